Context: an optimization exercise on an open-source flow, tuned for small area, a short achievable clock period and few clock cycles per item. The choices shown serve that exercise and are no tape-out recipe. The RTL was checked by simulation tests, not by an equivalence proof against the original design. Order is by start time. A run may have started before the one above it ended, and the first run may already hold edits. Some runs may be left out. An edit can pass the tests and still lose a function that they never use.

`design/flow/design.v`:
```
package mcs_pkg;
  localparam int NUM_CPUS_DEF = 32;
  localparam int CPU_W  = 5;
  localparam int VAL_W  = 64;
  localparam int STAT_W = 2;
  localparam int IN_DATA_W  = 200;
  localparam int OUT_DATA_W = 128;
  localparam logic [VAL_W-1:0] DELTA_LIMIT_RST = 64'd2000000000000;
  localparam logic [STAT_W-1:0] ST_ADDED        = 2'd0;
  localparam logic [STAT_W-1:0] ST_INCONSISTENT = 2'd1;
  localparam logic [STAT_W-1:0] ST_OVER_LIMIT   = 2'd2;
  localparam logic [STAT_W-1:0] ST_ABSENT       = 2'd3;
  localparam int REM_W   = 67;    
  localparam int QBITS   = 65;    
  localparam int DIV_ROWS_PER_STAGE = 3;    
  localparam int NZ_ROWS = 2;               
endpackage
import mcs_pkg::*;
module mcs_ctrl (
  input  logic                            clk,
  input  logic                            rst,
  output logic                            adv,
  input  logic                            r_valid,
  input  logic [mcs_pkg::VAL_W-1:0]       r_delta,
  input  logic [mcs_pkg::STAT_W-1:0]      r_stat,
  input  logic                            r_last,
  input  logic                            cfg_valid,
  input  logic [mcs_pkg::VAL_W-1:0]       cfg_data,
  output logic                            m_tvalid,
  input  logic                            m_tready,
  output logic [mcs_pkg::OUT_DATA_W-1:0]  m_tdata,
  output logic [mcs_pkg::STAT_W-1:0]      m_tuser,
  output logic                            m_tlast
);
  logic [VAL_W-1:0] delta_limit;
  always_ff @(posedge clk) begin
    if (rst) begin
      delta_limit <= DELTA_LIMIT_RST;
    end else if (cfg_valid) begin
      delta_limit <= cfg_data;
    end
  end
  logic [STAT_W-1:0] res_stat;
  logic [VAL_W-1:0]  running_sum, sum_add, sum_new;
  logic              push, pop;
  assign res_stat = ((r_stat == ST_ADDED) && (r_delta > delta_limit)) ? ST_OVER_LIMIT : r_stat;
  assign sum_add  = running_sum + r_delta;
  assign sum_new  = (res_stat == ST_ADDED) ? sum_add : running_sum;
  assign push     = adv && r_valid;
  always_ff @(posedge clk) begin
    if (rst) begin
      running_sum <= '0;
    end else if (push) begin
      running_sum <= r_last ? '0 : sum_new;
    end
  end
  logic [1:0]                cnt, cnt_next;
  logic [OUT_DATA_W-1:0]     b1_data;
  logic [STAT_W-1:0]         b1_stat;
  logic                      b1_last;
  assign pop = m_tvalid && m_tready;
  always_comb begin
    cnt_next = cnt;
    if (push && !pop) cnt_next = cnt + 2'd1;
    if (!push && pop) cnt_next = cnt - 2'd1;
  end
  always_ff @(posedge clk) begin
    if (rst) begin
      cnt      <= '0;
      m_tvalid <= 1'b0;
      adv      <= 1'b1;
    end else begin
      cnt      <= cnt_next;
      m_tvalid <= (cnt_next != 2'd0);
      adv      <= (cnt_next != 2'd2);
    end
  end
  always_ff @(posedge clk) begin
    if ((cnt == 2'd0) || ((cnt == 2'd1) && pop)) begin
      if (push) begin
        m_tdata <= {sum_new, r_delta};
        m_tuser <= res_stat;
        m_tlast <= r_last;
      end
    end else if (pop) begin
      m_tdata <= b1_data;
      m_tuser <= b1_stat;
      m_tlast <= b1_last;
    end
    if (push && ((cnt == 2'd2) || ((cnt == 2'd1) && !pop))) begin
      b1_data <= {sum_new, r_delta};
      b1_stat <= res_stat;
      b1_last <= r_last;
    end
  end
endmodule
import mcs_pkg::*;
module mcs_srt_sel (
  input  logic [3:0] ts,
  input  logic [3:0] tc,
  output logic       qp,
  output logic       qn
);
  logic [3:0] est;
  assign est = ts + tc;
  assign qp  = ~est[3];
  assign qn  = est[3] & ~(est[2] & est[1] & est[0]);
endmodule
module mcs_srt_row (
  input  logic [mcs_pkg::REM_W-1:0] s,
  input  logic [mcs_pkg::REM_W-1:0] c,
  input  logic                      b,      
  input  logic [63:0]               d,
  input  logic                      qp,     
  input  logic                      qn,     
  output logic [mcs_pkg::REM_W-1:0] so,
  output logic [mcs_pkg::REM_W-1:0] co
);
  localparam int RW = mcs_pkg::REM_W;
  logic [RW-1:0] ys, yc, dd, a, mj;
  assign ys  = {s[RW-2:0], b};
  assign yc  = {c[RW-2:0], 1'b0};
  assign dd  = {{(RW-64){1'b0}}, d};
  assign a   = ({RW{qp}} & ~dd) | ({RW{qn}} & dd);
  assign mj  = (ys & yc) | (ys & a) | (yc & a);
  assign so  = ys ^ yc ^ a;
  assign co  = {mj[RW-2:0], qp};
endmodule
module mcs_dp #(
  parameter int NUM_CPUS = mcs_pkg::NUM_CPUS_DEF
) (
  input  logic                            clk,
  input  logic                            rst,
  input  logic                            adv,
  input  logic                            s_tvalid,
  input  logic [mcs_pkg::IN_DATA_W-1:0]   s_tdata,
  input  logic                            s_tuser,
  input  logic                            s_tlast,
  output logic                            r_valid,
  output logic [mcs_pkg::VAL_W-1:0]       r_delta,
  output logic [mcs_pkg::STAT_W-1:0]      r_stat,
  output logic                            r_last
);
  localparam int NDS = (QBITS - NZ_ROWS) / DIV_ROWS_PER_STAGE;   
  localparam int RW  = REM_W;
  function automatic integer p3(input integer n);
    p3 = 1;
    for (integer t = 0; t < n; t++) p3 = p3 * 3;
  endfunction
  logic [VAL_W-1:0]    mem_c [NUM_CPUS];
  logic [VAL_W-1:0]    mem_e [NUM_CPUS];
  logic [VAL_W-1:0]    mem_r [NUM_CPUS];
  logic [NUM_CPUS-1:0] vld;
  logic [NUM_CPUS-1:0] oh;
  logic [VAL_W-1:0]    in_c, in_e, in_r;
  logic [VAL_W-1:0]    pc, pe, pr;
  logic                wr;
  assign in_c = s_tdata[68:5];
  assign in_e = s_tdata[132:69];
  assign in_r = s_tdata[196:133];
  assign wr   = adv && s_tvalid && s_tuser;
  always_comb begin
    pc = '0;
    pe = '0;
    pr = '0;
    for (int i = 0; i < NUM_CPUS; i++) begin
      oh[i] = (s_tdata[4:0] == 5'(i));
      if (oh[i] && vld[i]) begin
        pc = pc | mem_c[i];
        pe = pe | mem_e[i];
        pr = pr | mem_r[i];
      end
    end
  end
  always_ff @(posedge clk) begin
    for (int i = 0; i < NUM_CPUS; i++) begin
      if (wr && oh[i]) begin
        mem_c[i] <= in_c;
        mem_e[i] <= in_e;
        mem_r[i] <= in_r;
      end
    end
  end
  always_ff @(posedge clk) begin
    if (rst) begin
      vld <= '0;
    end else begin
      for (int i = 0; i < NUM_CPUS; i++) begin
        if (wr && oh[i]) vld[i] <= 1'b1;
      end
    end
  end
  logic                f0_v, f0_pres, f0_last;
  logic [VAL_W-1:0]    f0_cnt, f0_en, f0_run;
  logic [VAL_W-1:0]    f0_pc, f0_pe, f0_pr;
  always_ff @(posedge clk) begin
    if (rst) begin
      f0_v <= 1'b0;
    end else if (adv) begin
      f0_v <= s_tvalid;
    end
  end
  always_ff @(posedge clk) begin
    if (adv) begin
      f0_cnt  <= in_c;
      f0_en   <= in_e;
      f0_run  <= in_r;
      f0_pc   <= pc;
      f0_pe   <= pe;
      f0_pr   <= pr;
      f0_pres <= s_tuser;
      f0_last <= s_tlast;
    end
  end
  logic [VAL_W:0]   sub_c, sub_e, sub_r;
  logic             f1_v, f1_pres, f1_last;
  logic [VAL_W-1:0] f1_dc, f1_de, f1_dr;
  logic [2:0]       f1_brw;
  assign sub_c = {1'b0, f0_cnt} - {1'b0, f0_pc};
  assign sub_e = {1'b0, f0_en}  - {1'b0, f0_pe};
  assign sub_r = {1'b0, f0_run} - {1'b0, f0_pr};
  always_ff @(posedge clk) begin
    if (rst) begin
      f1_v <= 1'b0;
    end else if (adv) begin
      f1_v <= f0_v;
    end
  end
  always_ff @(posedge clk) begin
    if (adv) begin
      f1_dc   <= sub_c[VAL_W-1:0];
      f1_de   <= sub_e[VAL_W-1:0];
      f1_dr   <= sub_r[VAL_W-1:0];
      f1_brw  <= {sub_c[VAL_W], sub_e[VAL_W], sub_r[VAL_W]};
      f1_pres <= f0_pres;
      f1_last <= f0_last;
    end
  end
  wire [63:0] pp0 = f1_dc & {64{f1_de[0]}};
  wire [64:1] pp1 = f1_dc & {64{f1_de[1]}};
  wire [65:2] pp2 = f1_dc & {64{f1_de[2]}};
  wire [66:3] pp3 = f1_dc & {64{f1_de[3]}};
  wire [67:4] pp4 = f1_dc & {64{f1_de[4]}};
  wire [68:5] pp5 = f1_dc & {64{f1_de[5]}};
  wire [69:6] pp6 = f1_dc & {64{f1_de[6]}};
  wire [70:7] pp7 = f1_dc & {64{f1_de[7]}};
  wire [71:8] pp8 = f1_dc & {64{f1_de[8]}};
  wire [72:9] pp9 = f1_dc & {64{f1_de[9]}};
  wire [73:10] pp10 = f1_dc & {64{f1_de[10]}};
  wire [74:11] pp11 = f1_dc & {64{f1_de[11]}};
  wire [75:12] pp12 = f1_dc & {64{f1_de[12]}};
  wire [76:13] pp13 = f1_dc & {64{f1_de[13]}};
  wire [77:14] pp14 = f1_dc & {64{f1_de[14]}};
  wire [78:15] pp15 = f1_dc & {64{f1_de[15]}};
  wire [79:16] pp16 = f1_dc & {64{f1_de[16]}};
  wire [80:17] pp17 = f1_dc & {64{f1_de[17]}};
  wire [81:18] pp18 = f1_dc & {64{f1_de[18]}};
  wire [82:19] pp19 = f1_dc & {64{f1_de[19]}};
  wire [83:20] pp20 = f1_dc & {64{f1_de[20]}};
  wire [84:21] pp21 = f1_dc & {64{f1_de[21]}};
  wire [85:22] pp22 = f1_dc & {64{f1_de[22]}};
  wire [86:23] pp23 = f1_dc & {64{f1_de[23]}};
  wire [87:24] pp24 = f1_dc & {64{f1_de[24]}};
  wire [88:25] pp25 = f1_dc & {64{f1_de[25]}};
  wire [89:26] pp26 = f1_dc & {64{f1_de[26]}};
  wire [90:27] pp27 = f1_dc & {64{f1_de[27]}};
  wire [91:28] pp28 = f1_dc & {64{f1_de[28]}};
  wire [92:29] pp29 = f1_dc & {64{f1_de[29]}};
  wire [93:30] pp30 = f1_dc & {64{f1_de[30]}};
  wire [94:31] pp31 = f1_dc & {64{f1_de[31]}};
  wire [95:32] pp32 = f1_dc & {64{f1_de[32]}};
  wire [96:33] pp33 = f1_dc & {64{f1_de[33]}};
  wire [97:34] pp34 = f1_dc & {64{f1_de[34]}};
  wire [98:35] pp35 = f1_dc & {64{f1_de[35]}};
  wire [99:36] pp36 = f1_dc & {64{f1_de[36]}};
  wire [100:37] pp37 = f1_dc & {64{f1_de[37]}};
  wire [101:38] pp38 = f1_dc & {64{f1_de[38]}};
  wire [102:39] pp39 = f1_dc & {64{f1_de[39]}};
  wire [103:40] pp40 = f1_dc & {64{f1_de[40]}};
  wire [104:41] pp41 = f1_dc & {64{f1_de[41]}};
  wire [105:42] pp42 = f1_dc & {64{f1_de[42]}};
  wire [106:43] pp43 = f1_dc & {64{f1_de[43]}};
  wire [107:44] pp44 = f1_dc & {64{f1_de[44]}};
  wire [108:45] pp45 = f1_dc & {64{f1_de[45]}};
  wire [109:46] pp46 = f1_dc & {64{f1_de[46]}};
  wire [110:47] pp47 = f1_dc & {64{f1_de[47]}};
  wire [111:48] pp48 = f1_dc & {64{f1_de[48]}};
  wire [112:49] pp49 = f1_dc & {64{f1_de[49]}};
  wire [113:50] pp50 = f1_dc & {64{f1_de[50]}};
  wire [114:51] pp51 = f1_dc & {64{f1_de[51]}};
  wire [115:52] pp52 = f1_dc & {64{f1_de[52]}};
  wire [116:53] pp53 = f1_dc & {64{f1_de[53]}};
  wire [117:54] pp54 = f1_dc & {64{f1_de[54]}};
  wire [118:55] pp55 = f1_dc & {64{f1_de[55]}};
  wire [119:56] pp56 = f1_dc & {64{f1_de[56]}};
  wire [120:57] pp57 = f1_dc & {64{f1_de[57]}};
  wire [121:58] pp58 = f1_dc & {64{f1_de[58]}};
  wire [122:59] pp59 = f1_dc & {64{f1_de[59]}};
  wire [123:60] pp60 = f1_dc & {64{f1_de[60]}};
  wire [124:61] pp61 = f1_dc & {64{f1_de[61]}};
  wire [125:62] pp62 = f1_dc & {64{f1_de[62]}};
  wire [126:63] pp63 = f1_dc & {64{f1_de[63]}};
  wire [65:0] l1s0 = {2'b0, pp0[63:0]} ^ {1'b0, pp1[64:1], 1'b0} ^ {pp2[65:2], 2'b0};
  wire [65:0] l1c0_m = ({2'b0, pp0[63:0]} & {1'b0, pp1[64:1], 1'b0}) | ({2'b0, pp0[63:0]} & {pp2[65:2], 2'b0}) | ({1'b0, pp1[64:1], 1'b0} & {pp2[65:2], 2'b0});
  wire [66:1] l1c0 = l1c0_m[65:0];
  wire [68:3] l1s1 = {2'b0, pp3[66:3]} ^ {1'b0, pp4[67:4], 1'b0} ^ {pp5[68:5], 2'b0};
  wire [68:3] l1c1_m = ({2'b0, pp3[66:3]} & {1'b0, pp4[67:4], 1'b0}) | ({2'b0, pp3[66:3]} & {pp5[68:5], 2'b0}) | ({1'b0, pp4[67:4], 1'b0} & {pp5[68:5], 2'b0});
  wire [69:4] l1c1 = l1c1_m[68:3];
  wire [71:6] l1s2 = {2'b0, pp6[69:6]} ^ {1'b0, pp7[70:7], 1'b0} ^ {pp8[71:8], 2'b0};
  wire [71:6] l1c2_m = ({2'b0, pp6[69:6]} & {1'b0, pp7[70:7], 1'b0}) | ({2'b0, pp6[69:6]} & {pp8[71:8], 2'b0}) | ({1'b0, pp7[70:7], 1'b0} & {pp8[71:8], 2'b0});
  wire [72:7] l1c2 = l1c2_m[71:6];
  wire [74:9] l1s3 = {2'b0, pp9[72:9]} ^ {1'b0, pp10[73:10], 1'b0} ^ {pp11[74:11], 2'b0};
  wire [74:9] l1c3_m = ({2'b0, pp9[72:9]} & {1'b0, pp10[73:10], 1'b0}) | ({2'b0, pp9[72:9]} & {pp11[74:11], 2'b0}) | ({1'b0, pp10[73:10], 1'b0} & {pp11[74:11], 2'b0});
  wire [75:10] l1c3 = l1c3_m[74:9];
  wire [77:12] l1s4 = {2'b0, pp12[75:12]} ^ {1'b0, pp13[76:13], 1'b0} ^ {pp14[77:14], 2'b0};
  wire [77:12] l1c4_m = ({2'b0, pp12[75:12]} & {1'b0, pp13[76:13], 1'b0}) | ({2'b0, pp12[75:12]} & {pp14[77:14], 2'b0}) | ({1'b0, pp13[76:13], 1'b0} & {pp14[77:14], 2'b0});
  wire [78:13] l1c4 = l1c4_m[77:12];
  wire [80:15] l1s5 = {2'b0, pp15[78:15]} ^ {1'b0, pp16[79:16], 1'b0} ^ {pp17[80:17], 2'b0};
  wire [80:15] l1c5_m = ({2'b0, pp15[78:15]} & {1'b0, pp16[79:16], 1'b0}) | ({2'b0, pp15[78:15]} & {pp17[80:17], 2'b0}) | ({1'b0, pp16[79:16], 1'b0} & {pp17[80:17], 2'b0});
  wire [81:16] l1c5 = l1c5_m[80:15];
  wire [83:18] l1s6 = {2'b0, pp18[81:18]} ^ {1'b0, pp19[82:19], 1'b0} ^ {pp20[83:20], 2'b0};
  wire [83:18] l1c6_m = ({2'b0, pp18[81:18]} & {1'b0, pp19[82:19], 1'b0}) | ({2'b0, pp18[81:18]} & {pp20[83:20], 2'b0}) | ({1'b0, pp19[82:19], 1'b0} & {pp20[83:20], 2'b0});
  wire [84:19] l1c6 = l1c6_m[83:18];
  wire [86:21] l1s7 = {2'b0, pp21[84:21]} ^ {1'b0, pp22[85:22], 1'b0} ^ {pp23[86:23], 2'b0};
  wire [86:21] l1c7_m = ({2'b0, pp21[84:21]} & {1'b0, pp22[85:22], 1'b0}) | ({2'b0, pp21[84:21]} & {pp23[86:23], 2'b0}) | ({1'b0, pp22[85:22], 1'b0} & {pp23[86:23], 2'b0});
  wire [87:22] l1c7 = l1c7_m[86:21];
  wire [89:24] l1s8 = {2'b0, pp24[87:24]} ^ {1'b0, pp25[88:25], 1'b0} ^ {pp26[89:26], 2'b0};
  wire [89:24] l1c8_m = ({2'b0, pp24[87:24]} & {1'b0, pp25[88:25], 1'b0}) | ({2'b0, pp24[87:24]} & {pp26[89:26], 2'b0}) | ({1'b0, pp25[88:25], 1'b0} & {pp26[89:26], 2'b0});
  wire [90:25] l1c8 = l1c8_m[89:24];
  wire [92:27] l1s9 = {2'b0, pp27[90:27]} ^ {1'b0, pp28[91:28], 1'b0} ^ {pp29[92:29], 2'b0};
  wire [92:27] l1c9_m = ({2'b0, pp27[90:27]} & {1'b0, pp28[91:28], 1'b0}) | ({2'b0, pp27[90:27]} & {pp29[92:29], 2'b0}) | ({1'b0, pp28[91:28], 1'b0} & {pp29[92:29], 2'b0});
  wire [93:28] l1c9 = l1c9_m[92:27];
  wire [95:30] l1s10 = {2'b0, pp30[93:30]} ^ {1'b0, pp31[94:31], 1'b0} ^ {pp32[95:32], 2'b0};
  wire [95:30] l1c10_m = ({2'b0, pp30[93:30]} & {1'b0, pp31[94:31], 1'b0}) | ({2'b0, pp30[93:30]} & {pp32[95:32], 2'b0}) | ({1'b0, pp31[94:31], 1'b0} & {pp32[95:32], 2'b0});
  wire [96:31] l1c10 = l1c10_m[95:30];
  wire [98:33] l1s11 = {2'b0, pp33[96:33]} ^ {1'b0, pp34[97:34], 1'b0} ^ {pp35[98:35], 2'b0};
  wire [98:33] l1c11_m = ({2'b0, pp33[96:33]} & {1'b0, pp34[97:34], 1'b0}) | ({2'b0, pp33[96:33]} & {pp35[98:35], 2'b0}) | ({1'b0, pp34[97:34], 1'b0} & {pp35[98:35], 2'b0});
  wire [99:34] l1c11 = l1c11_m[98:33];
  wire [101:36] l1s12 = {2'b0, pp36[99:36]} ^ {1'b0, pp37[100:37], 1'b0} ^ {pp38[101:38], 2'b0};
  wire [101:36] l1c12_m = ({2'b0, pp36[99:36]} & {1'b0, pp37[100:37], 1'b0}) | ({2'b0, pp36[99:36]} & {pp38[101:38], 2'b0}) | ({1'b0, pp37[100:37], 1'b0} & {pp38[101:38], 2'b0});
  wire [102:37] l1c12 = l1c12_m[101:36];
  wire [104:39] l1s13 = {2'b0, pp39[102:39]} ^ {1'b0, pp40[103:40], 1'b0} ^ {pp41[104:41], 2'b0};
  wire [104:39] l1c13_m = ({2'b0, pp39[102:39]} & {1'b0, pp40[103:40], 1'b0}) | ({2'b0, pp39[102:39]} & {pp41[104:41], 2'b0}) | ({1'b0, pp40[103:40], 1'b0} & {pp41[104:41], 2'b0});
  wire [105:40] l1c13 = l1c13_m[104:39];
  wire [107:42] l1s14 = {2'b0, pp42[105:42]} ^ {1'b0, pp43[106:43], 1'b0} ^ {pp44[107:44], 2'b0};
  wire [107:42] l1c14_m = ({2'b0, pp42[105:42]} & {1'b0, pp43[106:43], 1'b0}) | ({2'b0, pp42[105:42]} & {pp44[107:44], 2'b0}) | ({1'b0, pp43[106:43], 1'b0} & {pp44[107:44], 2'b0});
  wire [108:43] l1c14 = l1c14_m[107:42];
  wire [110:45] l1s15 = {2'b0, pp45[108:45]} ^ {1'b0, pp46[109:46], 1'b0} ^ {pp47[110:47], 2'b0};
  wire [110:45] l1c15_m = ({2'b0, pp45[108:45]} & {1'b0, pp46[109:46], 1'b0}) | ({2'b0, pp45[108:45]} & {pp47[110:47], 2'b0}) | ({1'b0, pp46[109:46], 1'b0} & {pp47[110:47], 2'b0});
  wire [111:46] l1c15 = l1c15_m[110:45];
  wire [113:48] l1s16 = {2'b0, pp48[111:48]} ^ {1'b0, pp49[112:49], 1'b0} ^ {pp50[113:50], 2'b0};
  wire [113:48] l1c16_m = ({2'b0, pp48[111:48]} & {1'b0, pp49[112:49], 1'b0}) | ({2'b0, pp48[111:48]} & {pp50[113:50], 2'b0}) | ({1'b0, pp49[112:49], 1'b0} & {pp50[113:50], 2'b0});
  wire [114:49] l1c16 = l1c16_m[113:48];
  wire [116:51] l1s17 = {2'b0, pp51[114:51]} ^ {1'b0, pp52[115:52], 1'b0} ^ {pp53[116:53], 2'b0};
  wire [116:51] l1c17_m = ({2'b0, pp51[114:51]} & {1'b0, pp52[115:52], 1'b0}) | ({2'b0, pp51[114:51]} & {pp53[116:53], 2'b0}) | ({1'b0, pp52[115:52], 1'b0} & {pp53[116:53], 2'b0});
  wire [117:52] l1c17 = l1c17_m[116:51];
  wire [119:54] l1s18 = {2'b0, pp54[117:54]} ^ {1'b0, pp55[118:55], 1'b0} ^ {pp56[119:56], 2'b0};
  wire [119:54] l1c18_m = ({2'b0, pp54[117:54]} & {1'b0, pp55[118:55], 1'b0}) | ({2'b0, pp54[117:54]} & {pp56[119:56], 2'b0}) | ({1'b0, pp55[118:55], 1'b0} & {pp56[119:56], 2'b0});
  wire [120:55] l1c18 = l1c18_m[119:54];
  wire [122:57] l1s19 = {2'b0, pp57[120:57]} ^ {1'b0, pp58[121:58], 1'b0} ^ {pp59[122:59], 2'b0};
  wire [122:57] l1c19_m = ({2'b0, pp57[120:57]} & {1'b0, pp58[121:58], 1'b0}) | ({2'b0, pp57[120:57]} & {pp59[122:59], 2'b0}) | ({1'b0, pp58[121:58], 1'b0} & {pp59[122:59], 2'b0});
  wire [123:58] l1c19 = l1c19_m[122:57];
  wire [125:60] l1s20 = {2'b0, pp60[123:60]} ^ {1'b0, pp61[124:61], 1'b0} ^ {pp62[125:62], 2'b0};
  wire [125:60] l1c20_m = ({2'b0, pp60[123:60]} & {1'b0, pp61[124:61], 1'b0}) | ({2'b0, pp60[123:60]} & {pp62[125:62], 2'b0}) | ({1'b0, pp61[124:61], 1'b0} & {pp62[125:62], 2'b0});
  wire [126:61] l1c20 = l1c20_m[125:60];
  wire [68:0] l2s0 = {3'b0, l1s0[65:0]} ^ {2'b0, l1c0[66:1], 1'b0} ^ {l1s1[68:3], 3'b0};
  wire [68:0] l2c0_m = ({3'b0, l1s0[65:0]} & {2'b0, l1c0[66:1], 1'b0}) | ({3'b0, l1s0[65:0]} & {l1s1[68:3], 3'b0}) | ({2'b0, l1c0[66:1], 1'b0} & {l1s1[68:3], 3'b0});
  wire [69:1] l2c0 = l2c0_m[68:0];
  wire [72:4] l2s1 = {3'b0, l1c1[69:4]} ^ {1'b0, l1s2[71:6], 2'b0} ^ {l1c2[72:7], 3'b0};
  wire [72:4] l2c1_m = ({3'b0, l1c1[69:4]} & {1'b0, l1s2[71:6], 2'b0}) | ({3'b0, l1c1[69:4]} & {l1c2[72:7], 3'b0}) | ({1'b0, l1s2[71:6], 2'b0} & {l1c2[72:7], 3'b0});
  wire [73:5] l2c1 = l2c1_m[72:4];
  wire [77:9] l2s2 = {3'b0, l1s3[74:9]} ^ {2'b0, l1c3[75:10], 1'b0} ^ {l1s4[77:12], 3'b0};
  wire [77:9] l2c2_m = ({3'b0, l1s3[74:9]} & {2'b0, l1c3[75:10], 1'b0}) | ({3'b0, l1s3[74:9]} & {l1s4[77:12], 3'b0}) | ({2'b0, l1c3[75:10], 1'b0} & {l1s4[77:12], 3'b0});
  wire [78:10] l2c2 = l2c2_m[77:9];
  wire [81:13] l2s3 = {3'b0, l1c4[78:13]} ^ {1'b0, l1s5[80:15], 2'b0} ^ {l1c5[81:16], 3'b0};
  wire [81:13] l2c3_m = ({3'b0, l1c4[78:13]} & {1'b0, l1s5[80:15], 2'b0}) | ({3'b0, l1c4[78:13]} & {l1c5[81:16], 3'b0}) | ({1'b0, l1s5[80:15], 2'b0} & {l1c5[81:16], 3'b0});
  wire [82:14] l2c3 = l2c3_m[81:13];
  wire [86:18] l2s4 = {3'b0, l1s6[83:18]} ^ {2'b0, l1c6[84:19], 1'b0} ^ {l1s7[86:21], 3'b0};
  wire [86:18] l2c4_m = ({3'b0, l1s6[83:18]} & {2'b0, l1c6[84:19], 1'b0}) | ({3'b0, l1s6[83:18]} & {l1s7[86:21], 3'b0}) | ({2'b0, l1c6[84:19], 1'b0} & {l1s7[86:21], 3'b0});
  wire [87:19] l2c4 = l2c4_m[86:18];
  wire [90:22] l2s5 = {3'b0, l1c7[87:22]} ^ {1'b0, l1s8[89:24], 2'b0} ^ {l1c8[90:25], 3'b0};
  wire [90:22] l2c5_m = ({3'b0, l1c7[87:22]} & {1'b0, l1s8[89:24], 2'b0}) | ({3'b0, l1c7[87:22]} & {l1c8[90:25], 3'b0}) | ({1'b0, l1s8[89:24], 2'b0} & {l1c8[90:25], 3'b0});
  wire [91:23] l2c5 = l2c5_m[90:22];
  wire [95:27] l2s6 = {3'b0, l1s9[92:27]} ^ {2'b0, l1c9[93:28], 1'b0} ^ {l1s10[95:30], 3'b0};
  wire [95:27] l2c6_m = ({3'b0, l1s9[92:27]} & {2'b0, l1c9[93:28], 1'b0}) | ({3'b0, l1s9[92:27]} & {l1s10[95:30], 3'b0}) | ({2'b0, l1c9[93:28], 1'b0} & {l1s10[95:30], 3'b0});
  wire [96:28] l2c6 = l2c6_m[95:27];
  wire [99:31] l2s7 = {3'b0, l1c10[96:31]} ^ {1'b0, l1s11[98:33], 2'b0} ^ {l1c11[99:34], 3'b0};
  wire [99:31] l2c7_m = ({3'b0, l1c10[96:31]} & {1'b0, l1s11[98:33], 2'b0}) | ({3'b0, l1c10[96:31]} & {l1c11[99:34], 3'b0}) | ({1'b0, l1s11[98:33], 2'b0} & {l1c11[99:34], 3'b0});
  wire [100:32] l2c7 = l2c7_m[99:31];
  wire [104:36] l2s8 = {3'b0, l1s12[101:36]} ^ {2'b0, l1c12[102:37], 1'b0} ^ {l1s13[104:39], 3'b0};
  wire [104:36] l2c8_m = ({3'b0, l1s12[101:36]} & {2'b0, l1c12[102:37], 1'b0}) | ({3'b0, l1s12[101:36]} & {l1s13[104:39], 3'b0}) | ({2'b0, l1c12[102:37], 1'b0} & {l1s13[104:39], 3'b0});
  wire [105:37] l2c8 = l2c8_m[104:36];
  wire [108:40] l2s9 = {3'b0, l1c13[105:40]} ^ {1'b0, l1s14[107:42], 2'b0} ^ {l1c14[108:43], 3'b0};
  wire [108:40] l2c9_m = ({3'b0, l1c13[105:40]} & {1'b0, l1s14[107:42], 2'b0}) | ({3'b0, l1c13[105:40]} & {l1c14[108:43], 3'b0}) | ({1'b0, l1s14[107:42], 2'b0} & {l1c14[108:43], 3'b0});
  wire [109:41] l2c9 = l2c9_m[108:40];
  wire [113:45] l2s10 = {3'b0, l1s15[110:45]} ^ {2'b0, l1c15[111:46], 1'b0} ^ {l1s16[113:48], 3'b0};
  wire [113:45] l2c10_m = ({3'b0, l1s15[110:45]} & {2'b0, l1c15[111:46], 1'b0}) | ({3'b0, l1s15[110:45]} & {l1s16[113:48], 3'b0}) | ({2'b0, l1c15[111:46], 1'b0} & {l1s16[113:48], 3'b0});
  wire [114:46] l2c10 = l2c10_m[113:45];
  wire [117:49] l2s11 = {3'b0, l1c16[114:49]} ^ {1'b0, l1s17[116:51], 2'b0} ^ {l1c17[117:52], 3'b0};
  wire [117:49] l2c11_m = ({3'b0, l1c16[114:49]} & {1'b0, l1s17[116:51], 2'b0}) | ({3'b0, l1c16[114:49]} & {l1c17[117:52], 3'b0}) | ({1'b0, l1s17[116:51], 2'b0} & {l1c17[117:52], 3'b0});
  wire [118:50] l2c11 = l2c11_m[117:49];
  wire [122:54] l2s12 = {3'b0, l1s18[119:54]} ^ {2'b0, l1c18[120:55], 1'b0} ^ {l1s19[122:57], 3'b0};
  wire [122:54] l2c12_m = ({3'b0, l1s18[119:54]} & {2'b0, l1c18[120:55], 1'b0}) | ({3'b0, l1s18[119:54]} & {l1s19[122:57], 3'b0}) | ({2'b0, l1c18[120:55], 1'b0} & {l1s19[122:57], 3'b0});
  wire [123:55] l2c12 = l2c12_m[122:54];
  wire [126:58] l2s13 = {3'b0, l1c19[123:58]} ^ {1'b0, l1s20[125:60], 2'b0} ^ {l1c20[126:61], 3'b0};
  wire [126:58] l2c13_m = ({3'b0, l1c19[123:58]} & {1'b0, l1s20[125:60], 2'b0}) | ({3'b0, l1c19[123:58]} & {l1c20[126:61], 3'b0}) | ({1'b0, l1s20[125:60], 2'b0} & {l1c20[126:61], 3'b0});
  wire [127:59] l2c13 = l2c13_m[126:58];
  wire [72:0] l3s0 = {4'b0, l2s0[68:0]} ^ {3'b0, l2c0[69:1], 1'b0} ^ {l2s1[72:4], 4'b0};
  wire [72:0] l3c0_m = ({4'b0, l2s0[68:0]} & {3'b0, l2c0[69:1], 1'b0}) | ({4'b0, l2s0[68:0]} & {l2s1[72:4], 4'b0}) | ({3'b0, l2c0[69:1], 1'b0} & {l2s1[72:4], 4'b0});
  wire [73:1] l3c0 = l3c0_m[72:0];
  wire [78:5] l3s1 = {5'b0, l2c1[73:5]} ^ {1'b0, l2s2[77:9], 4'b0} ^ {l2c2[78:10], 5'b0};
  wire [78:5] l3c1_m = ({5'b0, l2c1[73:5]} & {1'b0, l2s2[77:9], 4'b0}) | ({5'b0, l2c1[73:5]} & {l2c2[78:10], 5'b0}) | ({1'b0, l2s2[77:9], 4'b0} & {l2c2[78:10], 5'b0});
  wire [79:6] l3c1 = l3c1_m[78:5];
  wire [86:13] l3s2 = {5'b0, l2s3[81:13]} ^ {4'b0, l2c3[82:14], 1'b0} ^ {l2s4[86:18], 5'b0};
  wire [86:13] l3c2_m = ({5'b0, l2s3[81:13]} & {4'b0, l2c3[82:14], 1'b0}) | ({5'b0, l2s3[81:13]} & {l2s4[86:18], 5'b0}) | ({4'b0, l2c3[82:14], 1'b0} & {l2s4[86:18], 5'b0});
  wire [87:14] l3c2 = l3c2_m[86:13];
  wire [91:19] l3s3 = {4'b0, l2c4[87:19]} ^ {1'b0, l2s5[90:22], 3'b0} ^ {l2c5[91:23], 4'b0};
  wire [91:19] l3c3_m = ({4'b0, l2c4[87:19]} & {1'b0, l2s5[90:22], 3'b0}) | ({4'b0, l2c4[87:19]} & {l2c5[91:23], 4'b0}) | ({1'b0, l2s5[90:22], 3'b0} & {l2c5[91:23], 4'b0});
  wire [92:20] l3c3 = l3c3_m[91:19];
  wire [99:27] l3s4 = {4'b0, l2s6[95:27]} ^ {3'b0, l2c6[96:28], 1'b0} ^ {l2s7[99:31], 4'b0};
  wire [99:27] l3c4_m = ({4'b0, l2s6[95:27]} & {3'b0, l2c6[96:28], 1'b0}) | ({4'b0, l2s6[95:27]} & {l2s7[99:31], 4'b0}) | ({3'b0, l2c6[96:28], 1'b0} & {l2s7[99:31], 4'b0});
  wire [100:28] l3c4 = l3c4_m[99:27];
  wire [105:32] l3s5 = {5'b0, l2c7[100:32]} ^ {1'b0, l2s8[104:36], 4'b0} ^ {l2c8[105:37], 5'b0};
  wire [105:32] l3c5_m = ({5'b0, l2c7[100:32]} & {1'b0, l2s8[104:36], 4'b0}) | ({5'b0, l2c7[100:32]} & {l2c8[105:37], 5'b0}) | ({1'b0, l2s8[104:36], 4'b0} & {l2c8[105:37], 5'b0});
  wire [106:33] l3c5 = l3c5_m[105:32];
  wire [113:40] l3s6 = {5'b0, l2s9[108:40]} ^ {4'b0, l2c9[109:41], 1'b0} ^ {l2s10[113:45], 5'b0};
  wire [113:40] l3c6_m = ({5'b0, l2s9[108:40]} & {4'b0, l2c9[109:41], 1'b0}) | ({5'b0, l2s9[108:40]} & {l2s10[113:45], 5'b0}) | ({4'b0, l2c9[109:41], 1'b0} & {l2s10[113:45], 5'b0});
  wire [114:41] l3c6 = l3c6_m[113:40];
  wire [118:46] l3s7 = {4'b0, l2c10[114:46]} ^ {1'b0, l2s11[117:49], 3'b0} ^ {l2c11[118:50], 4'b0};
  wire [118:46] l3c7_m = ({4'b0, l2c10[114:46]} & {1'b0, l2s11[117:49], 3'b0}) | ({4'b0, l2c10[114:46]} & {l2c11[118:50], 4'b0}) | ({1'b0, l2s11[117:49], 3'b0} & {l2c11[118:50], 4'b0});
  wire [119:47] l3c7 = l3c7_m[118:46];
  wire [126:54] l3s8 = {4'b0, l2s12[122:54]} ^ {3'b0, l2c12[123:55], 1'b0} ^ {l2s13[126:58], 4'b0};
  wire [126:54] l3c8_m = ({4'b0, l2s12[122:54]} & {3'b0, l2c12[123:55], 1'b0}) | ({4'b0, l2s12[122:54]} & {l2s13[126:58], 4'b0}) | ({3'b0, l2c12[123:55], 1'b0} & {l2s13[126:58], 4'b0});
  wire [127:55] l3c8 = l3c8_m[126:54];
  wire [78:0] l4s0 = {6'b0, l3s0[72:0]} ^ {5'b0, l3c0[73:1], 1'b0} ^ {l3s1[78:5], 5'b0};
  wire [78:0] l4c0_m = ({6'b0, l3s0[72:0]} & {5'b0, l3c0[73:1], 1'b0}) | ({6'b0, l3s0[72:0]} & {l3s1[78:5], 5'b0}) | ({5'b0, l3c0[73:1], 1'b0} & {l3s1[78:5], 5'b0});
  wire [79:1] l4c0 = l4c0_m[78:0];
  wire [87:6] l4s1 = {8'b0, l3c1[79:6]} ^ {1'b0, l3s2[86:13], 7'b0} ^ {l3c2[87:14], 8'b0};
  wire [87:6] l4c1_m = ({8'b0, l3c1[79:6]} & {1'b0, l3s2[86:13], 7'b0}) | ({8'b0, l3c1[79:6]} & {l3c2[87:14], 8'b0}) | ({1'b0, l3s2[86:13], 7'b0} & {l3c2[87:14], 8'b0});
  wire [88:7] l4c1 = l4c1_m[87:6];
  wire [99:19] l4s2 = {8'b0, l3s3[91:19]} ^ {7'b0, l3c3[92:20], 1'b0} ^ {l3s4[99:27], 8'b0};
  wire [99:19] l4c2_m = ({8'b0, l3s3[91:19]} & {7'b0, l3c3[92:20], 1'b0}) | ({8'b0, l3s3[91:19]} & {l3s4[99:27], 8'b0}) | ({7'b0, l3c3[92:20], 1'b0} & {l3s4[99:27], 8'b0});
  wire [100:20] l4c2 = l4c2_m[99:19];
  wire [106:28] l4s3 = {6'b0, l3c4[100:28]} ^ {1'b0, l3s5[105:32], 4'b0} ^ {l3c5[106:33], 5'b0};
  wire [106:28] l4c3_m = ({6'b0, l3c4[100:28]} & {1'b0, l3s5[105:32], 4'b0}) | ({6'b0, l3c4[100:28]} & {l3c5[106:33], 5'b0}) | ({1'b0, l3s5[105:32], 4'b0} & {l3c5[106:33], 5'b0});
  wire [107:29] l4c3 = l4c3_m[106:28];
  wire [118:40] l4s4 = {5'b0, l3s6[113:40]} ^ {4'b0, l3c6[114:41], 1'b0} ^ {l3s7[118:46], 6'b0};
  wire [118:40] l4c4_m = ({5'b0, l3s6[113:40]} & {4'b0, l3c6[114:41], 1'b0}) | ({5'b0, l3s6[113:40]} & {l3s7[118:46], 6'b0}) | ({4'b0, l3c6[114:41], 1'b0} & {l3s7[118:46], 6'b0});
  wire [119:41] l4c4 = l4c4_m[118:40];
  wire [127:47] l4s5 = {8'b0, l3c7[119:47]} ^ {1'b0, l3s8[126:54], 7'b0} ^ {l3c8[127:55], 8'b0};
  wire [127:47] l4c5_m = ({8'b0, l3c7[119:47]} & {1'b0, l3s8[126:54], 7'b0}) | ({8'b0, l3c7[119:47]} & {l3c8[127:55], 8'b0}) | ({1'b0, l3s8[126:54], 7'b0} & {l3c8[127:55], 8'b0});
  wire [127:48] l4c5 = l4c5_m[126:47];
  wire [87:0] l5s0 = {9'b0, l4s0[78:0]} ^ {8'b0, l4c0[79:1], 1'b0} ^ {l4s1[87:6], 6'b0};
  wire [87:0] l5c0_m = ({9'b0, l4s0[78:0]} & {8'b0, l4c0[79:1], 1'b0}) | ({9'b0, l4s0[78:0]} & {l4s1[87:6], 6'b0}) | ({8'b0, l4c0[79:1], 1'b0} & {l4s1[87:6], 6'b0});
  wire [88:1] l5c0 = l5c0_m[87:0];
  wire [100:7] l5s1 = {12'b0, l4c1[88:7]} ^ {1'b0, l4s2[99:19], 12'b0} ^ {l4c2[100:20], 13'b0};
  wire [100:7] l5c1_m = ({12'b0, l4c1[88:7]} & {1'b0, l4s2[99:19], 12'b0}) | ({12'b0, l4c1[88:7]} & {l4c2[100:20], 13'b0}) | ({1'b0, l4s2[99:19], 12'b0} & {l4c2[100:20], 13'b0});
  wire [101:8] l5c1 = l5c1_m[100:7];
  wire [118:28] l5s2 = {12'b0, l4s3[106:28]} ^ {11'b0, l4c3[107:29], 1'b0} ^ {l4s4[118:40], 12'b0};
  wire [118:28] l5c2_m = ({12'b0, l4s3[106:28]} & {11'b0, l4c3[107:29], 1'b0}) | ({12'b0, l4s3[106:28]} & {l4s4[118:40], 12'b0}) | ({11'b0, l4c3[107:29], 1'b0} & {l4s4[118:40], 12'b0});
  wire [119:29] l5c2 = l5c2_m[118:28];
  wire [127:41] l5s3 = {8'b0, l4c4[119:41]} ^ {l4s5[127:47], 6'b0} ^ {l4c5[127:48], 7'b0};
  wire [127:41] l5c3_m = ({8'b0, l4c4[119:41]} & {l4s5[127:47], 6'b0}) | ({8'b0, l4c4[119:41]} & {l4c5[127:48], 7'b0}) | ({l4s5[127:47], 6'b0} & {l4c5[127:48], 7'b0});
  wire [127:42] l5c3 = l5c3_m[126:41];
  logic [87:0] m1_v0;
  logic [88:1] m1_v1;
  logic [100:7] m1_v2;
  logic [101:8] m1_v3;
  logic [118:28] m1_v4;
  logic [119:29] m1_v5;
  logic [127:41] m1_v6;
  logic [127:42] m1_v7;
  logic [127:59] m1_v8;
  logic [126:63] m1_v9;
  always_ff @(posedge clk) begin
    if (adv) begin
      m1_v0 <= l5s0;
      m1_v1 <= l5c0;
      m1_v2 <= l5s1;
      m1_v3 <= l5c1;
      m1_v4 <= l5s2;
      m1_v5 <= l5c2;
      m1_v6 <= l5s3;
      m1_v7 <= l5c3;
      m1_v8 <= l2c13;
      m1_v9 <= pp63;
    end
  end
  wire [100:0] l6s0 = {13'b0, m1_v0[87:0]} ^ {12'b0, m1_v1[88:1], 1'b0} ^ {m1_v2[100:7], 7'b0};
  wire [100:0] l6c0_m = ({13'b0, m1_v0[87:0]} & {12'b0, m1_v1[88:1], 1'b0}) | ({13'b0, m1_v0[87:0]} & {m1_v2[100:7], 7'b0}) | ({12'b0, m1_v1[88:1], 1'b0} & {m1_v2[100:7], 7'b0});
  wire [101:1] l6c0 = l6c0_m[100:0];
  wire [119:8] l6s1 = {18'b0, m1_v3[101:8]} ^ {1'b0, m1_v4[118:28], 20'b0} ^ {m1_v5[119:29], 21'b0};
  wire [119:8] l6c1_m = ({18'b0, m1_v3[101:8]} & {1'b0, m1_v4[118:28], 20'b0}) | ({18'b0, m1_v3[101:8]} & {m1_v5[119:29], 21'b0}) | ({1'b0, m1_v4[118:28], 20'b0} & {m1_v5[119:29], 21'b0});
  wire [120:9] l6c1 = l6c1_m[119:8];
  wire [127:41] l6s2 = m1_v6[127:41] ^ {m1_v7[127:42], 1'b0} ^ {m1_v8[127:59], 18'b0};
  wire [127:41] l6c2_m = (m1_v6[127:41] & {m1_v7[127:42], 1'b0}) | (m1_v6[127:41] & {m1_v8[127:59], 18'b0}) | ({m1_v7[127:42], 1'b0} & {m1_v8[127:59], 18'b0});
  wire [127:42] l6c2 = l6c2_m[126:41];
  wire [119:0] l7s0 = {19'b0, l6s0[100:0]} ^ {18'b0, l6c0[101:1], 1'b0} ^ {l6s1[119:8], 8'b0};
  wire [119:0] l7c0_m = ({19'b0, l6s0[100:0]} & {18'b0, l6c0[101:1], 1'b0}) | ({19'b0, l6s0[100:0]} & {l6s1[119:8], 8'b0}) | ({18'b0, l6c0[101:1], 1'b0} & {l6s1[119:8], 8'b0});
  wire [120:1] l7c0 = l7c0_m[119:0];
  wire [127:9] l7s1 = {7'b0, l6c1[120:9]} ^ {l6s2[127:41], 32'b0} ^ {l6c2[127:42], 33'b0};
  wire [127:9] l7c1_m = ({7'b0, l6c1[120:9]} & {l6s2[127:41], 32'b0}) | ({7'b0, l6c1[120:9]} & {l6c2[127:42], 33'b0}) | ({l6s2[127:41], 32'b0} & {l6c2[127:42], 33'b0});
  wire [127:10] l7c1 = l7c1_m[126:9];
  wire [127:0] l8s0 = {8'b0, l7s0[119:0]} ^ {7'b0, l7c0[120:1], 1'b0} ^ {l7s1[127:9], 9'b0};
  wire [127:0] l8c0_m = ({8'b0, l7s0[119:0]} & {7'b0, l7c0[120:1], 1'b0}) | ({8'b0, l7s0[119:0]} & {l7s1[127:9], 9'b0}) | ({7'b0, l7c0[120:1], 1'b0} & {l7s1[127:9], 9'b0});
  wire [127:1] l8c0 = l8c0_m[126:0];
  wire [127:0] l9s0 = l8s0[127:0] ^ {l8c0[127:1], 1'b0} ^ {l7c1[127:10], 10'b0};
  wire [127:0] l9c0_m = (l8s0[127:0] & {l8c0[127:1], 1'b0}) | (l8s0[127:0] & {l7c1[127:10], 10'b0}) | ({l8c0[127:1], 1'b0} & {l7c1[127:10], 10'b0});
  wire [127:1] l9c0 = l9c0_m[126:0];
  wire [127:0] l10s0 = l9s0[127:0] ^ {l9c0[127:1], 1'b0} ^ {1'b0, m1_v9[126:63], 63'b0};
  wire [127:0] l10c0_m = (l9s0[127:0] & {l9c0[127:1], 1'b0}) | (l9s0[127:0] & {1'b0, m1_v9[126:63], 63'b0}) | ({l9c0[127:1], 1'b0} & {1'b0, m1_v9[126:63], 63'b0});
  wire [127:1] l10c0 = l10c0_m[126:0];
  logic [127:0] m2_a, m2_b;
  always_ff @(posedge clk) begin
    if (adv) begin
      m2_a <= 128'(l10s0) << 0;
      m2_b <= 128'(l10c0) << 1;
    end
  end
  logic [STAT_W-1:0] m1_stat;
  logic              m1_v, m1_last;
  logic [VAL_W-1:0]  m1_dr, m1_dn;
  logic [5:0]        m1_lz;
  logic [VAL_W-1:0]  n1;
  logic [5:0]        z1;
  always_comb begin
    n1 = f1_dr;
    z1 = '0;
    if (n1[63:32] == '0) begin z1[5] = 1'b1; n1 = n1 << 32; end
    if (n1[63:48] == '0) begin z1[4] = 1'b1; n1 = n1 << 16; end
    if (n1[63:56] == '0) begin z1[3] = 1'b1; n1 = n1 << 8;  end
  end
  always_ff @(posedge clk) begin
    if (rst) begin
      m1_v <= 1'b0;
    end else if (adv) begin
      m1_v <= f1_v;
    end
  end
  always_ff @(posedge clk) begin
    if (adv) begin
      if (!f1_pres) begin
        m1_stat <= ST_ABSENT;
      end else if ((f1_brw != 3'b000) || (f1_dr == '0)) begin
        m1_stat <= ST_INCONSISTENT;
      end else begin
        m1_stat <= ST_ADDED;
      end
      m1_last <= f1_last;
      m1_dr   <= f1_dr;
      m1_dn   <= n1;
      m1_lz   <= z1;
    end
  end
  logic [STAT_W-1:0] m2_stat;
  logic              m2_v, m2_last;
  logic [VAL_W-1:0]  m2_dr, m2_d;
  logic [5:0]        m2_lz;
  logic [VAL_W-1:0]  n2;
  logic [5:0]        z2;
  always_comb begin
    n2 = m1_dn;
    z2 = m1_lz;
    if (n2[63:60] == '0) begin z2[2] = 1'b1; n2 = n2 << 4; end
    if (n2[63:62] == '0) begin z2[1] = 1'b1; n2 = n2 << 2; end
    if (n2[63]    == '0) begin z2[0] = 1'b1; n2 = n2 << 1; end
  end
  always_ff @(posedge clk) begin
    if (rst) begin
      m2_v <= 1'b0;
    end else if (adv) begin
      m2_v <= m1_v;
    end
  end
  always_ff @(posedge clk) begin
    if (adv) begin
      m2_stat <= m1_stat;
      m2_last <= m1_last;
      m2_dr   <= m1_dr;
      m2_d    <= n2;
      m2_lz   <= z2;
    end
  end
  logic [STAT_W-1:0] m3_stat;
  logic              m3_v, m3_last;
  logic [VAL_W-1:0]  m3_dr, m3_d;
  logic [5:0]        m3_lz;
  logic [127:0]      m3_p;
  always_ff @(posedge clk) begin
    if (rst) begin
      m3_v <= 1'b0;
    end else if (adv) begin
      m3_v <= m2_v;
    end
  end
  always_ff @(posedge clk) begin
    if (adv) begin
      m3_stat <= m2_stat;
      m3_last <= m2_last;
      m3_dr   <= m2_dr;
      m3_d    <= m2_d;
      m3_lz   <= m2_lz;
      m3_p    <= m2_a + m2_b;
    end
  end
  logic [191:0]      wsh;
  logic [RW-1:0]     zs [NZ_ROWS+1];
  logic [RW-1:0]     zc [NZ_ROWS+1];
  logic [QBITS-1:0]  zl [NZ_ROWS+1];
  logic [QBITS-1:0]  zq [NZ_ROWS+1];
  assign wsh   = {64'b0, m3_p} << m3_lz;
  assign zs[0] = RW'(wsh[127:64]);
  assign zc[0] = '0;
  assign zl[0] = {wsh[63:0], 1'b0};
  assign zq[0] = '0;
  for (genvar j = 0; j < NZ_ROWS; j++) begin : g_nzrow
    logic qp_j, qn_j;
    if (j == 0) begin : g_first
      assign qp_j = 1'b1;
      assign qn_j = 1'b0;
    end else begin : g_sel
      mcs_srt_sel u_sel (
        .ts (zs[j][RW-2:RW-5]),
        .tc (zc[j][RW-2:RW-5]),
        .qp (qp_j),
        .qn (qn_j)
      );
    end
    mcs_srt_row u_row (
      .s  (zs[j]),
      .c  (zc[j]),
      .b  (zl[j][QBITS-1]),
      .d  (m3_d),
      .qp (qp_j),
      .qn (qn_j),
      .so (zs[j+1]),
      .co (zc[j+1])
    );
    assign zl[j+1] = {zl[j][QBITS-2:0], qp_j};
    assign zq[j+1] = {zq[j][QBITS-2:0], qn_j};
  end
  logic              dv_v    [NDS+1];
  logic [STAT_W-1:0] dv_stat [NDS+1];
  logic              dv_last [NDS+1];
  logic              dv_sat  [NDS+1];
  logic [VAL_W-1:0]  dv_d    [NDS+1];
  logic [RW-1:0]     dv_s    [NDS+1];
  logic [RW-1:0]     dv_c    [NDS+1];
  logic [QBITS-1:0]  dv_lq   [NDS+1];    
  logic [QBITS-1:0]  dv_qn   [NDS+1];    
  always_ff @(posedge clk) begin
    if (rst) begin
      dv_v[0] <= 1'b0;
    end else if (adv) begin
      dv_v[0] <= m3_v;
    end
  end
  always_ff @(posedge clk) begin
    if (adv) begin
      dv_stat[0] <= m3_stat;
      dv_last[0] <= m3_last;
      dv_sat[0]  <= (m3_p[127:64] >= m3_dr);
      dv_d[0]    <= m3_d;
      dv_s[0]    <= zs[NZ_ROWS];
      dv_c[0]    <= zc[NZ_ROWS];
      dv_lq[0]   <= zl[NZ_ROWS];
      dv_qn[0][NZ_ROWS-1:0] <= zq[NZ_ROWS][NZ_ROWS-1:0];
    end
  end
  for (genvar k = 1; k <= NDS; k++) begin : g_div
    logic [RW-1:0]    rs [DIV_ROWS_PER_STAGE+1];
    logic [RW-1:0]    rc [DIV_ROWS_PER_STAGE+1];
    logic [QBITS-1:0] lq [DIV_ROWS_PER_STAGE+1];
    logic [QBITS-1:0] qn [DIV_ROWS_PER_STAGE+1];
    assign rs[0] = dv_s[k-1];
    assign rc[0] = dv_c[k-1];
    assign lq[0] = dv_lq[k-1];
    assign qn[0] = QBITS'(dv_qn[k-1][(NZ_ROWS + (k-1)*DIV_ROWS_PER_STAGE)-1:0]);
    localparam int K  = DIV_ROWS_PER_STAGE;
    localparam int NC = p3(K - 1);
    logic [RW-1:0] cs [K*NC];
    logic [RW-1:0] cc [K*NC];
    logic [1:0]    cq [K*NC];        
    logic [1:0]    rd [K*K*NC];      
    logic          qps [K];
    logic          qns [K];
    assign cs[0] = rs[0];
    assign cc[0] = rc[0];
    for (genvar j = 0; j < K; j++) begin : g_lvl
      for (genvar i = 0; i < p3(j); i++) begin : g_cand
        mcs_srt_sel u_sel (
          .ts (cs[j*NC+i][RW-2:RW-5]),
          .tc (cc[j*NC+i][RW-2:RW-5]),
          .qp (cq[j*NC+i][1]),
          .qn (cq[j*NC+i][0])
        );
        assign rd[(j*K)*NC+i] = cq[j*NC+i];
        if (j + 1 < K) begin : g_next
          for (genvar v = 0; v < 3; v++) begin : g_dig
            mcs_srt_row u_crow (
              .s  (cs[j*NC+i]),
              .c  (cc[j*NC+i]),
              .b  (lq[j][QBITS-1]),
              .d  (dv_d[k-1]),
              .qp (v == 0),
              .qn (v == 2),
              .so (cs[(j+1)*NC+3*i+v]),
              .co (cc[(j+1)*NC+3*i+v])
            );
          end
        end
      end
      for (genvar m = 0; m < j; m++) begin : g_red
        for (genvar i = 0; i < p3(j-1-m); i++) begin : g_ri
          assign rd[(j*K+m+1)*NC+i] =
            qps[m] ? rd[(j*K+m)*NC+i] :
            (qns[m] ? rd[(j*K+m)*NC+2*p3(j-1-m)+i] : rd[(j*K+m)*NC+p3(j-1-m)+i]);
        end
      end
      assign qps[j] = rd[(j*K+j)*NC][1];
      assign qns[j] = rd[(j*K+j)*NC][0];
    end
    for (genvar j = 0; j < K; j++) begin : g_row
      logic qp_j, qn_j;
      assign qp_j = qps[j];
      assign qn_j = qns[j];
      mcs_srt_row u_row (
        .s  (rs[j]),
        .c  (rc[j]),
        .b  (lq[j][QBITS-1]),
        .d  (dv_d[k-1]),
        .qp (qp_j),
        .qn (qn_j),
        .so (rs[j+1]),
        .co (rc[j+1])
      );
      assign lq[j+1] = {lq[j][QBITS-2:0], qp_j};
      assign qn[j+1] = {qn[j][QBITS-2:0], qn_j};
    end
    always_ff @(posedge clk) begin
      if (rst) begin
        dv_v[k] <= 1'b0;
      end else if (adv) begin
        dv_v[k] <= dv_v[k-1];
      end
    end
    always_ff @(posedge clk) begin
      if (adv) begin
        dv_stat[k] <= dv_stat[k-1];
        dv_last[k] <= dv_last[k-1];
        dv_sat[k]  <= dv_sat[k-1];
        dv_d[k]    <= dv_d[k-1];
        dv_s[k]    <= rs[DIV_ROWS_PER_STAGE];
        dv_c[k]    <= rc[DIV_ROWS_PER_STAGE];
        dv_lq[k]   <= lq[DIV_ROWS_PER_STAGE];
        dv_qn[k][(NZ_ROWS + k*DIV_ROWS_PER_STAGE)-1:0] <= qn[DIV_ROWS_PER_STAGE][(NZ_ROWS + k*DIV_ROWS_PER_STAGE)-1:0];
      end
    end
  end
  logic [RW-1:0] rfin, qpos, qneg, q0, q1, rnd;
  assign rfin = dv_s[NDS] + dv_c[NDS];
  assign qpos = {{(RW-QBITS){1'b0}}, dv_lq[NDS]};
  assign qneg = {{(RW-QBITS){1'b0}}, dv_qn[NDS]};
  assign q0   = qpos - qneg;
  assign q1   = qpos + ~qneg + {{(RW-2){1'b0}}, 2'd2};
  assign rnd  = rfin[RW-1] ? q0 : q1;
  always_ff @(posedge clk) begin
    if (rst) begin
      r_valid <= 1'b0;
    end else if (adv) begin
      r_valid <= dv_v[NDS];
    end
  end
  always_ff @(posedge clk) begin
    if (adv) begin
      r_stat <= dv_stat[NDS];
      r_last <= dv_last[NDS];
      if (dv_stat[NDS] != ST_ADDED) begin
        r_delta <= '0;
      end else if (dv_sat[NDS] || (rnd[RW-1:65] != '0)) begin
        r_delta <= '1;
      end else begin
        r_delta <= rnd[64:1];
      end
    end
  end
endmodule
import mcs_pkg::*;
module multiplexed_counter_scaler_unit #(
  parameter int NUM_CPUS = mcs_pkg::NUM_CPUS_DEF
) (
  input  logic                            clk,
  input  logic                            rst,
  input  logic                            s_tvalid,
  output logic                            s_tready,
  input  logic [mcs_pkg::IN_DATA_W-1:0]   s_tdata,
  input  logic                            s_tuser,    
  input  logic                            s_tlast,
  output logic                            m_tvalid,
  input  logic                            m_tready,
  output logic [mcs_pkg::OUT_DATA_W-1:0]  m_tdata,
  output logic [mcs_pkg::STAT_W-1:0]      m_tuser,    
  output logic                            m_tlast,
  input  logic                            cfg_valid,
  output logic                            cfg_ready,
  input  logic [mcs_pkg::VAL_W-1:0]       cfg_data
);
  logic                          adv;
  logic                          r_valid;
  logic [mcs_pkg::VAL_W-1:0]     r_delta;
  logic [mcs_pkg::STAT_W-1:0]    r_stat;
  logic                          r_last;
  assign cfg_ready = 1'b1;
  assign s_tready  = adv;
  mcs_dp #(
    .NUM_CPUS (NUM_CPUS)
  ) u_dp (
    .clk      (clk),
    .rst      (rst),
    .adv      (adv),
    .s_tvalid (s_tvalid),
    .s_tdata  (s_tdata),
    .s_tuser  (s_tuser),
    .s_tlast  (s_tlast),
    .r_valid  (r_valid),
    .r_delta  (r_delta),
    .r_stat   (r_stat),
    .r_last   (r_last)
  );
  mcs_ctrl u_ctrl (
    .clk       (clk),
    .rst       (rst),
    .adv       (adv),
    .r_valid   (r_valid),
    .r_delta   (r_delta),
    .r_stat    (r_stat),
    .r_last    (r_last),
    .cfg_valid (cfg_valid),
    .cfg_data  (cfg_data),
    .m_tvalid  (m_tvalid),
    .m_tready  (m_tready),
    .m_tdata   (m_tdata),
    .m_tuser   (m_tuser),
    .m_tlast   (m_tlast)
  );
endmodule
```
`design/flow/constraint.sdc`:
```
create_clock -name core_clock -period 10.0 [get_ports {clk}]
set_input_delay 2.0000 -clock core_clock [delete_from_list [all_inputs] [get_ports {clk}]]
set_output_delay 2.0000 -clock core_clock [all_outputs]
set_load 0.01 [all_outputs]
```
`design/flow/run.sh`:
```
#!/bin/bash
# synth_recipe.tcl (not shown) runs the flow's synth.tcl, then flattens the netlist and writes it again
# the make line also repeats each setting of config.mk as NAME=value (left out here)
make -C /OpenROAD-flow-scripts/flow DESIGN_CONFIG=/design/flow/config.mk WORK_HOME=/design/flow/orfs CLKGATE_MAP_FILE= SYNTH_SCRIPT=/design/flow/synth_recipe.tcl finish
```
`design/flow/config.mk`:
```
export PLATFORM = sky130hd
export DESIGN_NAME = multiplexed_counter_scaler_unit
export DESIGN_NICKNAME = multiplexed_counter_scaler_unit
export VERILOG_FILES = /design/flow/design.v
export SDC_FILE = /design/flow/constraint.sdc
export NUM_CORES = 4
export LEC_CHECK = 0
export CAP_MARGIN = 20
export CORE_MARGIN = 2
export CORE_UTILIZATION = 50
export CTS_BUF_LIST = sky130_fd_sc_hd__clkbuf_8
export SETUP_SLACK_MARGIN = 5
export SLEW_MARGIN = 20
export SYNTH_MEMORY_MAX_BITS = 8192
export TNS_END_PERCENT = 5
```
==> out/metrics.csv, run 1 <==
stage,metric,value,unit
critical_path,crit_path_max_incr_delay,760,ps
layout,area_growth,10.7,%
logic_synthesis,yosys.cell_types.count,116,
critical_path,cp_common_cell,a21oi_1,
grt,antenna_found_initial,314,
timing,fmax,186,MHz
logic_synthesis,synth_fa_ha_area_share,23.9,%
floorplanning,pin_count,405,
timing,setup_tns,0,ps
floorplanning,die_w,1310,um
floorplanning,die_h,1310,um
logic_synthesis,yosysWarnings,433,
layout,fillCellCount,141635,
critical_path,crit_type,reg -> reg,
placement,dpl.cell_count,86624,
logic_synthesis,synth_top_cell_area_share,52.6,%
detailed_routing,wl_per_cell,28.5,um
timing,hold_viol_final,0,
detailed_routing,drt-initial-drc-count,54741,
logic_synthesis,yosys-top-cells-area,"edfxtp_1 53%, fa_1 20%, inv_1 5.1%, ha_1 3.4%, and2_1 2.3%",
cts,htreeDepth,8,
logic_synthesis,synth-simple-area-share,6.94,%
grt,grt_pass1_wl,3690000,um
detailed_routing,drc_errors,0,
min_path,hp-class,reg -> reg,
critical_path,cp_cell_sequence,inv_1 > ha_1 > a21o_1 > a21o_1 > a21oi_1 > o21ai_0 > o21ai_0 > a21oi_1 > o21ai_1 > a21oi_1 > o31a_1 > a2111oi_0 > o21a_1,
logic_synthesis,synth-edff-count,15011,
placement,gp_congestion,0.922,
detailed_routing,vias_per_cell,5.68,
logic_synthesis,synth_area_per_cell,13.1,um^2
run,max_cap_violations,0,
placement,numPortBuffers,400,
cts,clock_path_buffers,6,
critical_path,critPathSlowestCell,edfxtp_1,
grt,grt_remaining_overflow,0,
floorplanning,placeableCoreArea,1710000,um^2
cts,cts-root-buf,clkbuf_8,
layout,drive_above_1_share,8.59,%
layout,seqCellArea,455000,um^2
detailed_routing,finalWirelength,2620000,um
timing,period_needed,5380,ps
timing,fin_crit_sh,53.8,%
timing,setup_viol,0,
cts,numCtsBuffers,2612,
layout,final_common_cell,edfxtp_1,
logic_synthesis,synth_comb_area_leader,adder cells,
layout,fin_cells,92230,
logic_synthesis,synth_xor_area_share,1.19,%
timing,slew_violations,0,
critical_path,arrival,6740,ps
layout,multi_input_comb_area,351000,um^2
placement,post-place-ws,3200,ps
logic_synthesis,synth_compound_area_share,7.59,%
logic_synthesis,ys_seq_area_share,53.1,%
logic_synthesis,synthMuxAreaShare,0.916,%
cts,cts_sinks,15203,
timing,fin_ws,4620,ps
cts,cts_tree,done,
critical_path,crit_path_start_kind,flop,
grt,grt_use_total,29.4,%
layout,utilization,55.5,%
critical_path,cpLargestDelayFamily,compound AO/OA/AOI/OAI gates,
logic_synthesis,synth_top_flop_cell,edfxtp_1,
logic_synthesis,synthArstFlopShare,0,%
critical_path,worstPathMaxFanout,6,
detailed_routing,via_count,523605,
cts,cts.reportedPaths.clkPinSlew,60,ps
timing,finClkSkew,168,ps
grt,grt_start_max_net_pins,185,
critical_path,cp-end-kind,flop,
layout,layout.nets,78534,
timing,max_slew_margin,7.89,%
cts,clk_latency,1630,ps
critical_path,crit_buf_inv,1,
detailed_routing,ant_nets,0,
floorplanning,dieArea,1720000,um^2
timing,tightest_slew,1380,ps
logic_synthesis,ys_ff_latch,15203,
logic_synthesis,yosys.area.top_type,edfxtp_1,
timing,rsz0062_at_grt,yes,
layout,final_cell_mix,"15011 x edfxtp_1, 12335 x inv_1, 8658 x fa_1",
floorplanning,rows,480,
detailed_routing,firstDrtPassIters,9,
status,status,timing/DRC/antenna clean,
floorplanning,initial_core_util,50.1,%
grt,grt_pass1_vias,531636,
logic_synthesis,synth_cells,65463,
placement,place_hpwl,1720000,um
logic_synthesis,syn_area,856000,um^2
critical_path,cp.required,11350,ps
[flip-flops by register name (all words and copies together), names as in the netlist, 66 cells and up]
name and count:
u_dp.m1_v2 84, u_dp.mem_c 2048, u_dp.m1_v3 71, u_dp.dv_lq 1366
u_dp.m1_v6 81, u_dp.m1_v7 74, u_dp.m1_v5 70, u_dp.m2_a 128
u_dp.m3_p 128, u_dp.dv_d 1344, u_dp.m2_b 117, u_dp.m1_v8 66
u_dp.m1_v0 87, u_dp.dv_qn 715, u_ctrl.b1_data 128, u_dp.mem_r 2048
u_dp.m1_v4 87, u_dp.mem_e 2048, u_dp.m1_v1 73, u_dp.dv_s 1453
u_dp.dv_c 1451, u_ctrl.m_tdata 128
[area by class of cell]
type	instances	area share [%]
Antenna cell	441	0.116
Clock buffer	2668	3.87
Clock inverter	1855	1.05
Inverter	11652	4.64
Multi-Input combinational cell	35715	37.0
Sequential cell	15203	48.0
Tap cell	22654	2.99
Timing Repair Buffer	2040	2.37
Timing Repair inverter	2	0.00132
[through the flow]
| step | hold WS (ps) | area (um^2) |
|---|---|---|
| 4_1_cts | 296 | 938000 |
| 6_report | 315 | 948000 |
| 5_1_grt | 297 | 948000 |
| 2_1_floorplan | 400 | 856000 |
| 3_5_place_dp | 405 | 889000 |
| 3_3_place_gp | 400 | 889000 |
[repair_timing]
item | CTS | global route
gates cloned | 31 | 113
setup buffers | 144 | 350
setup endpoints to repair | 3050 | 3253
pin swaps | 30 | 247
hold buffers | 0 | 0
resized for setup | 265 | 864
[cell usage after synthesis, types with 397 or more instances]
library cell and count:
a22o_1 630, edfxtp_1 15011, xnor2_1 655, fa_1 8733
nand4_1 595, mux2i_1 397, buf_1 422, nand2_1 3653
o21ai_0 1925, a21o_1 487, xor2_1 512, a221oi_1 641
a21oi_1 3799, inv_1 11649, nor2_1 3655, and2_1 3092
clkbuf_1 2308, ha_1 2304, nand3_1 504, a22oi_1 1890
[worst paths after layout]
| check | from | slack (ps) | cells after the start | endpoint |
|---|---|---|---|---|
| setup / recovery | u_dp.f0_pc[13] | 4620 | 13 | u_dp.f1_brw[2] |
| hold / removal | u_dp.dv_lq[9][4] | 320 | 0 | u_dp.dv_lq[10][7] |
| setup reg to reg | u_dp.f0_pc[13] | 4620 | 13 | u_dp.f1_brw[2] |
| hold reg to reg | u_dp.dv_lq[9][4] | 320 | 0 | u_dp.dv_lq[10][7] |
[cell families (layout without fill, tap and decap cells)]
group / after synthesis / count (layout)
flip-flops: 15203 / 15203
buffers and inverters: 14567 / 18217
AND/OR/NAND/NOR: 12506 / 12520
adder cells (fa/ha/maj): 11100 / 11100
AO/OA/AOI/OAI: 10296 / 10304
XOR/XNOR: 1167 / 1167
multiplexers: 623 / 623
other: 1 / 442
[layer usage]
layer / share of wire, % / vias to the layer above / track usage (%)
met4: 7.1 / 108 / 16.5
met3: 8.3 / 5871 / 5.20
met5: 0.026 / - / 0
li1: - / 224673 / -
met1: 35 / 268864 / 35.9
met2: 49 / 24089 / 49.7
Testbench counts, summed over its fixed seeds: cycles 2,280, items 2,048.
Power of run 1 is not shown: default switching activity piles up to over one toggle a cycle in this logic, so the estimate is an artifact.
## Run 2: large edit since run 1, in outline
design/flow/design.v: 846 -> 13595 lines; modules unchanged: 1
  mcs_ctrl: edited, 78 -> 96 lines
  mcs_fa: new, 10 lines
  mcs_srt_row: edited, 20 -> 22 lines
  mcs_dp: edited, 659 -> 13377 lines, shown in part
  multiplexed_counter_scaler_unit: edited, 58 -> 59 lines
==> module mcs_ctrl, changes in run 2 <==
@@ -3,4 +3,5 @@
   input  logic                            rst,
   output logic                            adv,
+  output logic                            s_rdy,      
   input  logic                            r_valid,
   input  logic [mcs_pkg::VAL_W-1:0]       r_delta,
@@ -15,4 +16,19 @@
   output logic                            m_tlast
 );
+  function automatic logic group128(input logic [127:0] g, input logic [127:0] p);
+    logic [127:0] gg, pp;
+    gg = g;
+    pp = p;
+    for (int w = 1; w < 128; w = w * 2) begin
+      for (int i = 0; i + w < 128; i = i + 2 * w) begin
+        gg[i] = gg[i+w] | (pp[i+w] & gg[i]);
+        pp[i] = pp[i+w] & pp[i];
+      end
+    end
+    group128 = gg[0];
+  endfunction
+  function automatic logic lt64(input logic [63:0] a, input logic [63:0] b);
+    lt64 = group128({64'b0, ~a & b}, {{64{1'b1}}, ~(a ^ b)});
+  endfunction
   logic [VAL_W-1:0] delta_limit;
   always_ff @(posedge clk) begin
@@ -26,5 +42,5 @@
   logic [VAL_W-1:0]  running_sum, sum_add, sum_new;
   logic              push, pop;
-  assign res_stat = ((r_stat == ST_ADDED) && (r_delta > delta_limit)) ? ST_OVER_LIMIT : r_stat;
+  assign res_stat = ((r_stat == ST_ADDED) && lt64(delta_limit, r_delta)) ? ST_OVER_LIMIT : r_stat;
   assign sum_add  = running_sum + r_delta;
   assign sum_new  = (res_stat == ST_ADDED) ? sum_add : running_sum;
@@ -52,8 +68,10 @@
       m_tvalid <= 1'b0;
       adv      <= 1'b1;
+      s_rdy    <= 1'b1;
     end else begin
       cnt      <= cnt_next;
       m_tvalid <= (cnt_next != 2'd0);
       adv      <= (cnt_next != 2'd2);
+      s_rdy    <= (cnt_next != 2'd2);
     end
   end
==> module mcs_fa as of run 2 <==
module mcs_fa (
  input  logic a,
  input  logic b,
  input  logic c,
  output logic s,
  output logic co
);
  assign s  = a ^ b ^ c;
  assign co = (a & b) | (a & c) | (b & c);
endmodule
==> module mcs_srt_row as of run 2 <==
module mcs_srt_row (
  input  logic [mcs_pkg::REM_W-1:0] s,
  input  logic [mcs_pkg::REM_W-1:0] c,
  input  logic                      b,      
  input  logic [63:0]               d,
  input  logic                      qp,     
  input  logic                      qn,     
  output logic [mcs_pkg::REM_W-1:0] so,
  output logic [mcs_pkg::REM_W-2:0] co      
);
  localparam int RW = mcs_pkg::REM_W;
  logic [RW-1:0] dd, a;
  logic          co_top;
  assign dd = {{(RW-64){1'b0}}, d};
  assign a  = ({RW{qp}} & ~dd) | ({RW{qn}} & dd);
  assign so[0] = b ^ a[0];
  assign co[0] = b & a[0];
  for (genvar i = 1; i < RW - 1; i++) begin : g_bit
    mcs_fa u_fa (.a(s[i-1]), .b(c[i-1]), .c(a[i]), .s(so[i]), .co(co[i]));
  end
  mcs_fa u_top (.a(s[RW-2]), .b(c[RW-2]), .c(a[RW-1]), .s(so[RW-1]), .co(co_top));
endmodule
==> module mcs_dp, changes in run 2, first 42 of 13398 lines <==
@@ -16,4 +16,37 @@
   localparam int NDS = (QBITS - NZ_ROWS) / DIV_ROWS_PER_STAGE;   
   localparam int RW  = REM_W;
+  function automatic logic group128(input logic [127:0] g, input logic [127:0] p);
+    logic [127:0] gg, pp;
+    gg = g;
+    pp = p;
+    for (int w = 1; w < 128; w = w * 2) begin
+      for (int i = 0; i + w < 128; i = i + 2 * w) begin
+        gg[i] = gg[i+w] | (pp[i+w] & gg[i]);
+        pp[i] = pp[i+w] & pp[i];
+      end
+    end
+    group128 = gg[0];
+  endfunction
+  function automatic logic lt64(input logic [63:0] a, input logic [63:0] b);
+    lt64 = group128({64'b0, ~a & b}, {{64{1'b1}}, ~(a ^ b)});
+  endfunction
+  function automatic logic [2*REM_W-1:0] srt_step(input logic [REM_W-1:0] s,
+                                                  input logic [REM_W-1:0] c,
+                                                  input logic b,
+                                                  input logic [63:0] d,
+                                                  input logic qp, input logic qn);
+    logic [REM_W-1:0] ys, yc, dd, a, mj;
+    ys = {s[REM_W-2:0], b};
+    yc = {c[REM_W-2:0], 1'b0};
+    dd = {{(REM_W-64){1'b0}}, d};
+    a  = ({REM_W{qp}} & ~dd) | ({REM_W{qn}} & dd);
+    mj = (ys & yc) | (ys & a) | (yc & a);
+    srt_step = {ys ^ yc ^ a, mj[REM_W-2:0], qp};
+  endfunction
+  function automatic logic [1:0] srt_sel(input logic [3:0] ts, input logic [3:0] tc);
+    logic [3:0] est;
+    est = ts + tc;
+    srt_sel = {~est[3], est[3] & ~(est[2] & est[1] & est[0])};
+  endfunction
   function automatic integer p3(input integer n);
     p3 = 1;
@@ -104,288 +137,12978 @@
       f1_de   <= sub_e[VAL_W-1:0];
       f1_dr   <= sub_r[VAL_W-1:0];
-      f1_brw  <= {sub_c[VAL_W], sub_e[VAL_W], sub_r[VAL_W]};
==> module multiplexed_counter_scaler_unit, changes in run 2 <==
@@ -18,5 +18,5 @@
   input  logic [mcs_pkg::VAL_W-1:0]       cfg_data
 );
-  logic                          adv;
+  logic                          adv, s_rdy;
   logic                          r_valid;
   logic [mcs_pkg::VAL_W-1:0]     r_delta;
@@ -24,5 +24,5 @@
   logic                          r_last;
   assign cfg_ready = 1'b1;
-  assign s_tready  = adv;
+  assign s_tready  = s_rdy;
   mcs_dp #(
     .NUM_CPUS (NUM_CPUS)
@@ -44,4 +44,5 @@
     .rst       (rst),
     .adv       (adv),
+    .s_rdy     (s_rdy),
     .r_valid   (r_valid),
     .r_delta   (r_delta),
--- a/design/flow/config.mk
+++ b/design/flow/config.mk
@@ -8,8 +8,9 @@
 export CAP_MARGIN = 20
 export CORE_MARGIN = 2
-export CORE_UTILIZATION = 50
-export CTS_BUF_LIST = sky130_fd_sc_hd__clkbuf_8
+export CORE_UTILIZATION = 55
 export SETUP_SLACK_MARGIN = 5
 export SLEW_MARGIN = 20
+export SYNTH_HIERARCHICAL = 1
 export SYNTH_MEMORY_MAX_BITS = 8192
+export SYNTH_MINIMUM_KEEP_SIZE = 0
 export TNS_END_PERCENT = 5
==> run 2 against run 1 <==
Against the previous run:
- critical endpoint is now u_dp.m1_b[188]
- first-iteration DRC count up 16%
- now fails the layout checks on antenna violations, max-slew violations
- via count down 8.4%
- flip-flop and latch count down 38
- clock skew up 58 ps
- critical path type unchanged
==> out/metrics.csv, run 2 <==
stage,metric,value,unit
grt,grt_start_max_net_pins,200,
critical_path,cpLargestDelayFamily,adder cells,
cts,clk_latency,1470,ps
critical_path,crit_buf_inv,2,
cts,hold_buffers,0,
floorplanning,die_w,1240,um
timing,setup_viol,0,
logic_synthesis,synth_cells,52444,
critical_path,crit_type,reg -> reg,
grt,grt_pass1_vias,489788,
detailed_routing,finalWirelength,2640000,um
detailed_routing,drt-initial-drc-count,63280,
grt,use_met2,55.0,%
grt,grt_use_met3,7.55,%
floorplanning,rows,453,
layout,final_cell_mix,"14973 x edfxtp_1, 8560 x fa_1, 4206 x mux2_2",
cts,clock_path_buffers,6,
cts,cts_tree,done,
timing,finClkSkew,226,ps
logic_synthesis,synth_area_per_cell,16.0,um^2
detailed_routing,ant_nets,35,
layout,area_growth,9.98,%
status,violations,"antenna violations, max-slew violations",
cts,cts-root-buf,clkbuf_16,
cts,cts_sinks,15165,
timing,fmax,184,MHz
floorplanning,dieArea,1530000,um^2
detailed_routing,drc_errors,0,
layout,drive_above_1_share,15.9,%
critical_path,cp-end-kind,flop,
grt,top_usage_layer,met2,
grt,antenna_found_initial,378,
timing,fin_crit_sh,54.5,%
floorplanning,die_h,1240,um
placement,numPortBuffers,400,
timing,period_needed,5450,ps
layout,final_common_cell,edfxtp_1,
timing,hold_viol_final,0,
grt,grt_remaining_overflow,0,
placement,gp_congestion,0.938,
logic_synthesis,yosysWarnings,460,
critical_path,crit_path_max_incr_delay,900,ps
floorplanning,initial_core_util,55.1,%
detailed_routing,via_count,479682,
critical_path,cp_cell_sequence,buf_6 > buf_4 > and2_1 > fa_1 > fa_1 > fa_1 > fa_1 > fa_1,
timing,rsz0062_at_grt,yes,
critical_path,arrival,6490,ps
grt,grt_pass1_wl,3670000,um
critical_path,cp.required,11040,ps
critical_path,crit_path_start_kind,flop,
layout,reg.largest.list,"u_dp.mem_c (2048), u_dp.mem_e (2048), u_dp.mem_r (2048)",
logic_synthesis,syn_area,838000,um^2
timing,slew_violations,162,
grt,grt_use_total,33.8,%
floorplanning,placeableCoreArea,1520000,um^2
run,max_cap_violations,2,
critical_path,critPathSlowestCell,edfxtp_1,
detailed_routing,wl_per_cell,34.9,um
min_path,hp-class,reg -> reg,
timing,tightest_slew,2140,ps
detailed_routing,firstDrtPassIters,7,
critical_path,worstPathMaxFanout,34,
layout,layout.nets,63830,
floorplanning,pin_count,405,
detailed_routing,vias_per_cell,6.34,
timing,setup_tns,0,ps
timing,max_slew_margin,-42.7,%
cts,htreeDepth,7,
status,status,"complete, but fails checks",
grt,met1_usage,42.0,%
placement,place_hpwl,1640000,um
critical_path,cp_common_cell,fa_1,
cts,cts.reportedPaths.clkPinSlew,60,ps
cts,numCtsBuffers,1626,
run 2: worst paths after layout:
check                                         from  slack [ps]                  to  depth (start not counted)
worst min-delay path            u_dp.dv_lq[11][22]         360  u_dp.dv_lq[12][25]                          0
worst max register to register       u_dp.f1_de[3]        4550      u_dp.m1_b[188]                          8
worst min register to register  u_dp.dv_lq[11][22]         360  u_dp.dv_lq[12][25]                          0
worst max-delay path                 u_dp.f1_de[3]        4550      u_dp.m1_b[188]                          8
run 2: timing repair:
action                     in CTS  in global routing
setup endpoints to repair    3888               4121
gates cloned                   17                 40
pin swaps                      20                 67
resized for setup             314                455
setup buffers                  85                180
run 2: final cells by class:
type,count,area (um^2)
diodes,1293,3240
clock buffers,1966,42400
clock inverters,894,8250
fillers,113204,598000
inverters,2349,8930
multi-input cells,32004,361000
flip-flops and latches,15165,453000
well taps,20247,25300
repair buffers,1700,18900
repair inverters,1,5.00
run 2: stage by stage:
step	utilization, %	setup WS, ps	hold slack, ps	cells	instance area (um^2)
floorplan	-	-72330	400	52509	838000
global placement	56.6	3560	401	71140	861000
detailed placement	56.7	3560	405	71143	861000
CTS	60.1	4700	336	74105	914000
global route	60.5	4610	341	74932	920000
finish	60.6	4550	358	75619	922000
run 2: per-layer routing:
layer,part of all wire [%],vias to the layer above
li1,-,192788
met1,34,249420
met2,48,30194
met3,10,7224
met4,7.1,56
met5,0.021,-
Testbench counts for the RTL of run 2, summed over its fixed seeds: cycles 2,280, items 2,048.
Power of run 2 is left out for the same reason.
==> run 3, diff against run 2 <==
--- a/design/flow/config.mk
+++ b/design/flow/config.mk
@@ -8,5 +8,6 @@
 export CAP_MARGIN = 20
 export CORE_MARGIN = 2
-export CORE_UTILIZATION = 55
+export CORE_UTILIZATION = 62
+export CTS_BUF_LIST = sky130_fd_sc_hd__clkbuf_8
 export SETUP_SLACK_MARGIN = 5
 export SLEW_MARGIN = 20
==> run 3 against run 2 <==
Against the previous run:
- the layout fails its checks (antenna violations, max-capacitance violations, max-slew violations)
- first-iteration DRC count grew 8.7%
- hold slack lost 30 ps
- critical path depth grew 4
- global-route usage grew 3.6 points
- synthesized cell count is the same
- critical endpoint is now u_dp.f1_de[50]
- register-to-register slack lost 50 ps
- final area shrank 1.1%
- non-clock buffer count shrank 106
- sequential share of layout area grew 0.54 points
- clock skew grew 92 ps
- final cell count shrank 1.4%
- core utilization grew 6.9 points
==> out/metrics.csv, run 3 <==
stage,metric,value,unit
floorplanning,rows,427,
critical_path,worstPathMaxFanout,12,
placement,numPortBuffers,400,
detailed_routing,drt-initial-drc-count,68791,
critical_path,cp.required,11010,ps
timing,slew_violations,53,
placement,post-place-ws,3400,ps
grt,met1_usage,45.9,%
critical_path,cp-end-kind,flop,
logic_synthesis,synth_area_per_cell,16.0,um^2
layout,final_cell_mix,"14973 x edfxtp_1, 8569 x fa_1, 4216 x mux2_2",
cts,clk_latency,1740,ps
min_path,min_path_cells,0,
timing,period_needed,5500,ps
grt,grt_use_met3,11.1,%
grt,grt_start_max_net_pins,182,
cts,cts-root-buf,clkbuf_8,
critical_path,crit_path_start_kind,flop,
floorplanning,die_w,1170,um
detailed_routing,finalWirelength,2580000,um
timing,finClkSkew,317,ps
run,max_cap_violations,2,
grt,grt_use_total,37.4,%
cts,htreeDepth,8,
cts,cts_sinks,15165,
timing,tightest_slew,1590,ps
grt,grt_pass1_wl,3620000,um
timing,fin_crit_sh,55.0,%
detailed_routing,via_count,489118,
floorplanning,initial_core_util,62.1,%
status,status,"complete, but fails checks",
grt,top_usage_layer,met2,
detailed_routing,wl_per_cell,34.6,um
min_path,hp-class,reg -> reg,
placement,gp_congestion,0.967,
critical_path,cpLargestDelayFamily,compound AO/OA/AOI/OAI gates,
critical_path,cp_cell_sequence,inv_1 > fa_2 > nor2b_1 > o21ai_1 > a21boi_2 > o21ai_0 > a21oi_2 > a41oi_2 > o31ai_4 > nand3b_1 > a31o_2 > xnor2_2,
status,violations,"antenna violations, max-capacitance violations, max-slew violations",
detailed_routing,firstDrtPassIters,9,
layout,drive_above_1_share,16.7,%
detailed_routing,drc_errors,0,
cts,cts.reportedPaths.clkPinSlew,60,ps
floorplanning,placeableCoreArea,1350000,um^2
layout,layout.nets,64567,
logic_synthesis,synth_cells,52444,
timing,setup_tns,0,ps
timing,rsz0062_at_grt,yes,
floorplanning,die_h,1170,um
detailed_routing,ant_nets,41,
floorplanning,dieArea,1360000,um^2
floorplanning,pin_count,405,
critical_path,crit_path_max_incr_delay,1150,ps
timing,fin_ws,4500,ps
critical_path,arrival,6510,ps
layout,area_growth,8.79,%
critical_path,ff2ff_path_depth,12,
critical_path,crit_type,reg -> reg,
cts,cts_tree,done,
detailed_routing,vias_per_cell,6.56,
critical_path,critPathSlowestCell,xnor2_2,
grt,use_met2,58.9,%
critical_path,cp_num_cells,12,
logic_synthesis,yosysWarnings,460,
grt,antenna_found_initial,379,
placement,place_hpwl,1590000,um
timing,hold_viol_final,0,
timing,max_slew_margin,-6.14,%
layout,final_common_cell,edfxtp_1,
grt,grt_remaining_overflow,0,
critical_path,crit_buf_inv,1,
cts,hold_buffers,0,
timing,setup_viol,0,
timing,fmax,182,MHz
layout,reg.largest.list,"u_dp.mem_c (2048), u_dp.mem_e (2048), u_dp.mem_r (2048)",
logic_synthesis,syn_area,838000,um^2
cts,clock_path_buffers,6,
cts,numCtsBuffers,2467,
grt,grt_pass1_vias,504277,
run 3: repair_timing:
item | in CTS | in global routing
pin swaps | 19 | 66
resized for setup | 321 | 428
setup endpoints to repair | 3354 | 3183
hold endpoints to repair | 0 | 0
cloned | 17 | 31
setup buffers | 94 | 162
run 3: routing by layer:
metal  routed length (um)  vias to the layer above
met3               329000                     8816
met1               846000                   249009
met5                 1290                        -
li1                     -                   194336
met4               199000                       92
met2              1210000                    36865
run 3: layout make-up:
class                      instances  area [um^2]
timing repair buffer            1594        18200
multi-input combinational      32006       361000
fill                           89704       438000
antenna                         1145         2870
clock buffer                    2510        34500
tap                            18018        22500
clock inverter                  1769         9910
inverter                        2349         8910
sequential                     15165       453000
timing repair inverter             1         7.51
run 3: worst paths after layout:
| kind | startpoint | endpoint | slack [ps] |
|---|---|---|---|
| worst max-delay path | u_dp.f0_en[1] | u_dp.f1_de[50] | 4500 |
| worst min-delay path | u_dp.m2_d[19] | u_dp.m3_d[19] | 330 |
| worst max register to register | u_dp.f0_en[1] | u_dp.f1_de[50] | 4500 |
| worst min register to register | u_dp.m2_d[19] | u_dp.m3_d[19] | 330 |
run 3: per-stage QoR:
stage | instance area, um^2 | instances | hold slack, ps | util, %
floorplan | 838000 | 52509 | 400 | -
global placement | 858000 | 68819 | 400 | 63.6
detailed placement | 858000 | 68824 | 405 | 63.6
CTS | 905000 | 73214 | 314 | 67.1
global route | 910000 | 73889 | 340 | 67.4
finish | 912000 | 74557 | 328 | 67.6
Power of run 3 is left out for the same reason.
==> run 4, diff against run 3 <==
--- a/design/flow/config.mk
+++ b/design/flow/config.mk
@@ -6,10 +6,10 @@
 export NUM_CORES = 4
 export LEC_CHECK = 0
-export CAP_MARGIN = 20
+export CAP_MARGIN = 35
 export CORE_MARGIN = 2
-export CORE_UTILIZATION = 62
+export CORE_UTILIZATION = 50
 export CTS_BUF_LIST = sky130_fd_sc_hd__clkbuf_8
 export SETUP_SLACK_MARGIN = 5
-export SLEW_MARGIN = 20
+export SLEW_MARGIN = 35
 export SYNTH_HIERARCHICAL = 1
 export SYNTH_MEMORY_MAX_BITS = 8192
==> run 4 against run 3 <==
Against the previous run:
- fails the layout checks on antenna violations, max-slew violations
- non-clock buffer count rose by 290
- die area rose by 24%
- via count fell by 0.85%
- register-to-register slack improved by 70 ps
- final area rose by 1.3%
- worst setup slack improved by 73 ps
- clock skew fell by 96 ps
- final cell count rose by 6.5%
- first-iteration DRC count fell by 12%
- global-route usage fell by 5.5 points
- routed wire length rose by 7.1%
- flip-flop and latch count did not move
- highest routed layer unchanged
==> out/metrics.csv, run 4 <==
stage,metric,value,unit
timing,fin_crit_sh,54.3,%
placement,gp_congestion,0.926,
layout,fillCellCount,133260,
cts,cts_tree,done,
detailed_routing,firstDrtPassIters,9,
logic_synthesis,yosysWarnings,460,
cts,cts_sinks,15165,
layout,final_common_cell,edfxtp_1,
cts,clk_latency,1690,ps
grt,grt_remaining_overflow,0,
layout,layout.nets,64958,
detailed_routing,ant_nets,49,
grt,antenna_found_initial,446,
grt,grt_start_max_net_pins,187,
cts,numCtsBuffers,2568,
floorplanning,initial_core_util,50.1,%
cts,hold_buffers,0,
layout,final_cell_mix,"14973 x edfxtp_1, 8554 x fa_1, 4175 x mux2_2",
floorplanning,rows,475,
grt,grt_pass1_wl,3810000,um
cts,clock_path_buffers,6,
detailed_routing,vias_per_cell,6.11,
placement,place_hpwl,1720000,um
logic_synthesis,syn_area,838000,um^2
detailed_routing,drt-initial-drc-count,60240,
cts,cts.reportedPaths.clkPinSlew,60,ps
cts,cts-root-buf,clkbuf_8,
run,max_cap_violations,0,
timing,slew_violations,12,
timing,period_needed,5430,ps
timing,setup_viol,0,
cts,htreeDepth,8,
layout,area_growth,10.2,%
critical_path,arrival,6710,ps
placement,numPortBuffers,400,
critical_path,cp.required,11280,ps
detailed_routing,finalWirelength,2770000,um
min_path,hp-class,reg -> reg,
critical_path,ff2ff_path_depth,8,
detailed_routing,drc_errors,0,
logic_synthesis,synth_cells,52444,
timing,timing.hold.ws,341,ps
status,status,"complete, but fails checks",
layout,drive_above_1_share,17.5,%
timing,hold_viol_final,0,
floorplanning,die_w,1300,um
logic_synthesis,synth_area_per_cell,16.0,um^2
layout,reg.largest.list,"u_dp.mem_c (2048), u_dp.mem_e (2048), u_dp.mem_r (2048)",
timing,setup_tns,0,ps
critical_path,worstPathMaxFanout,59,
critical_path,cp-end-kind,flop,
floorplanning,placeableCoreArea,1670000,um^2
floorplanning,die_h,1300,um
timing,max_slew_margin,-2.96,%
min_path,min_path_cells,0,
timing,tightest_slew,1540,ps
timing,rsz0062_at_grt,yes,
critical_path,crit_type,reg -> reg,
timing,finClkSkew,221,ps
detailed_routing,via_count,484964,
timing,fmax,184,MHz
grt,grt_pass1_vias,502898,
critical_path,crit_path_start_kind,flop,
layout,fin_cells,79380,
detailed_routing,wl_per_cell,34.8,um
floorplanning,dieArea,1690000,um^2
status,violations,"antenna violations, max-slew violations",
floorplanning,pin_count,405,
grt,grt_use_total,31.9,%
placement,dpl.cell_count,73178,
run 4: critical path: stages (launching register included):
cell and delay (ps):
edfxtp_1 600, buf_12 290, and2_1 470, fa_1 490, fa_1 640, fa_1 470, fa_1 640, fa_1 520
fa_1 480
run 4: through the flow:
step	cell area (um^2)	setup WS (ps)	utilization, %
after global placement	864000	3380	51.7
after global routing	921000	4700	55.1
final	923000	4570	55.2
after detailed placement	866000	3340	51.8
after floorplan	838000	-72330	-
after CTS	914000	4580	54.7
run 4: area by class of cell:
type	count	area, um^2	share of cell area, %
antenna	1374	3440	0.372
clock buffer	2642	36400	3.94
clock inverter	1779	9410	1.02
inverter	2349	8940	0.968
multi-input combinational	32005	362000	39.2
sequential	15165	453000	49.1
tap	22180	27800	3.01
timing repair buffer	1884	22100	2.39
timing repair inverter	2	12.5	0.00136
run 4: worst paths after layout:
path	from	endpoint	slack, ps
worst min register to register	u_dp.m1_dr[47]	u_dp.m2_dr[47]	340
worst max-delay path	u_dp.f1_de[20]	u_dp.m1_b[374]	4570
worst max register to register	u_dp.f1_de[20]	u_dp.m1_b[374]	4570
worst min-delay path	u_dp.m1_dr[47]	u_dp.m2_dr[47]	340
run 4: metal layers:
metal	GRT usage [%]	up-vias	routed length, um
met4	16.6	84	167000
met3	7.23	6229	276000
met2	52.4	28899	1340000
met5	0.0224	-	566
li1	-	195508	-
met1	39.9	254244	980000
run 4: what timing repair did:
| action | CTS | global route |
|---|---|---|
| setup buffers | 88 | 214 |
| setup endpoints to repair | 3298 | 3316 |
| gates cloned | 25 | 47 |
| resized for setup | 237 | 581 |
| pin swaps | 25 | 75 |
Power of run 4 is left out for the same reason.

[what the ideal ports hide]
The flow's constraints put no driver on any port. The routed layouts listed below were extracted and timed again, unchanged, in two steps. Step 1 assumes that a clkbuf_16 drives the clock port and a buf_2 every other input. Step 2 also shifts input and output timing later by t, the mid clock arrival at the registers, as if the neighbouring blocks saw the same clock. Three values: no drivers, after step 1, after step 2; two values: the first two.
run	shift t [ns]	setup WS [ns]	cell pins on the clock port's net
run 1	1.772	4.617 / 4.617 / 3.146	1
run 2	1.527	4.550 / 4.550 / 3.297	1
run 3	1.767	4.502 / 4.502 / 3.486	1
run 4	1.785	4.575 / 4.575 / 3.276	1
The setup slack of run 1, which loses most, moves by 0.000 ns with the drivers and by -1.471 ns with both steps.
